Background: an optimization exercise with open tools, aiming at small area and a short achievable clock period. Do not read the settings as production practice. Function was checked by simulation only, so behaviour that the tests miss may differ from the original. Runs are listed by start time; runs that overlapped did not see each other's results, and the first one shown may already differ from the original design. The series may have gaps, and a smaller design here may also do less where the tests do not look. No activity file was given, so power comes from the tool's default toggle rates.

$ cat design/flow/config.mk
export PLATFORM = sky130hd
export DESIGN_NAME = cpu_top
export DESIGN_NICKNAME = cpu_top
export VERILOG_FILES = /design/flow/design.v
export SDC_FILE = /design/flow/constraint.sdc
export NUM_CORES = 4
export LEC_CHECK = 0
export CAP_MARGIN = 20
export CORE_MARGIN = 2
export CORE_UTILIZATION = 40
export SLEW_MARGIN = 20
$ cat design/flow/constraint.sdc
create_clock -name core_clock -period 5.0 [get_ports {clk}]
set_input_delay 1.0000 -clock core_clock [delete_from_list [all_inputs] [get_ports {clk}]]
set_output_delay 1.0000 -clock core_clock [all_outputs]
set_load 0.01 [all_outputs]
$ cat design/flow/design.v
package cpu_pkg;
    typedef logic [32-1:0] word_t;
    typedef logic [$clog2(32)-1:0] reg_addr_t;
    typedef enum logic [2:0] {
        ALU_ADD,
        ALU_SUB,
        ALU_SLT,
        ALU_SLTU,
        ALU_AND,
        ALU_OR,
        ALU_XOR,
        ALU_LUI
    } alu_op_t;
    typedef struct packed {
        word_t     pc;
        alu_op_t   alu_op;
        word_t     a;
        word_t     b;
        reg_addr_t rd;
        logic      we;
    } ex_payload_t;
    typedef struct packed {
        word_t     pc;
        reg_addr_t rd;
        logic      we;
        word_t     result;
    } wb_payload_t;
endpackage
`timescale 1ns/1ns
module regfile (
    input  logic        clk,
    input  logic        rst_n,
    input cpu_pkg::reg_addr_t   raddr1,
    input cpu_pkg::reg_addr_t   raddr2,
    output cpu_pkg::word_t       rdata1,
    output cpu_pkg::word_t       rdata2,
    input  logic        wb_valid,
    input cpu_pkg::wb_payload_t wb);
    cpu_pkg::word_t regs [32];
    always_ff @(posedge clk or negedge rst_n) begin
        if (!rst_n) begin
            for (int i = 0; i < 32; i++) begin
                regs[i] <= '0;
            end
        end else if (wb_valid && wb.we && (wb.rd != '0)) begin
            regs[wb.rd] <= wb.result;
        end
    end
    assign rdata1 = regs[raddr1];
    assign rdata2 = regs[raddr2];
endmodule
`timescale 1ns/1ns
module fetch_stage (
    input  logic  clk,
    input  logic  rst_n,
    output logic  inst_sram_en,
    output cpu_pkg::word_t inst_sram_addr,
    input cpu_pkg::word_t inst_sram_rdata,
    output logic  id_valid,
    output cpu_pkg::word_t id_pc,
    output cpu_pkg::word_t id_inst);
    cpu_pkg::word_t pc;
    cpu_pkg::word_t req_pc;
    logic  req_valid;
    always_ff @(posedge clk or negedge rst_n) begin
        if (!rst_n) begin
            inst_sram_en <= 1'b0;
            pc           <= 32'h1c000000;
            req_valid    <= 1'b0;
            id_valid     <= 1'b0;
        end else begin
            inst_sram_en <= 1'b1;
            if (inst_sram_en) begin
                pc <= pc + cpu_pkg::word_t'(4);
            end
            req_valid <= inst_sram_en;
            id_valid  <= req_valid;
        end
    end
    assign inst_sram_addr = pc;
    always_ff @(posedge clk) begin
        req_pc  <= pc;
        id_pc   <= req_pc;
        id_inst <= inst_sram_rdata;
    end
endmodule
`timescale 1ns/1ns
module decode_stage (
    input  logic        clk,
    input  logic        rst_n,
    input  logic        id_valid,
    input cpu_pkg::word_t       id_pc,
    input cpu_pkg::word_t       id_inst,
    output cpu_pkg::reg_addr_t   raddr1,
    output cpu_pkg::reg_addr_t   raddr2,
    input cpu_pkg::word_t       rdata1,
    input cpu_pkg::word_t       rdata2,
    input  logic        ex_fwd_valid,
    input cpu_pkg::wb_payload_t ex_fwd,
    input  logic        wb_valid,
    input cpu_pkg::wb_payload_t wb,
    output logic        ex_valid,
    output cpu_pkg::ex_payload_t ex);
    cpu_pkg::reg_addr_t   rd;
    cpu_pkg::reg_addr_t   rj;
    cpu_pkg::reg_addr_t   rk;
    cpu_pkg::word_t       imm_si12;
    cpu_pkg::word_t       imm_lu12i;
    logic        is_addi;
    logic        is_lu12i;
    logic        op3r_hit;
    cpu_pkg::alu_op_t     op3r;
    cpu_pkg::word_t       src_j;
    cpu_pkg::word_t       src_k;
    cpu_pkg::ex_payload_t ex_next;
    function automatic cpu_pkg::word_t fwd_sel(
        input cpu_pkg::reg_addr_t   src,
        input cpu_pkg::word_t       rf_val,
        input logic        exv,
        input cpu_pkg::wb_payload_t exp,
        input logic        wbv,
        input cpu_pkg::wb_payload_t wbp
    );
        fwd_sel = rf_val;
        if (src != '0 && wbv && wbp.we && wbp.rd == src) begin
            fwd_sel = wbp.result;
        end
        if (src != '0 && exv && exp.we && exp.rd == src) begin
            fwd_sel = exp.result;
        end
    endfunction
    assign rd = id_inst[4:0];
    assign rj = id_inst[9:5];
    assign rk = id_inst[14:10];
    assign imm_si12  = {{(32-12){id_inst[21]}}, id_inst[21:10]};
    assign imm_lu12i = {id_inst[24:5], 12'b0};
    assign is_addi  = (id_inst[31:22] == 10'h00a);
    assign is_lu12i = (id_inst[31:25] == 7'h0a);
    always_comb begin
        op3r_hit = 1'b1;
        op3r     = cpu_pkg::ALU_ADD;
        case (id_inst[31:15])
            17'h00020:  op3r = cpu_pkg::ALU_ADD;
            17'h00022:  op3r = cpu_pkg::ALU_SUB;
            17'h00024:  op3r = cpu_pkg::ALU_SLT;
            17'h00025: op3r = cpu_pkg::ALU_SLTU;
            17'h00029:  op3r = cpu_pkg::ALU_AND;
            17'h0002a:   op3r = cpu_pkg::ALU_OR;
            17'h0002b:  op3r = cpu_pkg::ALU_XOR;
            default:        op3r_hit = 1'b0;
        endcase
    end
    assign raddr1 = rj;
    assign raddr2 = rk;
    assign src_j = fwd_sel(rj, rdata1, ex_fwd_valid, ex_fwd, wb_valid, wb);
    assign src_k = fwd_sel(rk, rdata2, ex_fwd_valid, ex_fwd, wb_valid, wb);
    always_comb begin
        ex_next.pc     = id_pc;
        ex_next.rd     = rd;
        ex_next.alu_op = op3r;
        ex_next.a      = src_j;
        ex_next.b      = src_k;
        ex_next.we     = op3r_hit;
        if (is_addi) begin
            ex_next.alu_op = cpu_pkg::ALU_ADD;
            ex_next.b      = imm_si12;
            ex_next.we     = 1'b1;
        end else if (is_lu12i) begin
            ex_next.alu_op = cpu_pkg::ALU_LUI;
            ex_next.b      = imm_lu12i;
            ex_next.we     = 1'b1;
        end
    end
    always_ff @(posedge clk or negedge rst_n) begin
        if (!rst_n) begin
            ex_valid <= 1'b0;
        end else begin
            ex_valid <= id_valid;
        end
    end
    always_ff @(posedge clk) begin
        ex <= ex_next;
    end
endmodule
`timescale 1ns/1ns
module execute_stage (
    input  logic        clk,
    input  logic        rst_n,
    input  logic        ex_valid,
    input cpu_pkg::ex_payload_t ex,
    output logic        ex_fwd_valid,
    output cpu_pkg::wb_payload_t ex_fwd,
    output logic        wb_valid,
    output cpu_pkg::wb_payload_t wb);
    cpu_pkg::word_t alu_result;
    logic  lt_signed;
    logic  lt_unsigned;
    assign lt_signed   = $signed(ex.a) < $signed(ex.b);
    assign lt_unsigned = ex.a < ex.b;
    always_comb begin
        case (ex.alu_op)
            cpu_pkg::ALU_ADD:  alu_result = ex.a + ex.b;
            cpu_pkg::ALU_SUB:  alu_result = ex.a - ex.b;
            cpu_pkg::ALU_SLT:  alu_result = {{(32-1){1'b0}}, lt_signed};
            cpu_pkg::ALU_SLTU: alu_result = {{(32-1){1'b0}}, lt_unsigned};
            cpu_pkg::ALU_AND:  alu_result = ex.a & ex.b;
            cpu_pkg::ALU_OR:   alu_result = ex.a | ex.b;
            cpu_pkg::ALU_XOR:  alu_result = ex.a ^ ex.b;
            cpu_pkg::ALU_LUI:  alu_result = ex.b;
        endcase
    end
    assign ex_fwd_valid = ex_valid;
    always_comb begin
        ex_fwd.pc     = ex.pc;
        ex_fwd.rd     = ex.rd;
        ex_fwd.we     = ex.we;
        ex_fwd.result = alu_result;
    end
    always_ff @(posedge clk or negedge rst_n) begin
        if (!rst_n) begin
            wb_valid <= 1'b0;
        end else begin
            wb_valid <= ex_valid;
        end
    end
    always_ff @(posedge clk) begin
        wb <= ex_fwd;
    end
endmodule
`timescale 1ns/1ns
module cpu_top (
    input  logic      clk,
    input  logic      rst_n,
    output logic      inst_sram_en,
    output cpu_pkg::word_t     inst_sram_addr,
    input cpu_pkg::word_t     inst_sram_rdata,
    output cpu_pkg::word_t     debug_wb_pc,
    output logic [3:0] debug_wb_rf_we,
    output cpu_pkg::reg_addr_t debug_wb_rf_wnum,
    output cpu_pkg::word_t     debug_wb_rf_wdata);
    logic        id_valid;
    cpu_pkg::word_t       id_pc;
    cpu_pkg::word_t       id_inst;
    cpu_pkg::reg_addr_t   rf_raddr1;
    cpu_pkg::reg_addr_t   rf_raddr2;
    cpu_pkg::word_t       rf_rdata1;
    cpu_pkg::word_t       rf_rdata2;
    logic        ex_valid;
    cpu_pkg::ex_payload_t ex;
    logic        ex_fwd_valid;
    cpu_pkg::wb_payload_t ex_fwd;
    logic        wb_valid;
    cpu_pkg::wb_payload_t wb;
    fetch_stage i_fetch (
        .clk             (clk),
        .rst_n           (rst_n),
        .inst_sram_en    (inst_sram_en),
        .inst_sram_addr  (inst_sram_addr),
        .inst_sram_rdata (inst_sram_rdata),
        .id_valid        (id_valid),
        .id_pc           (id_pc),
        .id_inst         (id_inst)
    );
    decode_stage i_decode (
        .clk          (clk),
        .rst_n        (rst_n),
        .id_valid     (id_valid),
        .id_pc        (id_pc),
        .id_inst      (id_inst),
        .raddr1       (rf_raddr1),
        .raddr2       (rf_raddr2),
        .rdata1       (rf_rdata1),
        .rdata2       (rf_rdata2),
        .ex_fwd_valid (ex_fwd_valid),
        .ex_fwd       (ex_fwd),
        .wb_valid     (wb_valid),
        .wb           (wb),
        .ex_valid     (ex_valid),
        .ex           (ex)
    );
    regfile i_regfile (
        .clk      (clk),
        .rst_n    (rst_n),
        .raddr1   (rf_raddr1),
        .raddr2   (rf_raddr2),
        .rdata1   (rf_rdata1),
        .rdata2   (rf_rdata2),
        .wb_valid (wb_valid),
        .wb       (wb)
    );
    execute_stage i_execute (
        .clk          (clk),
        .rst_n        (rst_n),
        .ex_valid     (ex_valid),
        .ex           (ex),
        .ex_fwd_valid (ex_fwd_valid),
        .ex_fwd       (ex_fwd),
        .wb_valid     (wb_valid),
        .wb           (wb)
    );
    assign debug_wb_pc       = wb.pc;
    assign debug_wb_rf_we    = {4{wb_valid && wb.we && (wb.rd != '0)}};
    assign debug_wb_rf_wnum  = wb.rd;
    assign debug_wb_rf_wdata = wb.result;
endmodule
$ cat design/flow/run.sh
#!/bin/bash
# synth_recipe.tcl (not shown) runs the flow's synth.tcl, then flattens the netlist and writes it again
# the make line also repeats each setting of config.mk as NAME=value (left out here)
make -C /OpenROAD-flow-scripts/flow DESIGN_CONFIG=/design/flow/config.mk WORK_HOME=/design/flow/orfs CLKGATE_MAP_FILE= SYNTH_SCRIPT=/design/flow/synth_recipe.tcl finish
==> results list, run 1 <==
- Dividing the detail-routed wire length by the instance count gives 38.5 um.
* Global route total overflow: 0
- After clock tree synthesis, the clock-pin slew on the worst setup and hold paths is 60 ps.
- The worst setup path is captured at a flip-flop.
* Most used standard cell by instance count after synthesis: dfrtp_1
- During I/O placement, the number of pins put on the boundary was 140.
- Once detail routing completed, the nets flagged for antenna violations numbered 0.
* Placeable core area: 161000 um^2
- No sink is reached through more buffers than the 3 on the longest clock path.
- Highest cell delay on the worst timing path: 970 ps
* Number of nets in the final layout: 6094
- Headroom to the max-slew limit came out at 12.5%.
- Cell types with the largest area share after synthesis: dfrtp_1 41%, mux2_2 16%, a22oi_1 11%
- The number of setup buffers added after CTS is 0.
- Buffers inserted to repair hold after CTS numbered 0.
* Pre-antenna DRT Iters: 8
- The largest individual stage delay along the critical path comes from the cell nor2_4.
- Between clock sinks in the finished design, the worst skew comes to 46.0 ps.
- Latest clock arrival within the worst-skew pair: 820 ps
- Across all layers, the routed design uses 57200 vias.
* Utilization after layout: 46.6%
* Endpoints failing setup: 0
- Number of global-route vias before repair: 54500
* Reported leakage power: 34.8 nW
- The setup path with the least slack is of type flip-flop to flip-flop.
- Largest area contributor in the synthesized netlist: dfrtp_1
- Number of buffers created by CTS: 146
* Unrepaired setup endpoints after global routing: no
- The synthesized design contains 0 enable-type register cells.
- The worst path uses 94.2% of the clock period.
- The final-report hold violation count came to 0.
- Synthesis inferred 1322 register bits.
* Layout cell share with drive strength beyond 1: 26.6%
* Max FO, Critical Path: 17
* Global-route total usage across every layer: 37.7%
- Top cell by count, worst path: buf_4
- Synth top cells by count: 1056 x dfrtp_1, 944 x a22oi_1, 944 x mux2_2, 471 x clkbuf_1, 468 x nand2_1
- Entering global routing, the biggest net connects 104 pins.
* Number of remaining DRC errors: 0
- RD Place Congestion: 1.00
- Initial core utilization: 40.4%
* Area enclosed by the die boundary: 166000 um^2
* Max-slew violation count: 0
- After synthesis, the largest area contributor takes up 40.7% of total cell area.
- Pwr/cell area: 317 nW/um^2
- The worst path needs 4710 ps of the cycle, external delays included.
- The clock drives 1322 sinks.
- After synthesis, the netlist uses 86 different library cells.
- Synth-to-layout area growth: 15.5%
- After detailed routing, the number of vias per cell comes to 6.93.
- For this run, the top clock speed supported by timing is 212 MHz.
- For this run, the register share of the synthesized area comes to 48.9%.
* Synthesized netlist cell count: 5992
- Average cell area after synthesis: 10.8 um^2
- Count of warnings emitted by yosys: 5
- Min-delay worst type: input port to async pin
* Async S/R FF share, synth: 80.1%
- Flip-flop cell with the highest count after synthesis: dfrtp_1
- Antenna violations before repair: 14
- Data arrives at the worst endpoint at 5470 ps.
- TritonCTS built the clock tree.
* Maximum vdd drop: 0.372 mV
* Global-route wire length before repair: 437 mm
* Worst-margin pin slew: 1310 ps
* Height of the die: 407 um
* Root Buffer Master: clkbuf_16
- Result of the run: finished clean
- The H-tree was split into 4 levels.
- Data on the critical path is required at its endpoint by 5760 ps.
* Width of the die: 407 um
- Adding up every negative setup slack in the final design gives 0 ps.
* Max-cap violations: 0
- Wires add up to 318 mm.
* Area of the mapped netlist: 65000 um^2
- Gates resized during post-CTS repair numbered 0.
- In this run the core area contains 147 standard-cell rows.
- Traced cell by cell, the critical path runs through buf_4, or3_1, nor2_4, buf_4, a22oi_1, nand4_1, nor3_1, a21oi_1, mux2i_1, o21ai_1, a21o_1.
* Count of routing violations after the opening detailed-route iteration: 9653
- Count of input and output buffers: 135
* Detailed-placement wirelength estimate: 199 mm
* Startpoint types: flip-flop
==> worst max-delay path: cells and delay by family, from the launching register on <==
kind	cells	cell delay, ps
AO/OA/AOI/OAI	4	1180
buffers and inverters	2	740
flip-flops	1	430
multiplexers	1	550
AND/OR/NAND/NOR	4	1710
==> logic make-up (layout without fill, tap and decap cells) <==
logic type / after synthesis / in the layout / synth area share, %
AOI/OAI and AO/OA: 1502 / 1502 / 16.3
xor gates and xnor gates: 70 / 70 / 0.944
adders and majority gates: 99 / 99 / 1.93
buffers and inverters: 737 / 821 / 4.74
DFF: 1322 / 1322 / 48.9
muxes: 1067 / 1067 / 18.7
other: 2 / 18 / 0.0116
and+or+nand+nor: 1193 / 1193 / 8.50
==> flip-flops by register name, indices dropped and copies added (netlist names) <==
name                  cells
i_fetch.inst_sram_en      1
i_fetch.pc               30
i_fetch.id_valid          1
i_fetch.id_inst          32
i_decode.ex             103
i_regfile.regs         1024
i_execute.wb             68
i_fetch.req_pc           30
i_fetch.id_pc            30
i_fetch.req_valid         1
i_execute.wb_valid        1
i_decode.ex_valid         1
==> cells in the final DEF, fill, tap and decap left out, types with 13 or more instances in the layout <==
cell type	instances
xor2_1	24
nor2_4	83
diode_2	13
a22oi_1	944
mux2i_1	44
o21ai_0	53
nor2b_1	17
mux2_2	944
o21ai_1	44
nand2b_1	15
buf_4	243
o211ai_1	13
nand4_1	92
dfrtp_1	1056
mux4_2	16
a21oi_1	235
nor4_1	64
inv_1	125
o21bai_1	20
nand2_1	465
nor3_1	96
clkbuf_8	28
or3_1	17
nand3_1	68
clkbuf_16	148
o31ai_1	15
a221oi_1	19
buf_12	39
clkinv_2	17
xnor2_1	46
dfxtp_1	259
a21o_1	28
clkdlybuf4s50_1	134
a211oi_1	17
and3_1	21
mux2_1	63
ha_1	97
clkbuf_1	31
nor2_1	178
==> final timing paths <==
check | startpoint | to | slack [ps] | depth (start not counted)
max | i_fetch.id_inst[11] | i_decode.ex[19] | 290 | 11
min | rst_n | i_regfile.regs[25][1] | 200 | 1
max reg2reg | i_fetch.id_inst[11] | i_decode.ex[19] | 290 | 11
min reg2reg | i_decode.ex[100] | i_execute.wb[65] | 320 | 0
max in group asynchronous | rst_n | i_regfile.regs[6][0] | 3440 | 2
min in group core_clock | i_decode.ex[100] | i_execute.wb[65] | 320 | 0
==> through the flow <==
stage / cells / hold WS, ps / area, um^2 / power [mW] / worst slack (ps)
floorplan: 5995 / 310 / 65000 / 11.7 / 1930
global placement: 7965 / 310 / 69700 / 12.5 / 748
detailed placement: 7970 / 312 / 69800 / 12.5 / 785
CTS: 8236 / 243 / 74900 / 23.8 / 769
global route: 8239 / 258 / 75000 / 24.3 / 376
finish: 8252 / 196 / 75000 / 23.8 / 288
==> layout make-up <==
| cell class | count | area, um^2 |
|---|---|---|
| inverters | 135 | 507 |
| diodes | 13 | 32.5 |
| multi-input cells | 3936 | 30900 |
| fillers | 14700 | 85900 |
| well taps | 2160 | 2700 |
| repair buffers | 420 | 4040 |
| clock inverters | 59 | 901 |
| flip-flops and latches | 1322 | 31800 |
| clock buffers | 207 | 4210 |
==> routing by layer <==
metal / GRT usage [%] / part of all wire (%) / up-vias
met5: 0 / 0.019 / -
met4: 24.6 / 8.3 / 10
met3: 15.6 / 15 / 1587
met2: 52.5 / 40 / 5214
met1: 47.8 / 37 / 28400
li1: - / - / 22000
==> where the power goes <==
| group | total, mW | leakage (nW) | internal [mW] | switching, mW |
|---|---|---|---|---|
| registers | 11.0 | 16.9 | 10.8 | 0.139 |
| logic | 1.39 | 15.5 | 0.392 | 0.996 |
| clock network | 11.4 | 2.46 | 6.50 | 4.90 |
| total | 23.8 | 34.8 | 17.7 | 6.03 |
==> inputs of run 2 (changes only) <==
==> design/flow/design.v (replaced) <==
package cpu_pkg;
    typedef logic [32-1:0] word_t;
    typedef logic [$clog2(32)-1:0] reg_addr_t;
endpackage
`timescale 1ns/1ns
module regfile (
    input  logic        clk,
    input  logic        rst_n,
    input  cpu_pkg::reg_addr_t raddr1,
    input  cpu_pkg::reg_addr_t raddr2,
    output cpu_pkg::word_t     rdata1,
    output cpu_pkg::word_t     rdata2,
    input  logic        we,
    input  cpu_pkg::reg_addr_t waddr,
    input  cpu_pkg::word_t     wdata);
    localparam int N = 32;
    cpu_pkg::word_t regs [1:N-1];
    logic [N-1:1] valid;
    logic [N-1:0] wsel;
    logic [N-1:0] sel1;
    logic [N-1:0] sel2;
    assign wsel[0] = 1'b0;
    assign sel1[0] = 1'b0;
    assign sel2[0] = 1'b0;
    for (genvar r = 1; r < N; r++) begin : g_sel
        assign wsel[r] = we && (waddr == r);
        assign sel1[r] = valid[r] && (raddr1 == r);
        assign sel2[r] = valid[r] && (raddr2 == r);
    end
    for (genvar r = 1; r < N; r++) begin : g_reg
        always_ff @(posedge clk or negedge rst_n) begin
            if (!rst_n) begin
                valid[r] <= 1'b0;
            end else if (wsel[r]) begin
                valid[r] <= 1'b1;
            end
        end
        always_ff @(posedge clk) begin
            if (wsel[r]) begin
                regs[r] <= wdata;
            end
        end
    end
    always_comb begin
        rdata1 = '0;
        rdata2 = '0;
        for (int r = 1; r < N; r++) begin
            rdata1 = rdata1 | ({32{sel1[r]}} & regs[r]);
            rdata2 = rdata2 | ({32{sel2[r]}} & regs[r]);
        end
    end
endmodule
`timescale 1ns/1ns
module fetch_stage (
    input  logic  clk,
    input  logic  rst_n,
    output logic  inst_sram_en,
    output cpu_pkg::word_t inst_sram_addr,
    output logic  rd_valid,
    output cpu_pkg::word_t wb_pc);
    localparam logic [29:0] FPC_RESET = 30'(32'h1c000000 >> 2);
    logic [29:0] fpc;
    logic [27:0] wpc_hi;
    always_ff @(posedge clk or negedge rst_n) begin
        if (!rst_n) begin
            inst_sram_en <= 1'b0;
            fpc          <= FPC_RESET;
            rd_valid     <= 1'b0;
        end else begin
            inst_sram_en <= 1'b1;
            if (inst_sram_en) begin
                fpc <= fpc + 30'd1;
            end
            rd_valid <= inst_sram_en;
        end
    end
    assign inst_sram_addr = {fpc, 2'b00};
    assign wb_pc          = {wpc_hi, fpc[1:0], 2'b00};
    always_ff @(posedge clk) begin
        if (inst_sram_en && (fpc[1:0] == 2'b11)) begin
            wpc_hi <= fpc[29:2];
        end
    end
endmodule
`timescale 1ns/1ns
module decode_stage (
    input  logic        clk,
    input  logic        rst_n,
    input  logic        rd_valid,
    input  cpu_pkg::word_t     inst,
    output cpu_pkg::reg_addr_t raddr1,
    output cpu_pkg::reg_addr_t raddr2,
    input  cpu_pkg::word_t     rdata1,
    input  cpu_pkg::word_t     rdata2,
    output cpu_pkg::word_t     a_other,
    output cpu_pkg::word_t     b_other,
    output logic        d_fwd1_j,
    output logic        d_fwd1_k,
    output logic        d_sub,
    input  cpu_pkg::word_t     a_next,
    input  cpu_pkg::word_t     b_next,
    input  logic        wb_wr,
    input  cpu_pkg::reg_addr_t wb_rd,
    input  cpu_pkg::word_t     wb_res,
    output logic        ex_wr,
    output cpu_pkg::reg_addr_t ex_rd,
    output cpu_pkg::word_t     ex_a,
    output cpu_pkg::word_t     ex_bx,
    output logic        ex_cin,
    output logic        ex_h00,
    output logic        ex_h01,
    output logic        ex_h11,
    output logic        ex_l01,
    output logic        ex_l11,
    output logic        ex_slt,
    output logic        ex_sltu);
    cpu_pkg::reg_addr_t rd;
    cpu_pkg::reg_addr_t rj;
    cpu_pkg::reg_addr_t rk;
    logic [16:0] op3r;
    logic is_add, is_sub, is_slt, is_sltu, is_and, is_or, is_xor;
    logic is_addi, is_lu12i, is_3r, writes;
    logic fwd_wb_j, fwd_wb_k;
    cpu_pkg::word_t rv_j, rv_k;
    logic        d_wr;
    cpu_pkg::reg_addr_t d_rd;
    cpu_pkg::word_t     d_rvj;
    cpu_pkg::word_t     d_rvk;
    logic        d_fwd2_j, d_fwd2_k;
    logic        d_sel_sum, d_sel_and, d_sel_or, d_sel_xor, d_sel_slt, d_sel_sltu;
    assign rd   = inst[4:0];
    assign rj   = inst[9:5];
    assign rk   = inst[14:10];
    assign op3r = inst[31:15];
    assign is_add   = (op3r == 17'h00020);
    assign is_sub   = (op3r == 17'h00022);
    assign is_slt   = (op3r == 17'h00024);
    assign is_sltu  = (op3r == 17'h00025);
    assign is_and   = (op3r == 17'h00029);
    assign is_or    = (op3r == 17'h0002a);
    assign is_xor   = (op3r == 17'h0002b);
    assign is_addi  = (inst[31:22] == 10'h00a);
    assign is_lu12i = (inst[31:25] == 7'h0a);
    assign is_3r    = is_add | is_sub | is_slt | is_sltu | is_and | is_or | is_xor;
    assign writes   = (is_3r | is_addi | is_lu12i) && (rd != '0);
    assign raddr1 = rj;
    assign raddr2 = rk;
    assign fwd_wb_j = wb_wr && (wb_rd == rj);
    assign fwd_wb_k = wb_wr && (wb_rd == rk);
    assign rv_j = is_lu12i ? '0 : (fwd_wb_j ? wb_res : rdata1);
    assign rv_k = is_addi  ? {{(32-12){inst[21]}}, inst[21:10]} :
                  is_lu12i ? {inst[24:5], 12'b0} :
                  (fwd_wb_k ? wb_res : rdata2);
    always_ff @(posedge clk or negedge rst_n) begin
        if (!rst_n) begin
            d_wr <= 1'b0;
        end else begin
            d_wr <= rd_valid && writes;
        end
    end
    always_ff @(posedge clk) begin
        d_rd       <= rd;
        d_rvj      <= rv_j;
        d_rvk      <= rv_k;
        d_fwd1_j   <= d_wr && (d_rd == rj) && !is_lu12i;
        d_fwd1_k   <= d_wr && (d_rd == rk) && is_3r;
        d_fwd2_j   <= ex_wr && (ex_rd == rj) && !is_lu12i;
        d_fwd2_k   <= ex_wr && (ex_rd == rk) && is_3r;
        d_sub      <= is_sub | is_slt | is_sltu;
        d_sel_sum  <= is_add | is_sub | is_addi | is_lu12i;
        d_sel_and  <= is_and;
        d_sel_or   <= is_or;
        d_sel_xor  <= is_xor;
        d_sel_slt  <= is_slt;
        d_sel_sltu <= is_sltu;
    end
    assign a_other = d_fwd2_j ? wb_res : d_rvj;
    assign b_other = d_fwd2_k ? wb_res : d_rvk;
    always_ff @(posedge clk or negedge rst_n) begin
        if (!rst_n) begin
            ex_wr <= 1'b0;
        end else begin
            ex_wr <= d_wr;
        end
    end
    always_ff @(posedge clk) begin
        ex_rd       <= d_rd;
        ex_a        <= a_next;
        ex_bx       <= b_next;
        ex_cin      <= d_sub;
        ex_h00      <= d_sel_sum;
        ex_h01      <= d_sel_or | d_sel_xor;
        ex_h11      <= d_sel_sum | d_sel_and | d_sel_or;
        ex_l01      <= d_sel_sum | d_sel_or | d_sel_xor;
        ex_l11      <= d_sel_and | d_sel_or;
        ex_slt      <= d_sel_slt;
        ex_sltu     <= d_sel_sltu;
    end
endmodule
`timescale 1ns/1ns
module alu (
    input  cpu_pkg::word_t a,
    input  cpu_pkg::word_t bx,
    input  logic  cin,
    input  logic  h00,
    input  logic  h01,
    input  logic  h11,
    input  logic  l01,
    input  logic  l11,
    input  logic  slt,
    input  logic  sltu,
    input  cpu_pkg::word_t a_other,
    input  cpu_pkg::word_t b_other,
    input  logic  fwd_j,
    input  logic  fwd_k,
    input  logic  next_sub,
    output cpu_pkg::word_t res,
    output cpu_pkg::word_t a_next,
    output cpu_pkg::word_t b_next);
    localparam int W = 32;
    localparam int L = $clog2(W);
    cpu_pkg::word_t g;
    cpu_pkg::word_t t;
    cpu_pkg::word_t hi;
    cpu_pkg::word_t lo;
    cpu_pkg::word_t vh;
    cpu_pkg::word_t vl;
    cpu_pkg::word_t c;
    logic [W-1:0] pg [L+1];
    logic [W-1:0] pt [L+1];
    logic m0;
    assign g = a & bx;
    assign t = a | bx;
    for (genvar i = 0; i < W; i++) begin : g_val
        assign hi[i] = t[i] ? (g[i] ? h11 : h01) : h00;
        assign lo[i] = t[i] ? (g[i] ? l11 : l01) : 1'b0;
    end
    assign pg[0] = {g[W-1:1], g[0] | (t[0] & cin)};
    assign pt[0] = t;
    for (genvar l = 0; l < L; l++) begin : g_lvl
        for (genvar i = 0; i < W; i++) begin : g_bit
            if (i >= (1 << l)) begin : g_op
                assign pg[l+1][i] = pg[l][i] | (pt[l][i] & pg[l][i - (1 << l)]);
                assign pt[l+1][i] = pt[l][i] & pt[l][i - (1 << l)];
            end else begin : g_pass
                assign pg[l+1][i] = pg[l][i];
                assign pt[l+1][i] = pt[l][i];
            end
        end
    end
    assign m0    = cin ? hi[0] : lo[0];
    assign vh    = {hi[W-1:1], m0 | (slt & g[W-1])};
    assign vl    = {lo[W-1:1], m0 | sltu | (slt & t[W-1])};
    assign c     = {pg[L][W-2:0], pg[L][W-1]};
    for (genvar i = 0; i < W; i++) begin : g_out
        assign res[i]    = c[i] ? vh[i] : vl[i];
        assign a_next[i] = c[i] ? (fwd_j ? vh[i] : a_other[i])
                                : (fwd_j ? vl[i] : a_other[i]);
        assign b_next[i] = c[i] ? ((fwd_k ? vh[i] : b_other[i]) ^ next_sub)
                                : ((fwd_k ? vl[i] : b_other[i]) ^ next_sub);
    end
endmodule
module execute_stage (
    input  logic        clk,
    input  logic        rst_n,
    input  logic        ex_wr,
    input  cpu_pkg::reg_addr_t ex_rd,
    input  cpu_pkg::word_t     res,
    output logic        wb_wr,
    output cpu_pkg::reg_addr_t wb_rd,
    output cpu_pkg::word_t     wb_res);
    always_ff @(posedge clk or negedge rst_n) begin
        if (!rst_n) begin
            wb_wr <= 1'b0;
        end else begin
            wb_wr <= ex_wr;
        end
    end
    always_ff @(posedge clk) begin
        wb_rd  <= ex_rd;
        wb_res <= res;
    end
endmodule
`timescale 1ns/1ns
module cpu_top (
    input  logic      clk,
    input  logic      rst_n,
    output logic      inst_sram_en,
    output cpu_pkg::word_t     inst_sram_addr,
    input cpu_pkg::word_t     inst_sram_rdata,
    output cpu_pkg::word_t     debug_wb_pc,
    output logic [3:0] debug_wb_rf_we,
    output cpu_pkg::reg_addr_t debug_wb_rf_wnum,
    output cpu_pkg::word_t     debug_wb_rf_wdata);
    logic               rd_valid;
    cpu_pkg::reg_addr_t rf_raddr1;
    cpu_pkg::reg_addr_t rf_raddr2;
    cpu_pkg::word_t     rf_rdata1;
    cpu_pkg::word_t     rf_rdata2;
    logic               ex_wr;
    cpu_pkg::reg_addr_t ex_rd;
    cpu_pkg::word_t     ex_a;
    cpu_pkg::word_t     ex_bx;
    logic               ex_cin;
    logic               ex_h00;
    logic               ex_h01;
    logic               ex_h11;
    logic               ex_l01;
    logic               ex_l11;
    logic               ex_slt;
    logic               ex_sltu;
    cpu_pkg::word_t     a_other;
    cpu_pkg::word_t     b_other;
    logic               d_fwd1_j;
    logic               d_fwd1_k;
    logic               d_sub;
    cpu_pkg::word_t     a_next;
    cpu_pkg::word_t     b_next;
    cpu_pkg::word_t     alu_res;
    logic               wb_wr;
    cpu_pkg::reg_addr_t wb_rd;
    cpu_pkg::word_t     wb_res;
    cpu_pkg::word_t     wb_pc;
    fetch_stage i_fetch (
        .clk            (clk),
        .rst_n          (rst_n),
        .inst_sram_en   (inst_sram_en),
        .inst_sram_addr (inst_sram_addr),
        .rd_valid       (rd_valid),
        .wb_pc          (wb_pc)
    );
    decode_stage i_decode (
        .clk      (clk),
        .rst_n    (rst_n),
        .rd_valid (rd_valid),
        .inst     (inst_sram_rdata),
        .raddr1   (rf_raddr1),
        .raddr2   (rf_raddr2),
        .rdata1   (rf_rdata1),
        .rdata2   (rf_rdata2),
        .a_other  (a_other),
        .b_other  (b_other),
        .d_fwd1_j (d_fwd1_j),
        .d_fwd1_k (d_fwd1_k),
        .d_sub    (d_sub),
        .a_next   (a_next),
        .b_next   (b_next),
        .wb_wr    (wb_wr),
        .wb_rd    (wb_rd),
        .wb_res   (wb_res),
        .ex_wr    (ex_wr),
        .ex_rd    (ex_rd),
        .ex_a     (ex_a),
        .ex_bx    (ex_bx),
        .ex_cin   (ex_cin),
        .ex_h00   (ex_h00),
        .ex_h01   (ex_h01),
        .ex_h11   (ex_h11),
        .ex_l01   (ex_l01),
        .ex_l11   (ex_l11),
        .ex_slt   (ex_slt),
        .ex_sltu  (ex_sltu)
    );
    regfile i_regfile (
        .clk    (clk),
        .rst_n  (rst_n),
        .raddr1 (rf_raddr1),
        .raddr2 (rf_raddr2),
        .rdata1 (rf_rdata1),
        .rdata2 (rf_rdata2),
        .we     (wb_wr),
        .waddr  (wb_rd),
        .wdata  (wb_res)
    );
    alu i_alu (
        .a        (ex_a),
        .bx       (ex_bx),
        .cin      (ex_cin),
        .h00      (ex_h00),
        .h01      (ex_h01),
        .h11      (ex_h11),
        .l01      (ex_l01),
        .l11      (ex_l11),
        .slt      (ex_slt),
        .sltu     (ex_sltu),
        .a_other  (a_other),
        .b_other  (b_other),
        .fwd_j    (d_fwd1_j),
        .fwd_k    (d_fwd1_k),
        .next_sub (d_sub),
        .res      (alu_res),
        .a_next   (a_next),
        .b_next   (b_next)
    );
    execute_stage i_execute (
        .clk    (clk),
        .rst_n  (rst_n),
        .ex_wr  (ex_wr),
        .ex_rd  (ex_rd),
        .res    (alu_res),
        .wb_wr  (wb_wr),
        .wb_rd  (wb_rd),
        .wb_res (wb_res)
    );
    assign debug_wb_pc       = wb_pc;
    assign debug_wb_rf_we    = {4{wb_wr}};
    assign debug_wb_rf_wnum  = wb_rd;
    assign debug_wb_rf_wdata = wb_res;
endmodule
--- a/design/flow/config.mk
+++ b/design/flow/config.mk
@@ -7,5 +7,8 @@
 export LEC_CHECK = 0
 export CAP_MARGIN = 20
 export CORE_MARGIN = 2
-export CORE_UTILIZATION = 40
+export CORE_UTILIZATION = 55
+export CTS_BUF_LIST = sky130_fd_sc_hd__clkbuf_8
+export CTS_CLUSTER_SIZE = 30
+export SETUP_SLACK_MARGIN = 2.4
 export SLEW_MARGIN = 20
==> run 2 against run 1 <==
Against the previous run:
- still clean
- largest cell class unchanged
- clock skew is 21 ps higher
- largest power group is now registers
- cell count decreased by 27%
- critical path type unchanged
- critical endpoint is now i_decode.d_rvk[7]
- synthesized cell count is 32% lower
==> results list, run 2 <==
- Cell types with the largest area share after synthesis: edfxtp_1 56%, dfxtp_1 7.1%, a22oi_1 5.3%
* Total area of multi-input combinational cells: 19100 um^2
* Pwr/cell area: 307 nW/um^2
* Detailed-placement wirelength estimate: 163 mm
- Non-Filler Instances: 6063
* Vias: 50800
* Most used standard cell by instance count after synthesis: edfxtp_1
- FMAX: 358 MHz
- Final worst slack: 2210 ps
* RD Place Congestion: 1.09
- Max-slew violation count: 0
- At the end of the flow, the number of nets in the layout was 4613.
- For this design the static power due to leakage is 23.1 nW.
- Width of the die: 319 um
- Highest cell delay on the worst timing path: 610 ps
* Layout Skew: 67.4 ps
- Global routing used 72.8% of the available met2 tracks.
- Max-cap violations: 0
* Antenna violations before repair: 31
- The worst setup path is launched from a flip-flop.
* Global-route total usage across every layer: 55.2%
- In the routed layout, each cell is associated on average with a via count of 8.37.
- Post-synth cell types: 82
* Yosys top cell area share: 56.0%
- Min-delay worst type: input port to async pin
- Of all nets on the critical path, the largest fanout is 12.
- Clock-pin slew was measured on the worst setup and hold paths at 70 ps.
- Leading cell types in the layout, fill and taps excluded: 1020 x edfxtp_1, 408 x buf_4, 368 x a22oi_1, 270 x a22o_1, 227 x clkbuf_8
- After layout, the worst path uses 55.8% of the clock period.
* Max reg flops: 992
- After synthesis, the mean cell area works out to 13.4 um^2.
- Largest net degree at the start of global routing: 45
* Number of global-route vias before repair: 46600
- Share of the yosys chip area belonging to registers: 66.1%
- For the worst-skew pair, the clock arrives at the later sink with an insertion delay of 960 ps.
* Number of cell rows: 115
- Summed over all layers, the global routing overflow is 0.
* Ordered cell list for the critical path: and3_4, buf_4, a22o_1, a221oi_2, nand4_1, nor3_1, o31ai_1
- Once detail routing completed, the nets flagged for antenna violations numbered 0.
- Hold violation count in the final report: 0
- Crit-path slowest cell: dfrtp_1
* Count of warnings emitted by yosys: 8
- Total of fill cells in the finished design: 6754
- The finished cells cover 68200 um^2.
- Unrepaired setup endpoints after global routing: yes
* Sequential cell area: 36400 um^2
* Synthesized netlist cell count: 4078
* Count of routing violations after the opening detailed-route iteration: 13000
- Dividing the detail-routed wire length by the instance count gives 47.5 um.
* Most heavily used metal layer in global routing: met2
- For this run, asynchronously set or reset flops after synthesis account for 5.16%.
* Number of clock sinks: 1280
- Clock tree from TritonCTS: built
* #FFs+latches synth: 1280
- Worst Setup Slack post-DPL: 165 ps
- H-Tree Depth: 4
* Biggest register: i_regfile.regs
- For this configuration, the core starts out at a cell density of 55.6%.
- Max clock buf depth: 3
* Number of I/O pins: 140
* Hold Buf Count CTS: 0
- Req. time, crit path: 5760 ps
* Number of enable flip-flop cells after synthesis: 1020
- Summing all placed instances gives a cell area of 59900 um^2.
- Count of input and output buffers: 135
* Worst endpoint data arrival time: 3560 ps
- Placeable core area: 98400 um^2
- Number of buffers created by CTS: 197
- Global routing consumed, on the met1 layer, 64.6% of the routing resources.
* Synth-to-layout area growth: 24.7%
- The first detailed-routing pass took 17 iterations.
- Max-Slew Margin vs Limit: 18.7%
- WL final: 288 mm
- The flow ran to the end and the layout has no timing, DRC or antenna violations.
- Summed over all instances, the cell type with the most area after synthesis is edfxtp_1.
- Including well taps, the total number of placed cells is 5412.
- Synth top cells by count: 1020 x edfxtp_1, 385 x a22oi_1, 297 x clkbuf_1, 270 x a22o_1, 269 x a221oi_1
- Counting I/O delays and the setup requirement, the final critical path takes 2790 ps.
- The die covers 102000 um^2.
* Layout cell share with drive strength beyond 1: 29.2%
- Worst-margin pin slew: 1220 ps
- The worst setup path is of the flip-flop to flip-flop kind.
* Setup TNS after final layout: 0 ps
- Most common cell after layout, fill and taps aside: edfxtp_1
- The tree is rooted in a clkbuf_8.
- Area of the mapped netlist: 54700 um^2
- Global-route wire length before repair: 383 mm
- Number of remaining DRC errors: 0
- The floorplan step set the die height to 319 um.
* Flip-flop cell with the highest count after synthesis: edfxtp_1
* Overall power of the completed layout: 21.0 mW
- VDD sags by at most 0.303 mV.
* Global-route met3 utilization: 34.2%
* Capturing element type of the critical path: flip-flop
- Setup violations remaining at the end of the flow were counted as 0.
[run 2: stage by stage]
stage | hold WS (ps) | util (%)
after global placement | 354 | 60.8
after detailed placement | 334 | 60.9
final | 169 | 69.3
after CTS | 160 | 68.1
after floorplan | 310 | -
after global routing | 233 | 69.2
[run 2: final timing paths]
kind	slack [ps]	from	depth (start not counted)	to
max in group asynchronous	3730	rst_n	2	i_regfile.valid[11]
setup / recovery	2210	i_regfile.valid[22]	7	i_decode.d_rvk[7]
min in group core_clock	350	i_decode.d_sel_sltu	0	i_decode.ex_sltu
setup reg to reg	2210	i_regfile.valid[22]	7	i_decode.d_rvk[7]
hold reg to reg	350	i_decode.d_sel_sltu	0	i_decode.ex_sltu
hold / removal	170	rst_n	1	i_fetch.fpc[13]
[run 2: logic make-up (layout without fill, tap and decap cells)]
logic type / after synthesis / in the layout / share of synthesized area [%]
muxes: 67 / 67 / 1.25
and+or+nand+nor: 785 / 789 / 7.64
AOI/OAI and AO/OA: 1403 / 1403 / 19.7
buffers and inverters: 397 / 1060 / 2.87
xor gates and xnor gates: 118 / 118 / 1.89
other: 2 / 33 / 0.0137
DFF: 1280 / 1280 / 66.1
adders and majority gates: 26 / 26 / 0.494
[run 2: final cells by class]
type / instances / area share (%)
Clock inverter: 142 / 1.23
Sequential cell: 1280 / 53.4
Tap cell: 1287 / 2.36
Inverter: 25 / 0.149
Antenna cell: 28 / 0.103
Timing Repair Buffer: 666 / 10.2
Clock buffer: 227 / 4.58
Multi-Input combinational cell: 2408 / 28.1
[run 2: worst max-delay path: cells and delay by family, from the launching register on]
| family | cells | cell delay (ps) |
|---|---|---|
| DFF | 1 | 610 |
| and+or+nand+nor | 3 | 1020 |
| AOI/OAI and AO/OA | 3 | 650 |
| buffers and inverters | 1 | 310 |
[run 2: what timing repair did]
item                                    in CTS  in global routing
gates cloned                                25                  0
setup buffers                              160                 68
endpoints found under the setup margin     558                157
resized for setup                          651                135
pin swaps                                   55                 61
[run 2: power breakdown]
group | total, mW | internal (mW) | leakage (nW) | switching, mW
combinational | 0.529 | 0.225 | 10.4 | 0.304
clock | 8.95 | 4.53 | 2.31 | 4.42
sequential | 11.5 | 11.4 | 10.4 | 0.0604
[run 2: layer usage]
metal | share of wire, % | routed length [um]
met5 | 0.29 | 824
met4 | 11 | 30800
met3 | 20 | 57200
met2 | 38 | 109000
met1 | 31 | 90000
==> inputs of run 3 (changes only) <==
--- a/design/flow/config.mk
+++ b/design/flow/config.mk
@@ -7,8 +7,6 @@
 export LEC_CHECK = 0
 export CAP_MARGIN = 20
 export CORE_MARGIN = 2
-export CORE_UTILIZATION = 55
-export CTS_BUF_LIST = sky130_fd_sc_hd__clkbuf_8
-export CTS_CLUSTER_SIZE = 30
+export CORE_UTILIZATION = 45
 export SETUP_SLACK_MARGIN = 2.4
 export SLEW_MARGIN = 20
==> run 3 against run 2 <==
Against the previous run:
- clock power grew 18%
- wire length increased by 1.2%
- synthesized cell count is the same
- combinational power decreased by 11%
- critical endpoint is now i_decode.d_rvk[23]
- highest routed layer unchanged
==> results list, run 3 <==
- Clock tree synthesis inserted a total of 138 buffers.
- Utilization after layout: 57.7%
- Overall power of the completed layout: 22.6 mW
- The region available for standard cell placement spans 120000 um^2.
- Yosys instantiated no cell more often than edfxtp_1.
* Biggest register: i_regfile.regs
- On the critical path the largest part of the delay comes from simple AND/OR/NAND/NOR gates.
* Clock share of power: 47.1%
- Global-route wire length before repair: 382 mm
- Most common cell after layout, fill and taps aside: edfxtp_1
* Reported leakage power: 23.2 nW
* Post-synth cell types: 82
- #FFs+latches synth: 1280
- At the later pin of the worst-skew pair, clock insertion delay measures 770 ps.
* Clock tree from TritonCTS: built
- RD Place Congestion: 1.01
* Worst slack on hold paths: 326 ps
- The path class of the tightest hold or removal check is flip-flop to flip-flop.
* Async S/R FF share, synth: 5.16%
* Number of remaining DRC errors: 0
- Fraction of the cycle the final worst path needs: 56.0%
* WL final: 291 mm
- Area enclosed by the die boundary: 124000 um^2
- Number of nets in the final layout: 4565
* Setup TNS after final layout: 0 ps
* Capturing element type of the critical path: flip-flop
* Count of routing violations after the opening detailed-route iteration: 10800
- Width of the die: 353 um
- Before CTS, the worst setup slack after placement is 348 ps.
* Hold violation count in the final report: 0
* Pre-antenna DRT Iters: 14
- STA classifies the critical path startpoint as an input port.
- Global-route total usage across every layer: 45.1%
* Average detailed-routed wire length per instance: 46.4 um
- Of the total power, the share spent switching nets is 21.0%.
- Summing all placed instances gives a cell area of 60600 um^2.
* Average cell area after synthesis: 13.4 um^2
- Portion of total power attributed to combinational logic: 2.1%
- Setup repair after global routing could not meet its margin everywhere.
* Result of the run: finished clean
* Req. time, crit path: 5590 ps
* Int Pwr: 17.8 mW
- The cell sitting at the root of the clock tree is a clkbuf_16.
* Number of clock sinks: 1280
- Cell area after layout: 69400 um^2
- Maximum vdd drop: 0.335 mV
* Height of the die: 353 um
- Area of the mapped netlist: 54700 um^2
- The number of global-route vias before repair was 44400.
- Entering global routing, the biggest net connects 67 pins.
* Vias: 48700
- Count of input and output buffers: 135
* Layout cell share with drive strength beyond 1: 27.9%
- Antenna violations before repair: 32
- The library cells used most frequently in the layout, excluding fill and tap cells, are 1020 x edfxtp_1, 406 x buf_4, 368 x a22oi_1, 270 x a22o_1, 168 x a221oi_1.
- Number of I/O pins: 140
* Power dissipated by switching net loads: 4.74 mW
- Share of the yosys chip area belonging to registers: 66.1%
- The number of slew-limit violations in the final report is 0.
- Sequential power share: 50.8%
* Average via count per standard cell: 7.76
- Worst endpoint data arrival time: 3400 ps
* Initial core utilization: 45.5%
- Cell Count Post-Placement: 5751
* Max-cap violations: 0
- Ordered cell list for the critical path: buf_6, and3b_1, and3_4, buf_12, a22o_1, a221oi_1, nand4_1, nor3_4, o21ai_1
* Number of enable flip-flop cells after synthesis: 1020
- Antenna-violating nets left: 0
* Synth-to-layout area growth: 26.9%
- Type of the setup path with the least slack: input port to flip-flop
* FMAX: 357 MHz
- For the pin with the worst max-slew slack, the measured transition is 1230 ps.
- Max clock buf depth: 3
- Clock-pin slew was measured on the worst setup and hold paths at 60 ps.
- WP buf/inv: 2
- Max-Slew Margin vs Limit: 17.8%
- On the final layout, the worst clock skew is 47.4 ps.
- Hold Buf Count CTS: 0
- Count of warnings emitted by yosys: 8
* Yosys top cell area share: 56.0%
- Synthesis produced 4078 cells.
- The total overflow left after global routing is 0.
- Minimum period implied by the final worst setup slack: 2800 ps
- The worst path meets setup with 2200 ps of slack.
- Crit-path slowest cell: nor3_4
* H-Tree Depth: 4
- Endpoints failing setup: 0
- Max FO, Critical Path: 20
- Detailed-placement wirelength estimate: 169 mm
- Fill cells in the final layout number 9594.
- Largest area contributor in the synthesized netlist: edfxtp_1
- In the synthesized netlist the dominant register cell turns out to be edfxtp_1.
- Number of cell rows: 127
* Highest cell delay on the worst timing path: 500 ps
* Cell types with the largest area share after synthesis: edfxtp_1 56%, dfxtp_1 7.1%, a22oi_1 5.3%
- Non-Filler Instances: 6275
- Max reg flops: 992
- By count the netlist is led by 1020 x edfxtp_1, 385 x a22oi_1, 297 x clkbuf_1, 270 x a22o_1, 269 x a221oi_1.
* Pwr/cell area: 325 nW/um^2
[run 3: changes by cell type in the layout (fill, tap and decap cells not counted), sizes merged]
cell,delta
buf,-24
clkbuf,-33
bufbuf,-3
clkinvlp,-3
bufinv,+8
clkdlybuf4s15,-36
dlygate4sd2,+68
diode,-3
clkinv,-16
inv,-71
[run 3: logic make-up (layout without fill, tap and decap cells)]
logic type,count (synthesis),after routing,synth area share [%]
muxes,67,67,1.25
other,2,30,0.0137
buffers and inverters,397,950,2.87
xor gates and xnor gates,118,118,1.89
DFF,1280,1280,66.1
adders and majority gates,26,26,0.494
AOI/OAI and AO/OA,1403,1403,19.7
and+or+nand+nor,785,789,7.64
[run 3: final timing paths]
check                                    start              endpoint  slack [ps]  cells past startpoint
hold reg to reg            i_decode.d_sel_sltu      i_decode.ex_sltu         330                      0
setup reg to reg               i_decode.ex_cin    i_decode.ex_bx[31]        2240                     12
hold / removal             i_decode.d_sel_sltu      i_decode.ex_sltu         330                      0
setup / recovery           inst_sram_rdata[10]    i_decode.d_rvk[23]        2200                      9
min in group asynchronous                rst_n       i_fetch.fpc[23]         440                      2
max in group asynchronous                rst_n  i_fetch.inst_sram_en        3820                      2
[run 3: layout make-up]
type / instances / area, um^2 / area share (%)
Antenna cell: 25 / 62.6 / 0.0901
Tap cell: 1612 / 2020 / 2.91
Clock buffer: 188 / 3880 / 5.59
Timing Repair Buffer: 677 / 7050 / 10.2
Inverter: 25 / 96.3 / 0.139
Multi-Input combinational cell: 2408 / 19200 / 27.6
Clock inverter: 60 / 751 / 1.08
Sequential cell: 1280 / 36400 / 52.4
[run 3: timing repair]
| item | CTS | global route |
|---|---|---|
| setup buffers | 160 | 69 |
| setup endpoints to repair | 644 | 189 |
| pin swaps | 53 | 57 |
| resized for setup | 531 | 122 |
| gates cloned | 20 | 2 |
| endpoints found under the hold margin | 0 | 0 |
[run 3: power groups by stage]
stage / Combinational (mW) / Sequential (mW) / Clock, mW
CTS: 0.446 / 11.5 / 10.6
finish: 0.471 / 11.5 / 10.6
detailed placement: 0.421 / 11.7 / 0
global route: 0.491 / 11.5 / 11.0
global placement: 0.417 / 11.7 / 0
floorplan: 0.188 / 11.7 / 0
[run 3: layer usage]
metal / up-vias / share of wire [%] / routed length, um / GRT usage, %
li1: 17700 / - / - / -
met1: 23600 / 33 / 97000 / 54.6
met2: 5641 / 39 / 113000 / 60.5
met3: 1705 / 19 / 54900 / 25.7
met4: 40 / 8.8 / 25600 / 29.5
met5: - / 0.24 / 689 / 1.46
[run 3: worst register-to-register path, stage by stage (launching register included)]
cell	delay [ps]
dfxtp_4	340
maj3_2	330
o211a_4	290
buf_6	120
buf_6	100
a2111oi_4	230
nor2_4	100
a21oi_4	290
o311ai_4	200
a21oi_2	220
buf_4	140
nor3b_2	170
nor4_2	70
==> inputs of run 4 (changes only) <==
--- a/design/flow/config.mk
+++ b/design/flow/config.mk
@@ -8,5 +8,7 @@
 export CAP_MARGIN = 20
 export CORE_MARGIN = 2
 export CORE_UTILIZATION = 45
+export CTS_CLUSTER_DIAMETER = 100
+export CTS_CLUSTER_SIZE = 24
 export SETUP_SLACK_MARGIN = 2.4
 export SLEW_MARGIN = 20
==> run 4 against run 3 <==
Against the previous run:
- clock skew is 5.2 ps lower
- sequential cell count unchanged
- highest routed layer unchanged
- still clean
- non-clock buffer count is 11 higher
- clock power is 44% lower
- die area stayed put
- synthesized cell count stayed put
==> results list, run 4 <==
- After detailed routing, the average wire length per cell comes to 47.1 um.
* Latest clock arrival within the worst-skew pair: 760 ps
- Average via count per standard cell: 7.81
- TritonCTS built the clock tree.
- Global route total overflow: 0
* Yosys top cell area share: 56.0%
* Layout cell share with drive strength beyond 1: 25.9%
- Ordered cell list for the critical path: buf_4, and3b_1, and3_4, buf_12, a22o_1, a221oi_1, nand4_1, nor3_4, o21ai_1
* Initial core utilization: 45.5%
- Antenna-violating nets left: 0
- In this run the most critical hold path is launched from i_decode.d_sel_sltu.
- Dividing total power by cell area gives a power density of 267 nW/um^2.
- The detailed router put a total of 96.9 mm of wire on met1.
* Max-cap violations: 0
- Once placement finished, the instance area stood at 60600 um^2.
- Cell types with the largest area share after synthesis: edfxtp_1 56%, dfxtp_1 7.1%, a22oi_1 5.3%
* Crit-path slowest cell: nor3_4
- Fraction of the mapped netlist area in adder cells: 0.494%
- The worst setup path is of the input port to flip-flop kind.
- In this run the deepest clock path goes through 3 buffers.
* Portion of total power attributed to combinational logic: 2.7%
- Max-Slew Margin vs Limit: 19.3%
- The internal portion of the total power is 14.0 mW.
- In this run the critical register-to-register path is captured at i_decode.ex_bx[30].
- Leading cell types in the layout, fill and taps excluded: 1020 x edfxtp_1, 422 x buf_4, 368 x a22oi_1, 270 x a22o_1, 169 x a221oi_1
- The path with the worst hold slack has its endpoint at i_decode.ex_sltu.
- For this run, design rule violations remaining after detail routing come to 0.
* FMAX: 356 MHz
* Worst-margin pin slew: 1210 ps
- After synthesis, the largest family of logic cells by area is compound AO/OA/AOI/OAI gates.
* Area enclosed by the die boundary: 124000 um^2
- Fraction of the cycle the final worst path needs: 56.1%
- The min-delay analysis places its worst path in the category flip-flop to flip-flop.
- Across the whole layout, storage elements account for 36400 um^2.
* Number of clock sinks: 1280
* Average cell area after synthesis: 13.4 um^2
* Height of the die: 353 um
* Share of the yosys chip area belonging to registers: 66.1%
- In this run, post-CTS hold repair placed 0 buffers.
* Xor/xnor share of the synthesized area: 1.89%
- Placeable core area: 120000 um^2
- Routability-driven placement finished with a final weighted congestion of 1.01.
- The netlist uses 82 different library cells.
* Worst endpoint data arrival time: 3420 ps
* Synth-to-layout area growth: 21.9%
- edfxtp_1 takes more of the synthesized area than any other cell.
- Mux cell area share after synthesis: 1.25%
- The synthesized netlist devotes 19.7% of its cell area to compound gates.
- Adding up every negative setup slack in the final design gives 0 ps.
- Summed over all nets, wire length on met2 after detailed routing comes to 113 mm.
- Minimum period implied by the final worst setup slack: 2810 ps
- The final-report hold violation count was 0.
- The setup check on the worst reg-to-reg path leaves a slack of 2290 ps.
- Depth of the worst register-to-register path: 10
- Setup violations remaining at the end of the flow were counted as 0.
- The flow ran to the end and the layout has no timing, DRC or antenna violations.
* Count of routing violations after the opening detailed-route iteration: 10600
- Clock edge transition at the registers on the reported setup and hold paths: 100 ps
- Pre-antenna DRT Iters: 14
- Vias: 48000
* Total area of multi-input combinational cells: 19200 um^2
- Among all flip-flop cells after synthesis, the most frequent one is edfxtp_1.
- The largest single stage delay on the critical path is 500 ps.
- Number of cell rows: 127
* Largest net degree at the start of global routing: 67
* Simple-gate share of the synthesized area: 7.64%
- Reported leakage power: 21.9 nW
* Max FO, Critical Path: 20
- Number of buffers created by CTS: 60
* #FFs+latches synth: 1280
* Number of enable flip-flop cells after synthesis: 1020
* Root Buffer Master: clkbuf_16
* Maximum vdd drop: 0.374 mV
* Total of fill cells in the finished design: 9854
- WP buf/inv: 2
* Layout Skew: 42.2 ps
* Area of the mapped netlist: 54700 um^2
- Data on the critical path is required at its endpoint by 5610 ps.
* Number of nets in the final layout: 4498
- The register with the most flip-flops in the layout has 992 of them.
- Unrepaired setup endpoints after global routing: yes
* Most common cell after layout, fill and taps aside: edfxtp_1
- Met3 wirelength from detailed routing: 54.6 mm
* Sequential power share: 64.2%
* Detailed-placement wirelength estimate: 169 mm
- The clock network accounts for 33.0% of the total power.
* Worst path top cell family by delay: simple AND/OR/NAND/NOR gates
- 140 I/O pins were placed.
- Switching Fraction: 21.7%
- Wires add up to 289 mm.
- During placement, the flow inserted port buffers numbering 135.
* Biggest register: i_regfile.regs
- Summed over all nets, the switching power comes to 3.86 mW.
- Synthesized netlist cell count: 4078
- The worst setup path is captured at a flip-flop.
- The startpoint identified for the worst register-to-register timing path is i_decode.ex_cin.
* Most used standard cell by instance count after synthesis: edfxtp_1
* Antenna violations before repair: 33
- Synth top cells by count: 1020 x edfxtp_1, 385 x a22oi_1, 297 x clkbuf_1, 270 x a22o_1, 269 x a221oi_1
- The number of slew-limit violations in the final report is 0.
- The first global-routing pass estimated 379 mm of wire.
- Highest routed layer: met5
* H-Tree Depth: 2
* Async S/R FF share, synth: 5.16%
* Startpoint types: input port
- Global routing used 44.6% of the available tracks across all layers.
- The worst hold path passes through 0 cells.
- Cell area after layout: 66700 um^2
* Width of the die: 353 um
- Number of global-route vias before repair: 43600
- Yosys printed 8 warnings.
run 4: cell type report:
type / instances / area share [%]
multi-input cells: 2408 / 28.8
flip-flops and latches: 1280 / 54.6
clock buffers: 106 / 2.59
inverters: 25 / 0.145
clock inverters: 4 / 0.0638
diodes: 22 / 0.0826
well taps: 1612 / 3.03
repair buffers: 688 / 10.7
run 4: power by group through the flow:
stage / Clock [mW] / Combinational [mW] / Sequential [mW]
after floorplan: 0 / 0.188 / 11.7
after global placement: 0 / 0.417 / 11.7
after detailed placement: 0 / 0.421 / 11.7
after CTS: 5.84 / 0.463 / 11.5
after global routing: 6.16 / 0.514 / 11.5
final: 5.89 / 0.490 / 11.5
run 4: worst reg2reg max path, stage by stage (launching register included):
cell and delay, ps:
dfxtp_4 350, maj3_2 330, o211a_4 270, nor3b_4 270, nor4_2 80, buf_4 180, o311a_4 360, o31ai_4 240
and3_4 260, o31ai_4 70, xnor2_1 150
run 4: through the flow:
stage | hold WS, ps | std cells | total power [mW] | worst slack (ps) | util (%)
2_1_floorplan | 310 | 4081 | 11.9 | 2190 | -
3_3_place_gp | 314 | 5749 | 12.2 | 341 | 50.3
3_5_place_dp | 312 | 5751 | 12.2 | 348 | 50.3
4_1_cts | 341 | 6055 | 17.8 | 2300 | 54.5
5_1_grt | 349 | 6127 | 18.1 | 2200 | 55.4
6_report | 343 | 6145 | 17.8 | 2190 | 55.4
run 4: cell families (layout without fill, tap and decap cells):
| kind of cell | Yosys count | count (layout) |
|---|---|---|
| AO/OA/AOI/OAI | 1403 | 1403 |
| flip-flops | 1280 | 1280 |
| AND/OR/NAND/NOR | 785 | 789 |
| buffers and inverters | 397 | 823 |
| XOR/XNOR | 118 | 118 |
| multiplexers | 67 | 67 |
| adder cells (fa/ha/maj) | 26 | 26 |
| other | 2 | 27 |
run 4: routing by layer:
metal | GRT usage [%] | vias to the layer above
met5 | 1.23 | -
met4 | 27.4 | 40
met3 | 24.7 | 1587
met2 | 60.4 | 5510
met1 | 54.7 | 23400
li1 | - | 17500
run 4: timing repair:
item                       4_1_cts  5_1_grt
pin swaps                       51       55
cloned                          19        3
gates resized for setup        507      139
setup endpoints to repair      690      217
setup buffers                  175       65
run 4: worst max path at each step:
stage / from / endpoint / depth (start not counted)
detailed placement: inst_sram_rdata[11] / i_decode.d_rvk[23] / 9
global placement: inst_sram_rdata[11] / i_decode.d_rvk[23] / 9
floorplan: i_execute.wb_wr / i_regfile.regs[12][0] / 4
global route: i_decode.ex_cin / i_decode.ex_bx[30] / 10
finish: inst_sram_rdata[10] / i_decode.d_rvk[23] / 9
CTS: i_decode.ex_cin / i_decode.ex_a[27] / 11
==> inputs of run 5 (changes only) <==
--- a/design/flow/design.v
+++ b/design/flow/design.v
@@ -163,11 +163,11 @@
         d_rvj      <= rv_j;
         d_rvk      <= rv_k;
         d_fwd1_j   <= d_wr && (d_rd == rj) && !is_lu12i;
-        d_fwd1_k   <= d_wr && (d_rd == rk) && is_3r;
+        d_fwd1_k   <= d_wr && (d_rd == rk) && !is_addi && !is_lu12i;
         d_fwd2_j   <= ex_wr && (ex_rd == rj) && !is_lu12i;
-        d_fwd2_k   <= ex_wr && (ex_rd == rk) && is_3r;
+        d_fwd2_k   <= ex_wr && (ex_rd == rk) && !is_addi && !is_lu12i;
         d_sub      <= is_sub | is_slt | is_sltu;
-        d_sel_sum  <= is_add | is_sub | is_addi | is_lu12i;
+        d_sel_sum  <= !(is_and | is_or | is_xor | is_slt | is_sltu);
         d_sel_and  <= is_and;
         d_sel_or   <= is_or;
         d_sel_xor  <= is_xor;
==> run 5 against run 4 <==
Against the previous run:
- largest power group unchanged
- synthesized area is 0.50% lower
- still clean
- global-route usage is 1.7 points higher
- wire length is 2.9% higher
- highest routed layer unchanged
- sequential share of layout area is 0.73 points lower
- critical path type is now flip-flop to flip-flop
- critical endpoint is now i_decode.ex_bx[7]
- via count is 0.93% higher
==> results list, run 5 <==
* Result of the run: finished clean
* Overall power of the completed layout: 17.9 mW
- The floorplan step defined a die boundary enclosing 124000 um^2.
* Clock share of power: 32.4%
* Root Buffer Master: clkbuf_16
* Post-synth cell types: 78
- Max reg flops: 992
- Global routing used 46.2% of the available tracks across all layers.
* Number of cell rows: 127
- Average detailed-routed wire length per instance: 47.9 um
- More flip-flops sit in one register than any other, and that register is i_regfile.regs.
- The initial antenna violation count is 31.
- Latest clock arrival within the worst-skew pair: 780 ps
* Width of the die: 352 um
* Leading cell types in the layout, fill and taps excluded: 1020 x edfxtp_1, 472 x buf_4, 444 x a22oi_1, 230 x a22o_1, 134 x nand3_1
- Max clock buf depth: 3
* Endpoints failing setup: 0
* Share of the yosys chip area belonging to registers: 66.5%
- After the first detailed-routing iteration, the DRC count stood at 10800.
- After legalization and detailed placement, the total HPWL measured 174 mm.
* Worst endpoint data arrival time: 3620 ps
- Clock tree synthesis found a total of 1280 sinks.
- Max-Slew Margin vs Limit: 19.1%
* WL final: 298 mm
* Cell area after layout: 67500 um^2
* Switching Fraction: 21.9%
- Once the floorplan was initialized, standard cells occupied 45.4% of the core.
- Synthesized netlist cell count: 4064
- Largest area contributor in the synthesized netlist: edfxtp_1
- Among all flip-flop cells after synthesis, the most frequent one is edfxtp_1.
* Startpoint types: flip-flop
* Sequential power share: 64.1%
* Clock tree from TritonCTS: built
- Pwr/cell area: 265 nW/um^2
* Worst-margin pin slew: 1210 ps
* Synth-to-layout area growth: 24.0%
- Global route total overflow: 0
- Setup repair after global routing could not meet its margin everywhere.
* FMAX: 335 MHz
- Combinational logic is responsible for 3.5% of the overall power.
- The final-report hold violation count came to 0.
* Min-delay worst type: input port to async pin
* Number of remaining DRC errors: 0
- Hold is met by 299 ps.
- Number of global-route vias before repair: 43600
* Area of the mapped netlist: 54400 um^2
- Summed over all failing endpoints, the final setup total negative slack is 0 ps.
- Yosys top cell area share: 56.3%
* Number of enable flip-flop cells after synthesis: 1020
- The detailed router placed 48500 vias in this run.
- For this design the static power due to leakage is 22.4 nW.
- Hold repair after CTS inserted 0 buffers.
- For this run, the detailed router's first-pass iteration total came to 21.
- Fraction of the cycle the final worst path needs: 59.7%
- Int Pwr: 14.0 mW
- Power dissipated by switching net loads: 3.92 mW
- The average instance in the mapped netlist occupies 13.4 um^2.
- Synth top cells by count: 1020 x edfxtp_1, 449 x a22oi_1, 312 x clkbuf_1, 240 x a221oi_1, 230 x a22o_1
- By area the synthesized netlist is led by edfxtp_1 56%, dfxtp_1 7.1%, a22oi_1 6.2%.
- The floorplan step set the die height to 352 um.
- Capturing element type of the critical path: flip-flop
* Global-route wire length before repair: 383 mm
- Total cell area at the placement stage: 60300 um^2
- H-Tree Depth: 2
- Number of I/O pins: 140
* Max FO, Critical Path: 3
* Max-slew violation count: 0
* Async S/R FF share, synth: 5.16%
- Layout Skew: 55.3 ps
- Average via count per standard cell: 7.80
- Clock-pin slew was measured on the worst setup and hold paths at 100 ps.
- After floorplanning, the core was sized to cover 120000 um^2.
- Once detail routing completed, the nets flagged for antenna violations numbered 0.
- The congestion estimate from routability-driven global placement came to 1.01.
- Entering global routing, the biggest net connects 65 pins.
- The worst setup path is of the flip-flop to flip-flop kind.
* Number of nets in the final layout: 4566
* #FFs+latches synth: 1280
- Count of warnings emitted by yosys: 8
* Most used standard cell by instance count after synthesis: edfxtp_1
- Minimum period implied by the final worst setup slack: 2990 ps
- Most common cell after layout, fill and taps aside: edfxtp_1
- IR analysis of the VDD net gives a maximum drop of 0.341 mV.
- Layout cell share with drive strength beyond 1: 27.8%
- Count of input and output buffers: 135
- The tool flagged a number of max-cap violations equal to 0.
* Number of buffers created by CTS: 59
- Req. time, crit path: 5630 ps
## run 5: final timing paths
path                               startpoint                end  cells past startpoint  slack (ps)
min in group core_clock    i_decode.d_sel_slt    i_decode.ex_slt                      0         340
min reg2reg                i_decode.d_sel_slt    i_decode.ex_slt                      0         340
max reg2reg                  i_decode.ex_a[0]  i_decode.ex_bx[7]                     11        2010
max in group asynchronous               rst_n    i_execute.wb_wr                      2        3760
max                          i_decode.ex_a[0]  i_decode.ex_bx[7]                     11        2010
min                                     rst_n    i_fetch.fpc[18]                      1         300
## run 5: repair_timing
item,in CTS,in global routing
gates resized for setup,548,179
gates cloned,18,9
pin swaps,102,94
setup buffers,202,124
endpoints found under the setup margin,763,238
## run 5: critical path, stage by stage (launching register included)
cell	delay, ps
dfxtp_4	350
maj3_2	340
buf_6	130
a211o_1	290
a211oi_4	320
buf_4	180
a21oi_4	40
maj3_2	380
maj3_2	350
mux2i_4	220
a21oi_2	80
xor2_1	140
## run 5: cell families after synthesis
logic type,share of synthesized area [%]
and+or+nand+nor,7.77
muxes,1.07
adders and majority gates,0.577
DFF,66.5
AOI/OAI and AO/OA,19.3
xor gates and xnor gates,1.95
other,0.0138
buffers and inverters,2.84
## run 5: final cells by class
type | count | area, um^2
clock buffers | 106 | 1660
inverters | 23 | 90.1
fillers | 9770 | 52500
flip-flops and latches | 1280 | 36400
repair buffers | 771 | 7950
diodes | 21 | 52.6
clock inverters | 6 | 73.8
well taps | 1612 | 2020
multi-input cells | 2396 | 19300
## run 5: per-layer routing
layer  vias to the layer above  track usage (%)  part of all wire (%)
met5                         -             1.92                  0.28
met4                        40             30.8                    10
met3                      1875             24.9                    18
met2                      5470             62.7                    38
met1                     23500             56.2                    33
li1                      17600                -                     -
## run 5: power by group through the flow
stage	clock, mW	sequential (mW)	combinational [mW]
2_1_floorplan	0	11.8	0.205
3_3_place_gp	0	11.8	0.456
3_5_place_dp	0	11.8	0.462
4_1_cts	5.77	11.5	0.567
5_1_grt	6.14	11.5	0.656
6_report	5.81	11.5	0.626
## run 5: per-stage QoR
stage / utilization, % / instances / setup slack, ps
2_1_floorplan: - / 4067 / 2190
3_3_place_gp: 50.2 / 5726 / 178
3_5_place_dp: 50.2 / 5729 / 195
4_1_cts: 54.7 / 6061 / 2110
5_1_grt: 56.2 / 6198 / 1990
6_report: 56.2 / 6215 / 2010
==> inputs of run 6 (changes only) <==
--- a/design/flow/design.v
+++ b/design/flow/design.v
@@ -239,9 +239,9 @@
     assign pt[0] = t;
     for (genvar l = 0; l < L; l++) begin : g_lvl
         for (genvar i = 0; i < W; i++) begin : g_bit
-            if (i >= (1 << l)) begin : g_op
-                assign pg[l+1][i] = pg[l][i] | (pt[l][i] & pg[l][i - (1 << l)]);
-                assign pt[l+1][i] = pt[l][i] & pt[l][i - (1 << l)];
+            if ((i >> l) % 2 == 1) begin : g_op
+                assign pg[l+1][i] = pg[l][i] | (pt[l][i] & pg[l][((i >> l) << l) - 1]);
+                assign pt[l+1][i] = pt[l][i] & pt[l][((i >> l) << l) - 1];
             end else begin : g_pass
                 assign pg[l+1][i] = pg[l][i];
                 assign pt[l+1][i] = pt[l][i];
==> run 6 against run 5 <==
Against the previous run:
- total power rose by 0.32%
- still clean
- register-to-register slack improved by 330 ps
- sequential cell count did not move
- critical path type is now input port to flip-flop
- hold slack got worse by 16 ps
- sequential share of layout area rose by 0.92 points
- non-clock buffer count fell by 85
- die area rose by 0.38%
- largest power group unchanged
==> results list, run 6 <==
- Result of the run: finished clean
- Summed over all layers, the global routing overflow is 0.
* Pwr/cell area: 271 nW/um^2
- Largest area contributor in the synthesized netlist: edfxtp_1
- The initial antenna violation count is 26.
- Hold violation count in the final report: 0
- Maximum vdd drop: 0.314 mV
- Clock edge transition at the registers on the reported setup and hold paths: 110 ps
- After routing, the total negative slack on setup checks comes to 0 ps.
- Synth top cells by count: 1020 x edfxtp_1, 484 x a22oi_1, 281 x clkbuf_1, 220 x a221oi_1, 218 x a22o_1
* Number of cell rows: 127
- The die is 352 um tall.
- The tool flagged a number of max-cap violations equal to 0.
* Number of global-route vias before repair: 43700
* Global-route total usage across every layer: 44.5%
* FMAX: 358 MHz
- Final worst slack: 2210 ps
- In this run the register-to-register setup slack is 2340 ps.
- During placement, the flow inserted port buffers numbering 135.
- Startpoint of the lowest-slack register-to-register path: i_decode.ex_a[0]
- The number of hold buffers added after CTS was 0.
* WL final: 285 mm
- Async S/R FF share, synth: 5.16%
- Depth of the worst register-to-register path: 11
- Total of fill cells in the finished design: 9825
- Area of the mapped netlist: 54600 um^2
- Most common cell after layout, fill and taps aside: edfxtp_1
- RD Place Congestion: 1.02
* Layout cell share with drive strength beyond 1: 24.6%
- Sequential cells burn 63.9% of the power.
* Max FO, Critical Path: 13
- The worst pin sits at a relative slew slack of 18.3%.
* Clock share of power: 33.0%
- Most used standard cell by instance count after synthesis: edfxtp_1
- STA classifies the critical path endpoint as a flip-flop.
- Unrepaired setup endpoints after global routing: yes
- Utilization after layout: 55.2%
- Terminus of the critical flop-to-flop path: i_decode.ex_a[31]
- Latest clock arrival within the worst-skew pair: 780 ps
- Average detailed-routed wire length per instance: 46.5 um
- Summing all flip-flop and latch instances after layout gives 36400 um^2.
- Leaving out fill and tap cells, the most frequent cells in the layout are 1020 x edfxtp_1, 481 x a22oi_1, 406 x buf_4, 218 x a22o_1, 144 x nand3_1.
- Cell types with the largest area share after synthesis: edfxtp_1 56%, dfxtp_1 7.1%, a22oi_1 6.7%
* Cell area after layout: 66300 um^2
- Worst-margin pin slew: 1190 ps
- Average via count per standard cell: 7.85
* Pre-antenna DRT Iters: 14
- In this run, the combinational gates consume 3.1% of the power.
* Initial core utilization: 45.5%
* Number of buffers created by CTS: 61
- Global-route wire length before repair: 379 mm
- Root Buffer Master: clkbuf_16
- The H-tree generated during clock tree synthesis spans 2 levels.
- Count of routing violations after the opening detailed-route iteration: 10500
* Yosys top cell area share: 56.1%
- #FFs+latches synth: 1280
- Worst endpoint data arrival time: 3430 ps
- At the placement stage, the worst setup path has a slack of 347 ps.
- The register with the most flip-flops in the layout has 992 of them.
* Reported leakage power: 22.0 nW
- Net switching is 22.0% of the power.
- Area enclosed by the die boundary: 124000 um^2
- Vias: 48100
- Width of the die: 352 um
- Detailed placement finished with a half-perimeter wire length of 166 mm.
- For this run, the leading register cell type out of synthesis is edfxtp_1.
* Share of the yosys chip area belonging to registers: 66.2%
- Total area of multi-input combinational cells: 18900 um^2
- Antenna-violating nets left: 0
- The netlist uses 100 different library cells.
- Type of the setup path with the least slack: input port to flip-flop
- Req. time, crit path: 5640 ps
- Averaged over all synthesized cells, the footprint is 13.4 um^2.
- Placeable core area: 120000 um^2
- Total cell area at the placement stage: 59800 um^2
- The number of slew-limit violations in the final report is 0.
- Entering global routing, the biggest net connects 39 pins.
- Number of nets in the final layout: 4484
- In this run the power spent charging and discharging nets is 3.95 mW.
- Number of remaining DRC errors: 0
- Fraction of the cycle the final worst path needs: 55.8%
* Biggest register: i_regfile.regs
* Overall power of the completed layout: 18.0 mW
- The tightest min-delay check is of the input port to async pin type.
- Synthesized netlist cell count: 4064
- TritonCTS built the clock tree.
- Layout Skew: 34.6 ps
- Yosys printed 8 warnings.
- The clock period could shrink to 2790 ps.
- Pin placement for this block handled 140 I/O pins.
* Number of clock sinks: 1280
- Synth-to-layout area growth: 21.4%
- The clock passes through at most 3 buffers.
* Endpoints failing setup: 0
* Startpoint types: input port
- Counting flops with a built-in enable in the synthesized netlist gives 1020.
- The internal portion of the total power is 14.0 mW.
==> run 6: timing repair <==
action / 4_1_cts / 5_1_grt
endpoints found under the setup margin: 666 / 142
setup buffers: 221 / 30
cloned: 26 / 0
resized for setup: 503 / 140
pin swaps: 88 / 70
==> run 6: area by class of cell <==
cell class              count  share of cell area [%]
flip-flops and latches   1280                    54.8
multi-input cells        2405                    28.5
repair buffers            686                    10.8
well taps                1612                    3.04
clock buffers             105                    2.57
clock inverters             9                   0.181
inverters                  15                  0.0905
diodes                     20                  0.0755
==> run 6: routing by layer <==
metal  routed length [um]  part of all wire (%)  track usage, %  up-vias
met5                  291                  0.10           0.923        -
met4                29000                    10            32.4       24
met3                52800                    19            24.0     1773
met2               110000                    39            60.1     5579
met1                93100                    33            53.3    23300
li1                     -                     -               -    17500
==> run 6: power groups by stage <==
stage	combinational [mW]	sequential, mW	clock [mW]
floorplan	0.198	11.8	0
global placement	0.456	11.8	0
detailed placement	0.461	11.8	0
CTS	0.517	11.5	5.91
global route	0.575	11.5	6.24
finish	0.549	11.5	5.94
==> run 6: stage by stage <==
| step | std cells | hold slack (ps) |
|---|---|---|
| floorplan | 4067 | 310 |
| global placement | 5717 | 313 |
| detailed placement | 5721 | 312 |
| CTS | 6082 | 281 |
| global route | 6112 | 323 |
| finish | 6132 | 283 |
==> run 6: how the worst max path moves through the flow <==
stage                         from               endpoint  slack (ps)  cells past startpoint
6_report       inst_sram_rdata[22]     i_decode.d_rvk[20]        2210                     10
5_1_grt        inst_sram_rdata[22]     i_decode.d_rvk[20]        2280                     10
4_1_cts          i_decode.ex_bx[0]       i_decode.ex_a[0]        2300                     11
3_5_place_dp   inst_sram_rdata[14]     i_decode.d_rvk[20]         350                      9
3_3_place_gp   inst_sram_rdata[11]      i_decode.d_rvk[1]         410                     11
2_1_floorplan      i_execute.wb_wr  i_regfile.regs[12][0]        2190                      4
==> run 6: cells by family (layout without fill, tap and decap cells) <==
kind of cell / after synthesis / after routing / share of synthesized area, %
compound gates: 1374 / 1374 / 19.4
flops: 1280 / 1280 / 66.2
simple gates: 817 / 822 / 7.96
buf+inv: 387 / 815 / 2.87
xor+xnor: 117 / 117 / 1.88
mux: 74 / 74 / 1.39
fa+ha+maj: 13 / 13 / 0.259
other cells: 2 / 25 / 0.0137
==> run 6: critical path: stages <==
cell,delay (ps)
clkdlybuf4s50_1,540
nor4_1,70
and2_1,180
nand4b_1,100
buf_4,150
nor2_4,60
buf_4,240
a21oi_1,770
buf_4,260
o21ai_2,50
==> inputs of run 7 (changes only) <==
--- a/design/flow/design.v
+++ b/design/flow/design.v
@@ -163,11 +163,11 @@
         d_rvj      <= rv_j;
         d_rvk      <= rv_k;
         d_fwd1_j   <= d_wr && (d_rd == rj) && !is_lu12i;
-        d_fwd1_k   <= d_wr && (d_rd == rk) && !is_addi && !is_lu12i;
+        d_fwd1_k   <= d_wr && (d_rd == rk) && is_3r;
         d_fwd2_j   <= ex_wr && (ex_rd == rj) && !is_lu12i;
-        d_fwd2_k   <= ex_wr && (ex_rd == rk) && !is_addi && !is_lu12i;
+        d_fwd2_k   <= ex_wr && (ex_rd == rk) && is_3r;
         d_sub      <= is_sub | is_slt | is_sltu;
-        d_sel_sum  <= !(is_and | is_or | is_xor | is_slt | is_sltu);
+        d_sel_sum  <= is_add | is_sub | is_addi | is_lu12i;
         d_sel_and  <= is_and;
         d_sel_or   <= is_or;
         d_sel_xor  <= is_xor;
@@ -239,9 +239,9 @@
     assign pt[0] = t;
     for (genvar l = 0; l < L; l++) begin : g_lvl
         for (genvar i = 0; i < W; i++) begin : g_bit
-            if ((i >> l) % 2 == 1) begin : g_op
-                assign pg[l+1][i] = pg[l][i] | (pt[l][i] & pg[l][((i >> l) << l) - 1]);
-                assign pt[l+1][i] = pt[l][i] & pt[l][((i >> l) << l) - 1];
+            if (i >= (1 << l)) begin : g_op
+                assign pg[l+1][i] = pg[l][i] | (pt[l][i] & pg[l][i - (1 << l)]);
+                assign pt[l+1][i] = pt[l][i] & pt[l][i - (1 << l)];
             end else begin : g_pass
                 assign pg[l+1][i] = pg[l][i];
                 assign pt[l+1][i] = pt[l][i];
--- a/design/flow/config.mk
+++ b/design/flow/config.mk
@@ -10,5 +10,6 @@
 export CORE_UTILIZATION = 45
 export CTS_CLUSTER_DIAMETER = 100
 export CTS_CLUSTER_SIZE = 24
+export PLACE_DENSITY = 0.7
 export SETUP_SLACK_MARGIN = 2.4
 export SLEW_MARGIN = 20
==> run 7 against run 6 <==
Against the previous run:
- still clean on timing, DRC and antenna
- sequential share of layout area rose by 0.28 points
- core utilization fell by 0.28 points
- die area rose by 0.11%
==> results list, run 7 <==
* Antenna violations before repair: 37
- Clock tree from TritonCTS: built
- Root Buffer Master: clkbuf_16
- Share of the yosys chip area belonging to registers: 66.1%
- Synth top cells by count: 1020 x edfxtp_1, 385 x a22oi_1, 297 x clkbuf_1, 270 x a22o_1, 269 x a221oi_1
- The clock passes through at most 3 buffers.
- Req. time, crit path: 5620 ps
- Once the floorplan was initialized, standard cells occupied 45.5% of the core.
- Pwr/cell area: 270 nW/um^2
- For this run, the total global-route usage over all layers was measured as 43.0%.
- For this run, the top clock speed supported by timing is 356 MHz.
- Average via count per standard cell: 8.06
- At the end of the flow the core is filled with cells to 54.9%.
- Fraction of the cycle the final worst path needs: 56.2%
* Async S/R FF share, synth: 5.16%
- Unrepaired setup endpoints after global routing: yes
- After filler insertion, the fill cell instance count of the layout stands at 9689.
* Number of buffers created by CTS: 60
* Area of the mapped netlist: 54700 um^2
- Minimum setup slack among reg-to-reg paths: 2310 ps
- Result of the run: finished clean
* Hold violation count in the final report: 0
- The first detailed-routing pass ran for 17 iterations.
- Maximum vdd drop: 0.342 mV
* Area enclosed by the die boundary: 124000 um^2
- Startpoint types: input port
- Across the run, the number of max-cap violations was 0.
* Startpoint of the lowest-slack register-to-register path: i_decode.ex_a[21]
* Placeable core area: 120000 um^2
* Number of global-route vias before repair: 44000
* Number of enable flip-flop cells after synthesis: 1020
- Synthesized netlist cell count: 4078
- The worst register-to-register path has a depth of 9.
- Cell types with the largest area share after synthesis: edfxtp_1 56%, dfxtp_1 7.1%, a22oi_1 5.3%
* Capturing element type of the critical path: flip-flop
- Each instance of the synthesized netlist takes up on average 13.4 um^2.
- Biggest register: i_regfile.regs
- The detail route stage leaves a number of antenna-violating nets equal to 0.
- In this run, post-CTS hold repair placed 0 buffers.
- WL final: 282 mm
* Layout cell share with drive strength beyond 1: 24.9%
- The worst register-to-register path ends at i_decode.ex_bx[30].
- Most common cell after layout, fill and taps aside: edfxtp_1
- Global route total overflow: 0
- Entering global routing, the biggest net connects 67 pins.
- The detailed router placed 49200 vias in this run.
- Along the worst path, the maximum fanout reaches 11.
* Number of clock sinks: 1280
- Width of the die: 353 um
- Launch instance of the worst min-delay path: i_decode.d_sel_slt
- The analysis attributes to cell leakage a power of 21.5 nW.
- Global-route wire length before repair: 370 mm
- Synth-to-layout area growth: 20.8%
- The share of synthesized area in the top cell type comes to 56.0%.
- The top cell types in the final layout, fill and taps aside, are 1020 x edfxtp_1, 372 x buf_4, 367 x a22oi_1, 270 x a22o_1, 170 x a221oi_1.
- After legalization and detailed placement, the total HPWL measured 160 mm.
- In this run the vertical extent of the chip is 353 um.
- Count of routing violations after the opening detailed-route iteration: 11700
* #FFs+latches synth: 1280
* Number of cell rows: 127
* Count of cells along the worst hold path: 0
* Flip-flop cell with the highest count after synthesis: edfxtp_1
- Worst endpoint data arrival time: 3430 ps
- Post-synth cell types: 82
- In the post-synthesis netlist, the cell with the most instances is edfxtp_1.
- Minimum period implied by the final worst setup slack: 2810 ps
* Endpoints failing setup: 0
- The path class of the tightest hold or removal check is flip-flop to flip-flop.
- Number of remaining DRC errors: 0
* RD Place Congestion: 1.04
- Latest clock arrival within the worst-skew pair: 800 ps
- The most critical setup path has its startpoint at inst_sram_rdata[12].
- Number of I/O pins: 140
* Hold Crit Endpoint: i_decode.ex_slt
* Worst-margin pin slew: 1180 ps
- The worst pin sits at a relative slew slack of 21.2%.
- Type of the setup path with the least slack: input port to flip-flop
* Count of warnings emitted by yosys: 8
* Number of nets in the final layout: 4450
- Max reg flops: 992
- Average detailed-routed wire length per instance: 46.2 um
* Setup TNS after final layout: 0 ps
* Max-slew violation count: 0
- Count of input and output buffers: 135
* H-Tree Depth: 2
* Layout Skew: 55.8 ps
- The synthesized design spends more area on one cell type than any other, namely edfxtp_1.
* Clock edge transition at the registers on the reported setup and hold paths: 100 ps
run 7: changes by cell type in the layout (fill, tap and decap cells not counted), sizes merged, moves of 11 or more:
cell	delta
a22oi	-99
a22o	+52
a221oi	+47
buf	-43
nand3	-42
nor3	+15
o31ai	+14
a21oi	+13
maj3	+13
nor2	-13
inv	+12
o221ai	-11
run 7: cell type report:
type                            count  area [um^2]  area share [%]
Clock inverter                      8          110           0.167
Multi-Input combinational cell   2412        19000            28.8
Timing Repair Buffer              636         6660            10.1
Inverter                           25         97.6           0.148
Antenna cell                       24         60.1          0.0909
Clock buffer                      106         1680            2.55
Sequential cell                  1280        36400            55.1
Tap cell                         1612         2020            3.05
run 7: what timing repair did:
action	CTS	global route
endpoints found under the setup margin	710	193
resized for setup	510	123
pin swaps	51	58
cloned	21	5
setup buffers	155	90
endpoints found under the hold margin	0	0
run 7: worst max path at each step:
stage / to / cells after the start
after floorplan: i_regfile.regs[12][0] / 4
after global placement: i_decode.d_rvk[14] / 9
after detailed placement: i_decode.d_rvk[15] / 9
after CTS: i_decode.d_rvk[15] / 9
after global routing: i_decode.ex_bx[30] / 9
final: i_decode.d_rvk[15] / 8
run 7: where the power goes:
part / switching (mW) / internal [mW]
combinational: 0.275 / 0.187
sequential: 0.0772 / 11.4
clock: 3.57 / 2.36
total: 3.92 / 13.9
run 7: cell families (layout without fill, tap and decap cells):
kind of cell | Yosys count | count (layout) | synth area share [%]
compound gates | 1403 | 1403 | 19.7
flops | 1280 | 1280 | 66.1
simple gates | 785 | 793 | 7.64
buf+inv | 397 | 775 | 2.87
xor+xnor | 118 | 118 | 1.89
mux | 67 | 67 | 1.25
fa+ha+maj | 26 | 26 | 0.494
other cells | 2 | 29 | 0.0137
run 7: per-layer routing:
layer | track usage [%] | up-vias | part of all wire [%]
met3 | 27.1 | 2075 | 20
met5 | 2.42 | - | 0.54
met2 | 56.9 | 6140 | 38
met4 | 29.3 | 55 | 10
met1 | 50.5 | 23500 | 31
li1 | - | 17400 | -
run 7: metrics by stage:
| step | setup WS (ps) | instance area (um^2) | cells | hold WS, ps | power [mW] |
|---|---|---|---|---|---|
| floorplan | 2190 | 56500 | 4081 | 310 | 11.9 |
| global placement | 60.7 | 59900 | 5693 | 313 | 12.2 |
| detailed placement | 40.0 | 59900 | 5694 | 314 | 12.2 |
| CTS | 2250 | 64700 | 5984 | 337 | 17.7 |
| global route | 2250 | 66000 | 6086 | 342 | 18.2 |
| finish | 2190 | 66100 | 6103 | 341 | 17.9 |
run 7: critical path, cell delays in order:
cell and delay, ps:
clkbuf_4 220, and2_4 230, and3_4 290, buf_6 220, a221oi_1 440, nand4_1 290
nor3_4 500, o21ai_0 210

[what the ideal ports hide]
No port has a modelled driver above. Below, the same layouts with a new extraction and two added sets of constraints. Step 1: set_driving_cell puts a clkbuf_16 on clk and a buf_2 on each other input, an assumption about the parent block. Step 2, shift: input delay + t, output delay - t, t = (earliest + latest rising clock arrival at the registers) / 2. This alone moves slack from input paths to output paths. Three values: no drivers, after step 1, after step 2; two values: the first two.
run | shift t [ns] | setup slack, ns | latest minus earliest clock arrival (ns)
run 1 | 0.887 | 0.288 / 0.288 / 0.288 | 0.058 / 0.058
run 2 | 0.996 | 2.208 / 2.208 / 1.293 | 0.075 / 0.074
run 3 | 0.827 | 2.198 / 2.240 / 1.413 | 0.052 / 0.052
run 4 | 0.819 | 2.193 / 2.240 / 1.421 | 0.044 / 0.044
run 5 | 0.831 | 2.013 / 2.013 / 1.324 | 0.065 / 0.066
run 6 | 0.832 | 2.209 / 2.259 / 1.428 | 0.049 / 0.049
run 7 | 0.842 | 2.188 / 2.222 / 1.380 | 0.061 / 0.061
After both steps setup and hold are still met in every run listed. The setup slack of run 2, which loses most, moves by 0.000 ns with the drivers and by -0.915 ns with both steps.
